Context: an optimization exercise on an open-source flow, tuned for small area. The choices shown serve that exercise and are no tape-out recipe.
At most, simulation tests tie the RTL to the original design; equivalence was not proved.
Order is by start time. A run may have started before the one above it ended, and the first run may already hold edits.
The series may have gaps, and a smaller design here may also do less where the tests do not look.
No functional check of the RTL was part of run 2.

### flow/design.v
module cvn_top #(
	parameter int SAMPLE_WIDTH = 24
) (
	input  logic                    clk,
	input  logic                    arst_n,
	input  logic                    psel,
	input  logic                    penable,
	input  logic                    pwrite,
	input  logic [1:0]              paddr,
	input  logic [31:0]             pwdata,
	output logic [31:0]             prdata,
	output logic                    pready,
	input  logic                    cmd_valid,
	output logic                    cmd_ready,
	input  logic [1:0]              cmd_opcode,
	input  logic [SAMPLE_WIDTH-1:0] cmd_re,
	input  logic [SAMPLE_WIDTH-1:0] cmd_im,
	output logic                    rsp_valid,
	input  logic                    rsp_ready,
	output logic                    rsp_kind,
	output logic [SAMPLE_WIDTH-1:0] rsp_re,
	output logic [SAMPLE_WIDTH-1:0] rsp_im,
	output logic [31:0]             rsp_norm,
	output logic                    rsp_zero,
	output logic                    rsp_sat
);
	localparam logic [1:0] OP_ACCUM  = 2'd0;
	localparam logic [1:0] OP_FINISH = 2'd1;
	localparam logic [1:0] OP_SCALE  = 2'd2;
	localparam logic RESULT_SAMPLE = 1'b0;
	localparam logic RESULT_NORM   = 1'b1;
	localparam logic [1:0] ADDR_GRID_STEP = 2'd0;
	localparam logic [31:0] GRID_STEP_RESET = 32'h0100_0000;
	localparam logic [31:0] RECIP_ONE       = 32'h0100_0000;
	localparam logic [31:0] RECIP_MAX       = 32'hFFFF_FFFF;
	localparam int RECIP_FRAC = 24;
	localparam int DIV_BITS   = 41;
	localparam int NORM_SHIFT = 2 * SAMPLE_WIDTH - 10;
	localparam logic [5:0] DIV_TOP = 6'(DIV_BITS - 1);
	typedef enum logic [4:0] {
		S_IDLE = 5'b00001,
		S_MUL  = 5'b00010,
		S_SQRT = 5'b00100,
		S_DIV  = 5'b01000,
		S_EMIT = 5'b10000
	} state_t;
	typedef logic [SAMPLE_WIDTH-1:0] smp_t;
	function automatic logic [SAMPLE_WIDTH:0] round_sat(input logic [63:0] p, input logic neg);
		logic [40:0] r;
		logic [40:0] lim;
		smp_t        v;
		logic        s;
		r   = 41'(p >> RECIP_FRAC) + 41'(p[RECIP_FRAC-1]);
		lim = 41'(1) << (SAMPLE_WIDTH - 1);
		s   = 1'b0;
		if (neg) begin
			if (r > lim) begin
				r = lim;
				s = 1'b1;
			end
			v = SAMPLE_WIDTH'(41'd0 - r);
		end else begin
			if (r > lim - 41'd1) begin
				r = lim - 41'd1;
				s = 1'b1;
			end
			v = SAMPLE_WIDTH'(r);
		end
		round_sat = {s, v};
	endfunction
	state_t      state_q;
	logic [1:0]  step_q;
	logic [5:0]  cnt_q;
	logic        out_valid_q;
	logic [31:0] grid_q;
	logic [63:0] sum_q;
	logic [31:0] recip_q;
	logic [1:0]  op_q;
	smp_t        re_mag_q, im_mag_q;
	logic        re_neg_q, im_neg_q;
	logic [63:0] prod_q;
	logic [63:0] x_q;
	logic [63:0] res_q;
	logic [63:0] bit_q;
	logic [31:0] rem_q;
	logic [40:0] quo_q;
	smp_t        pend_re_q, pend_im_q;
	logic        pend_sat_q, pend_zero_q;
	logic                  rsp_kind_q;
	smp_t                  rsp_re_q, rsp_im_q;
	logic [31:0]           rsp_norm_q;
	logic                  rsp_zero_q, rsp_sat_q;
	logic        cmd_xfer, cfg_write, emit_load, sum_zero;
	smp_t        in_re, in_im;
	logic [31:0] mul_a, mul_b;
	logic [63:0] sub_a, sub_b;
	logic [64:0] diff;
	logic        sub_ge;
	logic [32:0] div_shift;
	logic [63:0] res_nxt;
	logic [40:0] quo_nxt;
	logic [95:0] fin_full;
	logic [127:0] fin_wide;
	logic        fin_clamp;
	logic [63:0] fin_sq;
	logic [64:0] sum_add;
	logic [SAMPLE_WIDTH:0] rnd;
	assign cmd_ready = (state_q == S_IDLE);
	assign cmd_xfer  = cmd_valid && cmd_ready;
	assign cfg_write = psel && penable && pwrite && (paddr == ADDR_GRID_STEP);
	assign pready    = 1'b1;
	assign prdata    = (paddr == ADDR_GRID_STEP) ? grid_q : '0;
	assign emit_load = (state_q == S_EMIT) && (!out_valid_q || rsp_ready);
	assign sum_zero  = (sum_q == '0);
	assign in_re = cmd_re[SAMPLE_WIDTH-1] ? smp_t'(~cmd_re + 1'b1) : cmd_re;
	assign in_im = cmd_im[SAMPLE_WIDTH-1] ? smp_t'(~cmd_im + 1'b1) : cmd_im;
	always_comb begin
		mul_a = '0;
		mul_b = '0;
		unique case (op_q)
			OP_ACCUM: begin
				mul_a = (step_q == 2'd0) ? 32'(re_mag_q) : 32'(im_mag_q);
				mul_b = mul_a;
			end
			OP_SCALE: begin
				mul_a = (step_q == 2'd0) ? 32'(re_mag_q) : 32'(im_mag_q);
				mul_b = recip_q;
			end
			OP_FINISH: begin
				mul_a = (step_q == 2'd0) ? sum_q[31:0] : sum_q[63:32];
				mul_b = grid_q;
			end
			default: begin
				mul_a = '0;
				mul_b = '0;
			end
		endcase
	end
	assign div_shift = {rem_q, (cnt_q == DIV_TOP)};
	always_comb begin
		if (state_q == S_DIV) begin
			sub_a = 64'(div_shift);
			sub_b = 64'(res_q[31:0]);
		end else begin
			sub_a = x_q;
			sub_b = res_q + bit_q;
		end
	end
	assign diff    = {1'b0, sub_a} - {1'b0, sub_b};
	assign sub_ge  = !diff[64];
	assign res_nxt = sub_ge ? (res_q >> 1) + bit_q : (res_q >> 1);
	assign quo_nxt = {quo_q[DIV_BITS-2:0], sub_ge};
	assign fin_full  = (96'(prod_q) << 32) + 96'(x_q);
	assign fin_wide  = 128'(fin_full);
	assign fin_clamp = (fin_wide >> (NORM_SHIFT + 64)) != '0;
	assign fin_sq    = fin_clamp ? '1 : 64'(fin_wide >> NORM_SHIFT);
	assign sum_add = {1'b0, sum_q} + {1'b0, prod_q};
	assign rnd     = round_sat(prod_q, (step_q == 2'd1) ? re_neg_q : im_neg_q);
	always_ff @(posedge clk or negedge arst_n) begin
		if (!arst_n) begin
			state_q     <= S_IDLE;
			step_q      <= '0;
			cnt_q       <= '0;
			out_valid_q <= 1'b0;
			grid_q      <= GRID_STEP_RESET;
			sum_q       <= '0;
			recip_q     <= RECIP_ONE;
		end else begin
			if (cfg_write) begin
				grid_q <= pwdata;
			end
			if (emit_load) begin
				out_valid_q <= 1'b1;
			end else if (rsp_ready) begin
				out_valid_q <= 1'b0;
			end
			unique case (state_q)
				S_IDLE: begin
					step_q <= '0;
					if (cmd_xfer && (cmd_opcode == OP_ACCUM || cmd_opcode == OP_SCALE ||
							cmd_opcode == OP_FINISH)) begin
						state_q <= S_MUL;
					end
				end
				S_MUL: begin
					step_q <= step_q + 2'd1;
					unique case (op_q)
						OP_ACCUM: begin
							if (step_q != 2'd0) begin
								sum_q <= sum_add[64] ? '1 : sum_add[63:0];
							end
							if (step_q == 2'd2) begin
								state_q <= S_IDLE;
							end
						end
						OP_SCALE: begin
							if (step_q == 2'd2) begin
								state_q <= S_EMIT;
							end
						end
						OP_FINISH: begin
							if (step_q == 2'd0 && sum_zero) begin
								recip_q <= RECIP_ONE;
								state_q <= S_EMIT;
							end else if (step_q == 2'd2) begin
								sum_q   <= '0;
								state_q <= S_SQRT;
							end
						end
						default: begin
							state_q <= S_IDLE;
						end
					endcase
				end
				S_SQRT: begin
					if (bit_q[0]) begin
						if (res_nxt == '0) begin
							recip_q <= RECIP_MAX;
							state_q <= S_EMIT;
						end else begin
							cnt_q   <= DIV_TOP;
							state_q <= S_DIV;
						end
					end
				end
				S_DIV: begin
					cnt_q <= cnt_q - 6'd1;
					if (cnt_q == '0) begin
						recip_q <= (quo_nxt[DIV_BITS-1:32] != '0) ? RECIP_MAX : quo_nxt[31:0];
						state_q <= S_EMIT;
					end
				end
				S_EMIT: begin
					if (emit_load) begin
						state_q <= S_IDLE;
					end
				end
				default: begin
					state_q <= S_IDLE;
				end
			endcase
		end
	end
	always_ff @(posedge clk) begin
		if (cmd_xfer) begin
			op_q        <= cmd_opcode;
			re_mag_q    <= in_re;
			im_mag_q    <= in_im;
			re_neg_q    <= cmd_re[SAMPLE_WIDTH-1];
			im_neg_q    <= cmd_im[SAMPLE_WIDTH-1];
			pend_sat_q  <= 1'b0;
			pend_zero_q <= 1'b0;
		end
		if (state_q == S_MUL) begin
			prod_q <= 64'(mul_a) * 64'(mul_b);
			if (op_q == OP_SCALE && step_q == 2'd1) begin
				pend_re_q  <= rnd[SAMPLE_WIDTH-1:0];
				pend_sat_q <= pend_sat_q | rnd[SAMPLE_WIDTH];
			end
			if (op_q == OP_SCALE && step_q == 2'd2) begin
				pend_im_q  <= rnd[SAMPLE_WIDTH-1:0];
				pend_sat_q <= pend_sat_q | rnd[SAMPLE_WIDTH];
			end
			if (op_q == OP_FINISH && step_q == 2'd0 && sum_zero) begin
				pend_zero_q <= 1'b1;
				res_q       <= '0;
			end
			if (op_q == OP_FINISH && step_q == 2'd1) begin
				x_q <= prod_q;
			end
			if (op_q == OP_FINISH && step_q == 2'd2) begin
				x_q        <= fin_sq;
				pend_sat_q <= pend_sat_q | fin_clamp;
				res_q      <= '0;
				bit_q      <= 64'(1) << 62;
			end
		end
		if (state_q == S_SQRT) begin
			if (sub_ge) begin
				x_q <= diff[63:0];
			end
			res_q <= res_nxt;
			bit_q <= bit_q >> 2;
			rem_q <= '0;
			quo_q <= '0;
			if (bit_q[0] && res_nxt == '0) begin
				pend_sat_q <= 1'b1;
			end
		end
		if (state_q == S_DIV) begin
			rem_q <= sub_ge ? diff[31:0] : div_shift[31:0];
			quo_q <= quo_nxt;
			if (cnt_q == '0 && quo_nxt[DIV_BITS-1:32] != '0) begin
				pend_sat_q <= 1'b1;
			end
		end
		if (emit_load) begin
			rsp_kind_q <= (op_q == OP_FINISH) ? RESULT_NORM : RESULT_SAMPLE;
			rsp_re_q   <= (op_q == OP_FINISH) ? '0 : pend_re_q;
			rsp_im_q   <= (op_q == OP_FINISH) ? '0 : pend_im_q;
			rsp_norm_q <= (op_q == OP_FINISH) ? res_q[31:0] : '0;
			rsp_zero_q <= pend_zero_q;
			rsp_sat_q  <= pend_sat_q;
		end
	end
	assign rsp_valid       = out_valid_q;
	assign rsp_kind = rsp_kind_q;
	assign rsp_re   = rsp_re_q;
	assign rsp_im   = rsp_im_q;
	assign rsp_norm  = rsp_norm_q;
	assign rsp_zero   = rsp_zero_q;
	assign rsp_sat   = rsp_sat_q;
endmodule
### flow/run.sh
#!/bin/bash
# synth_recipe.tcl (not shown) runs the flow's synth.tcl, then flattens the netlist and writes it again
# the make line also repeats each setting of config.mk as NAME=value (left out here)
make -C /OpenROAD-flow-scripts/flow DESIGN_CONFIG=/design/flow/config.mk WORK_HOME=/design/flow/orfs CLKGATE_MAP_FILE= SYNTH_SCRIPT=/design/flow/synth_recipe.tcl finish
### flow/config.mk
export PLATFORM = sky130hd
export DESIGN_NAME = cvn_top
export DESIGN_NICKNAME = cvn_top
export VERILOG_FILES = /design/flow/design.v
export SDC_FILE = /design/flow/constraint.sdc
export NUM_CORES = 4
export LEC_CHECK = 0
export CAP_MARGIN = 20
export CORE_MARGIN = 2
export CORE_UTILIZATION = 40
export PLACE_DENSITY = 0.6
export SLEW_MARGIN = 20
### flow/constraint.sdc
create_clock -name core_clock -period 11.0 [get_ports {clk}]
set_input_delay 2.2000 -clock core_clock [delete_from_list [all_inputs] [get_ports {clk}]]
set_output_delay 2.2000 -clock core_clock [all_outputs]
set_load 0.01 [all_outputs]
==> metrics.cfg, run 1 <==
[routing]
viasPerCell = 5.80
vias = 64700
highest_layer = met5
met2_length_um = 128000
remaining_drc_errors = 0
routed_wl_um = 283000
dr.pass1.iters = 8
drt_iter0_drc = 6322
wl_per_cell_um = 25.4
drtAntennaViolNets = 0
met3_wirelength_um = 22000
wl_met1_um = 118000

[synth]
synthesis.area_um2 = 75800
synthCells = 8549
ys_seq_area_share_pct = 22.9
synth_comb_area_leader = adder cells
synth-simple-area-share_pct = 17.8
synthAdderAreaFrac_pct = 32.0
yosys_warnings = 1
synth-seq-cells = 623
synth_top_flop_cell = edfxtp_1
synthXorXnorAreaFrac_pct = 4.63
synth_compound_area_share_pct = 13.4
yosysUniqueCellTypes = 109
synth_edf_count = 414
async_flop_share_pct = 22.8
synth_mux_area_share_pct = 1.93
syn_area_per_cell_um2 = 8.87

[global_route]
grtUsageTotal_pct = 29.2
grt_max_degree = 76
antenna_found_initial = 4
gr-total-overflow = 0
grt_pass1_vias = 65400
grt_pass1_wl_um = 424000

[sta]
setup_tns_ns = 0
worst_pin_slew_ns = 1.13
max-slew-margin-rel_pct = 23.8
hold_violations = 0
timing.final.ws_setup_ns = 0.387
maxSlewViolCount = 0
setup_violations = 0
fin_crit_sh_pct = 96.5
max_freq_mhz = 94.2
rsz0062_at_grt = no
period_needed_ns = 10.61
finClkSkew_ns = 0.0382

[cts]
clk_latency_ns = 0.72
h-tree-depth = 3
clock-sinks = 623
cts_tree = done
cts_buffers = 78
postCtsHoldBufs = 0
root_buffer = clkbuf_16
clockBufferDepth = 3
clkTransAtPathRegs_ns = 0.06

[cells_and_area]
layout_commonest_cell = nand2_1
nets = 10100
area_growth_pct = 10.5
layout-drive-gt1-share_pct = 6.94
layout_common_cells = nand2_1, inv_1, nor2_1, fa_1, ha_1

[place]
port_buffers = 207
dp_hpwl_um = 228000
gp_congestion = 0.981
dpl_worst_slack_ns = 0.373

[floorplanning]
core_um2 = 188000
start_util_pct = 40.3
die_area_um2 = 193000
die_y_um = 439
ios = 209
rows = 159
die_x_um = 439

[worst_setup_path]
crit_arrival_ns = 11.04
reg2reg_slack_ns = 0.39
crit_type = flip-flop to flip-flop
endpoint = prod_q[63]
slowest_delay_ns = 0.65
crit_fanout = 19
cp_common_cell = fa_1
cp_slowest_cell = a222oi_1
r2r_cells = 33
worstReg2RegStart = step_q[0]
crit_required_ns = 11.43
worst_setup_path_start_kind = flip-flop
r2r-end = prod_q[63]
endpoint_kind = flip-flop
crit_start = step_q[0]

[run_status]
status = complete, no violations

[hold_path]
hold_path.class = flip-flop to flip-flop

[flow_run]
drv_cap = 0

synthesized netlist by cell type (25+ instances only):
cell | instances | share of area [%]
fa_1 | 898 | 24
or3_1 | 54 | 0.45
o22ai_1 | 34 | 0.28
o21ai_0 | 354 | 2.3
a22o_1 | 30 | 0.35
a21o_1 | 158 | 1.6
o211ai_1 | 32 | 0.32
nand3_1 | 112 | 0.74
a21oi_1 | 392 | 2.6
nand2b_1 | 56 | 0.46
o31ai_1 | 41 | 0.41
dfrtp_1 | 139 | 4.6
xnor2_1 | 254 | 2.9
and3_1 | 51 | 0.42
inv_1 | 974 | 4.8
buf_1 | 32 | 0.16
mux2_2 | 92 | 1.4
a211oi_1 | 31 | 0.31
and2_1 | 201 | 1.7
or2_2 | 43 | 0.35
nor3_1 | 103 | 0.68
o21a_1 | 36 | 0.36
nand2_1 | 1108 | 5.5
edfxtp_1 | 414 | 16
a31o_2 | 25 | 0.29
mux2i_1 | 41 | 0.54
xor2_1 | 147 | 1.7
nor2_1 | 910 | 4.5
o21bai_1 | 51 | 0.51
nor2b_1 | 89 | 0.73
ha_1 | 503 | 8.3
nand4_1 | 103 | 0.85
dfxtp_1 | 67 | 1.8
a31oi_1 | 103 | 0.85
a22oi_1 | 44 | 0.44
clkbuf_1 | 425 | 2.1
nor4_1 | 49 | 0.40
sequential cells by signal, indices dropped and copies added, names as in the netlist, 2 cells and up:
name and flops:
prod_q 64, res_q 64, sum_q 64, x_q 64, quo_q 40, bit_q 32, grid_q 32, recip_q 32
rem_q 32, rsp_norm_q 32, im_mag_q 24, pend_im_q 24, pend_re_q 24, re_mag_q 24, rsp_im_q 24, rsp_re_q 24
cnt_q 6, state_q 5, op_q 2, step_q 2
cells by family after synthesis:
group | count (synthesis)
AND/OR/NAND/NOR | 2972
AO/OA/AOI/OAI | 1560
buffers and inverters | 1457
adder cells (fa/ha/maj) | 1401
flip-flops | 623
XOR/XNOR | 401
multiplexers | 134
other | 1
layout make-up:
cell class              instances  area, µm²
diodes                          1       2.50
clock buffers                 100       2180
clock inverters                43        520
fillers                     18400     104000
inverters                     975       3660
multi-input cells            6469      53100
flip-flops and latches        623      17300
well taps                    2495       3120
repair buffers                441       3910
metrics by stage:
step	instances	cell area (µm²)	hold slack, ns	utilization [%]
global placement	11000	81100	0.460	43.1
global route	11100	83800	0.498	44.6
finish	11100	83800	0.477	44.6
CTS	11100	83800	0.485	44.5
detailed placement	11000	81100	0.473	43.1
floorplan	8549	75800	0.408	-
critical path: cells and delay by family (launching register included):
kind / cells / cell delay, ns
adders and majority gates: 10 / 4.87
AOI/OAI and AO/OA: 11 / 2.89
and+or+nand+nor: 4 / 1.09
buffers and inverters: 6 / 0.51
muxes: 1 / 0.44
DFF: 1 / 0.41
xor gates and xnor gates: 1 / 0.09
worst min path at each step:
stage	cells after the start	end	start	slack, ns
2_1_floorplan	0	rsp_zero_q	pend_zero_q	0.41
3_3_place_gp	0	rsp_zero_q	pend_zero_q	0.46
3_5_place_dp	0	rsp_zero_q	pend_zero_q	0.47
4_1_cts	2	pend_zero_q	pend_zero_q	0.48
5_1_grt	0	rsp_zero_q	pend_zero_q	0.50
6_report	2	pend_zero_q	pend_zero_q	0.48
routing by layer:
layer	GRT usage [%]	vias to the layer above
met2	46.3	2881
met4	13.6	2
li1	-	28700
met5	0	-
met1	38.7	32500
met3	5.12	652
timing repair:
item,4_1_cts,5_1_grt
resized for setup,0,2
endpoints found under the setup margin,0,3
setup buffers,0,3
Power of run 1 is not shown: the default activity estimate is doubtful for this run.
==> run 2: changes to the inputs <==
==> flow/design.v (replaced) <==
module cvn_top #(
	parameter int SAMPLE_WIDTH = 24
) (
	input  logic                    clk,
	input  logic                    arst_n,
	input  logic                    psel,
	input  logic                    penable,
	input  logic                    pwrite,
	input  logic [1:0]              paddr,
	input  logic [31:0]             pwdata,
	output logic [31:0]             prdata,
	output logic                    pready,
	input  logic                    cmd_valid,
	output logic                    cmd_ready,
	input  logic [1:0]              cmd_opcode,
	input  logic [SAMPLE_WIDTH-1:0] cmd_re,
	input  logic [SAMPLE_WIDTH-1:0] cmd_im,
	output logic                    rsp_valid,
	input  logic                    rsp_ready,
	output logic                    rsp_kind,
	output logic [SAMPLE_WIDTH-1:0] rsp_re,
	output logic [SAMPLE_WIDTH-1:0] rsp_im,
	output logic [31:0]             rsp_norm,
	output logic                    rsp_zero,
	output logic                    rsp_sat
);
	localparam logic [3:0] ST_INIT  = 4'd0;
	localparam logic [3:0] ST_IDLE  = 4'd1;
	localparam logic [3:0] ST_AMUL  = 4'd2;
	localparam logic [3:0] ST_AADD  = 4'd3;
	localparam logic [3:0] ST_ASAT  = 4'd4;
	localparam logic [3:0] ST_SMUL  = 4'd5;
	localparam logic [3:0] ST_SCONV = 4'd6;
	localparam logic [3:0] ST_FMUL  = 4'd7;
	localparam logic [3:0] ST_FMOVE = 4'd8;
	localparam logic [3:0] ST_FSQRT = 4'd9;
	localparam logic [3:0] ST_FDIV  = 4'd11;
	localparam logic [3:0] ST_FCLR  = 4'd12;
	localparam logic [3:0] ST_DONE  = 4'd13;
	logic [3:0]  st;
	logic [5:0]  c;       
	logic [6:0]  b;       
	logic [5:0]  t;       
	logic        cy, m, mn, seen, ovt, brw;
	logic [63:0] S;
	logic [31:0] R, Gr, W;
	logic        gdef;    
	wire [31:0] G = gdef ? 32'h0100_0000 : Gr;
	logic [23:0] D;
	logic        vld, kind, zro, sat;
	wire         part = kind;
	wire         zf = !zro;
	logic [6:0] plast;
	logic [5:0] nlast;
	logic       algn;
	always_comb begin
		plast = 7'd63;
		nlast = 6'd0;
		algn  = 1'b1;
		case (st)
			ST_AMUL:  begin plast = 7'd24; nlast = 6'd24; end
			ST_AADD:  algn = (c == 6'd0);
			ST_SMUL:  begin plast = 7'd31; nlast = 6'd24; algn = (c[4:0] == 5'd0); end
			ST_SCONV: plast = 7'd31;
			ST_FMUL:  begin plast = 7'd64; nlast = 6'd63; algn = (c == 6'd0); end
			ST_FMOVE: begin plast = 7'd31; algn = (c == 6'd0); end
			ST_FSQRT: begin plast = 7'd61; nlast = 6'd29; algn = (c == 6'd30); end
			ST_FDIV:  begin plast = 7'd62; nlast = 6'd31; algn = (c[4:0] == 5'd0); end
			default: ;
		endcase
	end
	wire busy = (st != ST_IDLE) && (st != ST_DONE);
	wire act  = busy && ((b != 7'd0) || (t != 6'd0) || algn);
	wire pend = act && (b == plast);
	wire send = pend && (t == nlast);
	wire [23:0] xv  = part ? cmd_im : cmd_re;
	wire        xs  = xv[23];
	wire        blo = (b < 7'd24);
	wire        xb  = blo && xv[b[4:0]];
	wire        seen_b = (b != 7'd0) && seen;
	wire        ab  = blo && (xb ^ (xs && seen_b));    
	logic ain, bin, cin;
	wire  s  = ain ^ bin ^ cin;
	wire  co = (ain & bin) | (ain & cin) | (bin & cin);
	logic s_wr, s_val, r_wr, r_val, w_sh, w_in, d_sh, d_in;
	logic rj, satp, outb, mm, tb, kb;
	always_comb begin
		ain   = 1'b0;
		bin   = 1'b0;
		cin   = (b == 7'd0) ? 1'b0 : cy;
		s_wr  = 1'b0;
		s_val = 1'b0;
		r_wr  = 1'b0;
		r_val = 1'b0;
		w_sh  = 1'b0;
		w_in  = 1'b0;
		d_sh  = 1'b0;
		d_in  = 1'b0;
		rj    = (b == 7'd31) ? ovt : W[1];
		satp  = !brw || ovt;
		outb  = satp ? (xs ? (b == 7'd23) : (b != 7'd23)) : (rj ^ (xs && seen_b));
		mm    = (b == 7'd0) ? S[0] : m;
		tb    = 1'b0;
		kb    = 1'b0;
		case (st)
			ST_INIT: begin
				s_wr  = 1'b1;
				r_wr  = 1'b1;
				r_val = (c[4:0] == 5'd24);
			end
			ST_AMUL: begin
				ain  = (t != 6'd0) && (b != 7'd24) && D[0];
				bin  = m && ab;
				d_sh = act;
				d_in = s;
				w_sh = act && (b == 7'd0) && (t != 6'd0);
				w_in = s;
			end
			ST_AADD: begin
				ain   = S[0];
				bin   = (c < 6'd24) ? W[8] : ((c < 6'd48) ? D[0] : 1'b0);
				cin   = (c == 6'd0) ? 1'b0 : cy;
				s_wr  = act;
				s_val = s;
				w_sh  = act && (c < 6'd24);
				w_in  = W[0];
				d_sh  = act && (c >= 6'd24) && (c < 6'd48);
				d_in  = D[0];
			end
			ST_ASAT: begin
				s_wr  = 1'b1;
				s_val = 1'b1;
			end
			ST_SMUL: begin
				ain  = (t == 6'd0) ? (b == 7'd24) : rj;
				bin  = m && R[0];
				w_sh = act;
				w_in = s;
				kb   = (b == 7'd24) || ((b == 7'd1) && xs);
			end
			ST_SCONV: begin
				w_sh = act;
				w_in = (b < 7'd24) && outb;
				d_sh = act && !part && (b < 7'd24);
				d_in = outb;
			end
			ST_FMUL: begin
				ain   = (t != 6'd0) && (b < 7'd32) && W[0];
				bin   = (b < 7'd32) && mm && G[b[4:0]];
				w_sh  = act && (b <= 7'd32);
				w_in  = s;
				s_wr  = act && (b == 7'd0);
				s_val = s;
			end
			ST_FMOVE: begin
				s_wr  = act;
				s_val = W[0];
				w_sh  = act;
				d_sh  = act;
			end
			ST_FSQRT: begin
				ain   = (b < 7'd2) ? S[0] : ((t != 6'd0) && R[0]);
				tb    = (b == 7'd0) ? 1'b1 : (b == 7'd1) ? m : (b == 7'd2) ? mn : W[0];
				bin   = m ? tb : !tb;
				cin   = (b == 7'd0) ? !m : cy;
				r_wr  = act && (b < 7'd32);
				r_val = s;
				w_sh  = act && (b < 7'd32);
				w_in  = (b >= 7'd4) ? seen : ((b == 7'd3) && mn);
				kb    = (b == 7'd3) || (b == 7'd11);
			end
			ST_FDIV: begin
				ain   = (t == 6'd0) ? (b == 7'd9) : ((b != 7'd0) && S[0]);
				bin   = m ? !W[3] : W[3];
				cin   = (b == 7'd0) ? m : cy;
				w_sh  = act && (b < 7'd32);
				w_in  = W[0];
				s_wr  = act && (b < 7'd32);
				s_val = s;
				r_wr  = act && (b == 7'd31);
				r_val = zf ? (!s || sat) : (t == 6'd7);
			end
			ST_FCLR: begin
				s_wr = 1'b1;
			end
			default: ;
		endcase
	end
	wire bw_sm = (!s && (kb || ((b != 7'd1) && brw))) || (kb && (b != 7'd1) && brw);
	wire bw_in = (b != 7'd3) && brw;
	wire bw_qf = (!w_in && (kb || bw_in)) || (kb && bw_in);
	logic [3:0] st_nx;
	always_comb begin
		st_nx = st;
		case (st)
			ST_INIT:  st_nx = ST_IDLE;
			ST_AMUL:  st_nx = ST_AADD;
			ST_AADD:  st_nx = part ? (ovt ? ST_ASAT : ST_DONE) : ST_AMUL;
			ST_ASAT:  st_nx = ST_DONE;
			ST_SMUL:  st_nx = ST_SCONV;
			ST_SCONV: st_nx = part ? ST_DONE : ST_SMUL;
			ST_FMUL:  st_nx = ST_FMOVE;
			ST_FMOVE: st_nx = ST_FSQRT;
			ST_FSQRT: st_nx = ST_FDIV;
			ST_FDIV:  st_nx = ST_FCLR;
			ST_FCLR:  st_nx = ST_DONE;
			default:  st_nx = ST_IDLE;
		endcase
	end
	wire start = (st == ST_IDLE) && cmd_valid && (cmd_opcode != 2'd3) && !vld;
	assign cmd_ready = (st == ST_DONE) || ((st == ST_IDLE) && (cmd_opcode == 2'd3));
	always_ff @(posedge clk or negedge arst_n) begin
		if (!arst_n) begin
			st  <= ST_INIT;
			c   <= '0;
			b   <= '0;
			t   <= '0;
			vld <= 1'b0;
			gdef <= 1'b1;
		end else begin
			c <= c + 6'd1;
			if (psel && penable && pwrite && (paddr == 2'd0)) begin
				gdef <= 1'b0;
			end
			if (vld && rsp_ready) begin
				vld <= 1'b0;
			end
			if (send) begin
				st  <= st_nx;
				b   <= '0;
				t   <= '0;
			end else if (pend) begin
				b   <= '0;
				t   <= t + 6'd1;
			end else if (act) begin
				b   <= b + 7'd1;
			end
			if (start) begin
				case (cmd_opcode)
					2'd0:    st <= ST_AMUL;
					2'd1:    st <= ST_FMUL;
					default: st <= ST_SMUL;
				endcase
			end
			if (st == ST_DONE) begin
				st <= ST_IDLE;
				if (cmd_opcode != 2'd0) begin
					vld <= 1'b1;
				end
			end
		end
	end
	always_ff @(posedge clk) begin
		if (psel && penable && pwrite && (paddr == 2'd0)) begin
			Gr <= pwdata;
		end
		S <= {s_wr ? s_val : S[0], S[63:1]};
		R <= {r_wr ? r_val : R[0], R[31:1]};
		if (w_sh) begin
			W <= {w_in, W[31:1]};
		end
		if (d_sh) begin
			D <= {d_in, D[23:1]};
		end
		if (act) begin
			cy <= co;
		end
		if (start) begin
			kind <= 1'b0;
			m    <= 1'b0;
			ovt  <= 1'b0;
			zro  <= (cmd_opcode == 2'd1);
			sat  <= 1'b0;
		end
		if (st == ST_DONE) begin
			kind <= (cmd_opcode == 2'd1);
		end
		case (st)
			ST_AMUL, ST_SMUL: begin
				if (act) begin
					seen <= seen_b || xb;
					if (b == {1'b0, t}) begin
						mn <= ab;
					end
					if (pend) begin
						m <= mn;
					end
				end
				if (st == ST_SMUL && act) begin
					if (b == 7'd31) begin
						ovt <= co;
					end
					if (b != 7'd0) begin
						brw <= bw_sm;
					end
				end
			end
			ST_AADD: begin
				if (act && c == 6'd63) begin
					ovt <= ovt || co;
				end
				if (send) begin
					kind <= 1'b1;
					m    <= 1'b0;
				end
			end
			ST_SCONV: begin
				if (act) begin
					seen <= seen_b || rj;
				end
				if (send) begin
					sat  <= sat || satp;
					kind <= 1'b1;
					m    <= 1'b0;
				end
			end
			ST_FMUL: begin
				if (act && b == 7'd0) begin
					m   <= S[0];
					zro <= zro && !S[0];
				end
				if (send) begin
					m  <= 1'b0;
					mn <= 1'b0;
				end
			end
			ST_FSQRT: begin
				if (w_sh) begin
					seen <= W[0];
				end
				if (act && b == 7'd31) begin
					m  <= s;
					mn <= !s;
				end
				if (w_sh && b >= 7'd3) begin
					brw <= bw_qf;
				end
				if (send) begin
					sat <= brw;
					m   <= 1'b1;
				end
			end
			ST_FDIV: begin
				if (act && b == 7'd31) begin
					m <= !s;
				end
			end
			ST_FCLR: begin
				if (send) begin
					sat <= sat && !zro;
				end
			end
			default: ;
		endcase
	end
	assign pready    = 1'b1;
	assign prdata    = (paddr == 2'd0) ? G : 32'd0;
	assign rsp_valid = vld;
	assign rsp_kind  = kind;
	assign rsp_re    = D;
	assign rsp_im    = {W[23:3] & {21{!kind}}, W[2:0]};
	assign rsp_norm  = {3'b000, W[31:24], W[23:3] & {21{kind}}};
	assign rsp_zero  = zro;
	assign rsp_sat   = sat;
endmodule
==> flow/flow/run.sh (new file) <==
#!/bin/bash
# The standard layout (standard.sh, unchanged synthesis and steps), with the
# port buffers that global placement inserts taken as sky130_fd_sc_hd__buf_1.
# make's full output goes to flow_make.log in the work folder; ORFS keeps each
# step's own log under orfs/logs/.
set -euo pipefail
export BUFFER_PORTS_ARGS="-buffer_cell sky130_fd_sc_hd__buf_1"
bash standard.sh > flow_make.log 2>&1
==> flow/standard.sh (new file) <==
#!/bin/bash
# synth_recipe.tcl (not shown) runs the flow's synth.tcl, then flattens the netlist and writes it again
# the make line also repeats each setting of config.mk as NAME=value (left out here)
make -C /OpenROAD-flow-scripts/flow DESIGN_CONFIG=/design/flow/config.mk WORK_HOME=/design/flow/orfs CLKGATE_MAP_FILE= SYNTH_SCRIPT=/design/flow/synth_recipe.tcl "${@:-finish}"
--- a/flow/config.mk
+++ b/flow/config.mk
@@ -9,4 +9,6 @@
 export CORE_MARGIN = 2
 export CORE_UTILIZATION = 40
+export CTS_CLUSTER_DIAMETER = 100
+export CTS_CLUSTER_SIZE = 30
 export PLACE_DENSITY = 0.6
 export SLEW_MARGIN = 20
removed: flow/run.sh
==> run 2 against run 1 <==
Effect of this change:
- first-iteration DRC count fell by 92%
- cell count down 88%
- core utilization up 1.3 points
- critical path depth fell by 28
- die area down 87%
- global-route usage shrank 11 points
- synthesized cell count is 90% lower
- hold slack got worse by 0.15 ns
- via count fell by 89%
- clock-buffer cell count down 84
- critical path type is now primary input to primary output
==> metrics.cfg, run 2 <==
[synth]
ys_seq_area_share_pct = 57.6
synthesis.area_um2 = 9390
synth_top_area_cell = edfxtp_1
async_flop_share_pct = 11.5
yosys_warnings = 1
yosysMostFrequentCell = dfxtp_1
yosys.area.top_type_share_pct = 29.4
synth_area_leaders = edfxtp_1, dfxtp_1, dfrtp_1
syn_area_per_cell_um2 = 11.3
synth-seq-cells = 218
synthCells = 833
synth_edf_count = 92
synth_top_flop_cell = dfxtp_1
yosysUniqueCellTypes = 85
synth_commonest_cells = dfxtp_1, edfxtp_1, and2_1

[floorplanning]
die_area_um2 = 24700
core_um2 = 23300
ios = 209
start_util_pct = 40.4
rows = 56
die_y_um = 157
die_x_um = 157

[worst_setup_path]
crit_fanout = 22
cp.buffers_inverters = 2
slowest_delay_ns = 0.72
cp_common_cell = buf_1
crit_chain = buf_1 > or2_2 > nor2_1 > and2_1 > buf_1
crit_type = primary input to primary output
crit_arrival_ns = 3.77
cp_slowest_cell = nor2_1
cpLargestDelayFamily = simple AND/OR/NAND/NOR gates
endpoint_kind = primary output
worst_setup_path_start_kind = primary input
crit_required_ns = 8.80
reg2reg_slack_ns = 6.28

[cells_and_area]
layout_common_cells = buf_1, dfxtp_1, edfxtp_1
fillers = 2236
area_growth_pct = 13.6
layout-drive-gt1-share_pct = 6.31
layout_commonest_cell = buf_1
nets = 1095
diodes = 0
top_register = S
largest_reg_flops = 64

[sta]
max-slew-margin-rel_pct = 39.1
maxSlewViolCount = 0
max_freq_mhz = 168
fin_crit_sh_pct = 54.3
period_needed_ns = 5.97
worst_pin_slew_ns = 0.910
finClkSkew_ns = 0.0383
hold_violations = 0
setup_violations = 0
rsz0062_at_grt = no
setup_tns_ns = 0

[cts]
clockBufferDepth = 3
root_buffer = clkbuf_16
cts_resized = 0
h-tree-depth = 1
cts_buffers = 11
cts_tree = done
postCtsHoldBufs = 0
clock-sinks = 218
clkTransAtPathRegs_ns = 0.12
post_cts_buffers = 0
clk_latency_ns = 0.48

[global_route]
met1_usage_pct = 24.5
grt_use_met3_pct = 2.56
gr-total-overflow = 0
grt_max_degree = 68
use_met2_pct = 29.0
grt_pass1_wl_um = 34800
antenna_found_initial = 0
grtUsageTotal_pct = 17.7
top_usage_layer = met2
grt_pass1_vias = 6414

[flow_run]
drv_cap = 0

[routing]
routed_wl_um = 22500
drt_iter0_drc = 487
vias = 6838
drtAntennaViolNets = 0
wl_per_cell_um = 17.1
dr.pass1.iters = 5
remaining_drc_errors = 0
viasPerCell = 5.19

[place]
port_buffers = 204
gp_congestion = 0.975
dp_hpwl_um = 16200

[hold_path]
hold_path.class = flip-flop to flip-flop

[run_status]
status = complete, no violations

## run 2: changes by cell type after synthesis, moves of 146 or more
cell,delta
inv_1,-950
a21oi_1,-356
nand2_1,-1073
edfxtp_1,-322
a21o_1,-152
xnor2_1,-246
nor2_1,-859
ha_1,-495
o21ai_0,-317
and2_1,-146
clkbuf_1,-386
fa_1,-897
## run 2: stage by stage
stage	hold slack, ns	instances	instance area (µm²)	worst slack [ns]	utilization, %
after floorplan	0.310	835	9400	5.75	-
after global placement	0.311	1300	10300	5.11	44.4
after detailed placement	0.312	1300	10300	5.02	44.4
after CTS	0.329	1317	10600	5.02	45.8
after global routing	0.335	1318	10700	4.81	45.9
final	0.325	1318	10700	5.03	45.9
## run 2: logic make-up (layout without fill, tap and decap cells)
kind of cell | Yosys count | after routing | synth area share [%]
AND/OR/NAND/NOR | 286 | 286 | 16.7
flip-flops | 218 | 218 | 57.6
AO/OA/AOI/OAI | 164 | 164 | 11.8
buffers and inverters | 94 | 258 | 4.56
multiplexers | 39 | 39 | 5.98
XOR/XNOR | 20 | 20 | 1.87
adder cells (fa/ha/maj) | 10 | 10 | 1.39
other | 2 | 4 | 0.0800
## run 2: path summary, 6_finish.rpt
path,to,from,depth (start not counted)
min,R[5],R[6],0
max,prdata[20],paddr[1],5
min in group asynchronous,st[2],arst_n,2
min reg2reg,R[5],R[6],0
max reg2reg,brw,b[2],14
max in group asynchronous,gdef,arst_n,2
## run 2: layout make-up
type / count / area [µm²] / share of cell area (%)
Inverter: 24 / 90.1 / 0.844
Sequential cell: 218 / 5410 / 50.7
Multi-Input combinational cell: 523 / 3570 / 33.5
Clock inverter: 1 / 30.0 / 0.281
Tap cell: 319 / 399 / 3.74
Timing Repair Buffer: 217 / 871 / 8.16
Clock buffer: 16 / 294 / 2.76
## run 2: metal layers
metal	part of all wire (%)	up-vias	wire length, µm
met4	2.7	0	610
met3	6.9	50	1540
met5	0	-	0
li1	-	3297	-
met2	46	266	10300
met1	45	3225	10100
Power of run 2 is not shown: the default activity estimate is doubtful for this run.
==> run 3: changes to the inputs <==
==> flow/design.v (replaced) <==
module cvn_top #(
	parameter int SAMPLE_WIDTH = 24
) (
	input  logic                    clk,
	input  logic                    arst_n,
	input  logic                    psel,
	input  logic                    penable,
	input  logic                    pwrite,
	input  logic [1:0]              paddr,
	input  logic [31:0]             pwdata,
	output logic [31:0]             prdata,
	output logic                    pready,
	input  logic                    cmd_valid,
	output logic                    cmd_ready,
	input  logic [1:0]              cmd_opcode,
	input  logic [SAMPLE_WIDTH-1:0] cmd_re,
	input  logic [SAMPLE_WIDTH-1:0] cmd_im,
	output logic                    rsp_valid,
	input  logic                    rsp_ready,
	output logic                    rsp_kind,
	output logic [SAMPLE_WIDTH-1:0] rsp_re,
	output logic [SAMPLE_WIDTH-1:0] rsp_im,
	output logic [31:0]             rsp_norm,
	output logic                    rsp_zero,
	output logic                    rsp_sat
);
	localparam logic [3:0] ST_INIT  = 4'd0;
	localparam logic [3:0] ST_IDLE  = 4'd1;
	localparam logic [3:0] ST_COPY  = 4'd2;
	localparam logic [3:0] ST_ASQ   = 4'd3;
	localparam logic [3:0] ST_MUL   = 4'd4;
	localparam logic [3:0] ST_SCONV = 4'd5;
	localparam logic [3:0] ST_FMOVE = 4'd6;
	localparam logic [3:0] ST_FSQRT = 4'd7;
	localparam logic [3:0] ST_FDIV  = 4'd8;
	localparam logic [3:0] ST_FILL  = 4'd9;
	localparam logic [3:0] ST_DONE  = 4'd10;
	localparam logic [3:0] ST_ASAT  = 4'd11;
	logic [3:0]  st;
	logic [5:0]  c;       
	logic [6:0]  b;       
	logic [5:0]  t;       
	logic        cy, m, mn, seen, ovt, brw;
	logic [63:0] S;
	logic [31:0] R, Gr, W;
	logic        gdef;    
	wire  [31:0] G = gdef ? 32'h0100_0000 : Gr;
	logic [23:0] D;
	logic        vld, kind, zro, sat;
	wire         part = kind;
	wire         fin  = cmd_opcode[0];
	logic [6:0] plast;
	logic [5:0] nlast;
	logic       algn;
	always_comb begin
		plast = 7'd63;
		nlast = 6'd0;
		algn  = 1'b1;
		case (st)
			ST_COPY:  plast = 7'd31;
			ST_ASQ:   begin plast = 7'd64; nlast = 6'd24; algn = (c == 6'd63); end
			ST_MUL: begin
				plast = fin ? 7'd64 : 7'd31;
				nlast = fin ? 6'd63 : 6'd24;
				algn  = (c[4:0] == 5'd0) && !(fin && c[5]);
			end
			ST_SCONV: plast = 7'd31;
			ST_FMOVE: begin plast = 7'd31; algn = (c == 6'd0); end
			ST_FSQRT: begin plast = 7'd61; nlast = 6'd29; algn = (c == 6'd30); end
			ST_FDIV:  begin plast = 7'd62; nlast = 6'd31; algn = (c[4:0] == 5'd0); end
			default: ;
		endcase
	end
	wire busy = (st != ST_IDLE) && (st != ST_DONE);
	wire act  = busy && ((b != 7'd0) || (t != 6'd0) || algn);
	wire init = (st == ST_INIT);
	wire pend = act && (init ? (c == 6'd63) : (b == plast));
	wire send = pend && (init || (t == nlast));
	wire [23:0] xv  = part ? cmd_im : cmd_re;
	wire        xs  = xv[23];
	wire        blo = (b < 7'd24);
	wire        xb  = blo && xv[b[4:0]];
	wire        seen_b = (b != 7'd0) && seen;
	wire        ab  = blo && (xb ^ (xs && seen_b));    
	logic ain, bin, cin, crst;
	wire  s  = ain ^ bin ^ cin;
	wire  co = (ain & bin) | (ain & cin) | (bin & cin);
	logic s_wr, s_val, r_wr, r_val, w_sh, w_in, d_sh, d_in;
	logic rj, satp, outb, mm, tb, kb;
	always_comb begin
		crst  = (b == 7'd0);
		ain   = 1'b0;
		bin   = 1'b0;
		cin   = !crst && cy;
		s_wr  = 1'b0;
		s_val = 1'b0;
		r_wr  = 1'b0;
		r_val = 1'b0;
		w_sh  = 1'b0;
		w_in  = 1'b0;
		d_sh  = 1'b0;
		d_in  = 1'b0;
		rj    = (b == 7'd31) ? ovt : W[1];
		satp  = !brw || ovt;
		outb  = satp ? (xs ? (b == 7'd23) : (b != 7'd23)) : (rj ^ (xs && seen_b));
		mm    = (fin && (b == 7'd0)) ? S[0] : m;
		tb    = 1'b0;
		kb    = 1'b0;
		case (st)
			ST_INIT: begin
				s_wr  = 1'b1;
				r_wr  = 1'b1;
				r_val = (c[4:0] == 5'd24);
			end
			ST_COPY: begin
				d_sh = act && !part && blo;
				d_in = ab;
				w_sh = act && part;
				w_in = ab;
			end
			ST_ASQ: begin
				crst  = (b == 7'd0) || (c == 6'd0);
				cin   = !crst && cy;
				ain   = S[0];
				bin   = m && blo && (part ? W[0] : D[0]);
				s_wr  = act;
				s_val = s;
				d_sh  = act && !part && blo;
				d_in  = D[0];
				w_sh  = act && part && (b < 7'd32);
				w_in  = W[0];
			end
			ST_MUL: begin
				ain   = (t == 6'd0) ? (!fin && (b == 7'd24)) : rj;
				bin   = mm && (fin ? G[b[4:0]] : R[0]);
				w_sh  = act && (b < 7'd32);
				w_in  = s;
				s_wr  = act && fin && (b == 7'd0);
				s_val = s;
				kb    = (b == 7'd24) || ((b == 7'd1) && xs);
			end
			ST_SCONV: begin
				w_sh = act;
				w_in = (b < 7'd24) && outb;
				d_sh = act && !part && (b < 7'd24);
				d_in = outb;
			end
			ST_FMOVE: begin
				s_wr  = act;
				s_val = rj;
				w_sh  = act;
				d_sh  = act;
			end
			ST_FSQRT: begin
				ain   = (b < 7'd2) ? S[0] : ((t != 6'd0) && R[0]);
				tb    = (b == 7'd0) ? 1'b1 : (b == 7'd1) ? m : (b == 7'd2) ? mn : W[0];
				bin   = m ? tb : !tb;
				cin   = (b == 7'd0) ? !m : cy;
				r_wr  = act && (b < 7'd32);
				r_val = s;
				w_sh  = act && (b < 7'd32);
				w_in  = (b >= 7'd4) ? seen : ((b == 7'd3) && mn);
				kb    = (b == 7'd3) || (b == 7'd11);
			end
			ST_FDIV: begin
				ain   = (t == 6'd0) ? (b == 7'd9) : ((b != 7'd0) && S[0]);
				bin   = m ? !W[3] : W[3];
				cin   = (b == 7'd0) ? m : cy;
				w_sh  = act && (b < 7'd32);
				w_in  = W[0];
				s_wr  = act && (b < 7'd32);
				s_val = s;
				r_wr  = act && (b == 7'd31);
				r_val = !s || sat;
			end
			ST_FILL: begin
				s_wr  = 1'b1;
				r_wr  = zro;
				r_val = (c[4:0] == 5'd24);
			end
			ST_ASAT: begin
				s_wr  = 1'b1;
				s_val = 1'b1;
			end
			default: ;
		endcase
	end
	wire bw_sm = (!s && (kb || ((b != 7'd1) && brw))) || (kb && (b != 7'd1) && brw);
	wire bw_in = (b != 7'd3) && brw;
	wire bw_qf = (!w_in && (kb || bw_in)) || (kb && bw_in);
	logic [3:0] st_nx;
	always_comb begin
		st_nx = st;
		case (st)
			ST_INIT:  st_nx = ST_IDLE;
			ST_COPY:  st_nx = part ? ST_ASQ : ST_COPY;
			ST_ASQ:   st_nx = part ? (brw ? ST_ASAT : ST_IDLE) : ST_ASQ;
			ST_MUL:   st_nx = fin ? ST_FMOVE : ST_SCONV;
			ST_SCONV: st_nx = part ? ST_DONE : ST_MUL;
			ST_FMOVE: st_nx = ST_FSQRT;
			ST_FSQRT: st_nx = ST_FDIV;
			ST_FDIV:  st_nx = ST_FILL;
			ST_FILL:  st_nx = ST_DONE;
			default:  st_nx = ST_IDLE;
		endcase
	end
	wire idle  = (st == ST_IDLE);
	wire start = idle && cmd_valid && (cmd_opcode != 2'd3) && !vld;
	assign cmd_ready = (idle && (cmd_opcode == 2'd3)) ||
	                   ((st == ST_COPY) && part && send) || (st == ST_DONE);
	always_ff @(posedge clk or negedge arst_n) begin
		if (!arst_n) begin
			st   <= ST_INIT;
			c    <= '0;
			vld  <= 1'b0;
			gdef <= 1'b1;
		end else begin
			c <= c + 6'd1;
			if (psel && penable && pwrite && (paddr == 2'd0)) begin
				gdef <= 1'b0;
			end
			if (vld && rsp_ready) begin
				vld <= 1'b0;
			end
			if (send) begin
				st <= st_nx;
			end
			if (start) begin
				st <= (cmd_opcode == 2'd0) ? ST_COPY : ST_MUL;
			end
			if (st == ST_DONE) begin
				vld <= 1'b1;
			end
			if (st == ST_DONE) begin
				st <= ST_IDLE;
			end
		end
	end
	always_ff @(posedge clk) begin
		if (send) begin
			b <= '0;
			t <= '0;
		end else if (pend) begin
			b <= '0;
			t <= t + 6'd1;
		end else if (act) begin
			b <= b + 7'd1;
		end
		if (psel && penable && pwrite && (paddr == 2'd0)) begin
			Gr <= pwdata;
		end
		S <= {s_wr ? s_val : S[0], S[63:1]};
		R <= {r_wr ? r_val : R[0], R[31:1]};
		if (w_sh) begin
			W <= {w_in, W[31:1]};
		end
		if (d_sh) begin
			D <= {d_in, D[23:1]};
		end
		if (act) begin
			cy <= co;
		end
		if (start) begin
			kind <= 1'b0;
			m    <= 1'b0;
			brw  <= 1'b0;
			zro  <= cmd_opcode[0];
			sat  <= 1'b0;
		end
		if (st == ST_DONE) begin
			kind <= fin;
		end
		case (st)
			ST_COPY: begin
				if (act) begin
					seen <= seen_b || xb;
				end
				if (send) begin
					kind <= !part;
				end
			end
			ST_ASQ: begin
				if (act) begin
					if (b == {1'b0, t}) begin
						mn <= blo && (part ? W[0] : D[0]);
					end
					if (c == 6'd63) begin
						brw <= brw || co;
					end
				end
				if (pend) begin
					m <= mn;
				end
				if (send) begin
					kind <= 1'b1;
					m    <= 1'b0;
				end
			end
			ST_MUL: begin
				if (act) begin
					seen <= seen_b || xb;
					if (b == {1'b0, t}) begin
						mn <= ab;
					end
					if (b == 7'd31) begin
						ovt <= co;
					end
					if (!fin && (b != 7'd0)) begin
						brw <= bw_sm;
					end
					if (fin && (b == 7'd0)) begin
						m   <= S[0];
						zro <= zro && !S[0];
					end
				end
				if (pend && !fin) begin
					m <= mn;
				end
			end
			ST_SCONV: begin
				if (act) begin
					seen <= seen_b || rj;
				end
				if (send) begin
					sat  <= sat || satp;
					kind <= 1'b1;
					m    <= 1'b0;
				end
			end
			ST_FMOVE: begin
				if (send) begin
					m  <= 1'b0;
					mn <= 1'b0;
				end
			end
			ST_FSQRT: begin
				if (w_sh) begin
					seen <= W[0];
				end
				if (act && b == 7'd31) begin
					m  <= s;
					mn <= !s;
				end
				if (w_sh && b >= 7'd3) begin
					brw <= bw_qf;
				end
				if (send) begin
					sat <= brw;
					m   <= 1'b1;
				end
			end
			ST_FDIV: begin
				if (act && b == 7'd31) begin
					m <= !s;
				end
			end
			ST_FILL: begin
				if (send) begin
					sat <= sat && !zro;
				end
			end
			default: ;
		endcase
	end
	assign pready    = 1'b1;
	assign prdata    = (paddr == 2'd0) ? G : 32'd0;
	assign rsp_valid = vld;
	assign rsp_kind  = kind;
	assign rsp_re    = D;
	assign rsp_im    = {W[23:3] & {21{!kind}}, W[2:0]};
	assign rsp_norm  = {3'b000, W[31:24], W[23:3] & {21{kind}}};
	assign rsp_zero  = zro;
	assign rsp_sat   = sat;
endmodule
==> flow/flow/run.sh (replaced) <==
#!/bin/bash
# The standard layout (standard.sh, unchanged synthesis and steps), with the
# port buffers that global placement inserts taken as sky130_fd_sc_hd__buf_1 and the
# clock tree built from sky130_fd_sc_hd__clkbuf_8 in clusters of at most 20 sinks.
# make's full output goes to flow_make.log in the work folder; ORFS keeps each
# step's own log under orfs/logs/.
set -euo pipefail
export BUFFER_PORTS_ARGS="-buffer_cell sky130_fd_sc_hd__buf_1"
export CTS_ARGS="-sink_clustering_enable -repair_clock_nets -sink_clustering_size 20 -sink_clustering_max_diameter 60 -buf_list sky130_fd_sc_hd__clkbuf_8 -dont_use_dummy_load"
bash standard.sh > flow_make.log 2>&1
==> flow/config.mk (replaced) <==
export PLATFORM = sky130hd
export DESIGN_NAME = cvn_top
export DESIGN_NICKNAME = cvn_top
export VERILOG_FILES = /design/flow/design.v
export SDC_FILE = /design/flow/constraint.sdc
export NUM_CORES = 4
export LEC_CHECK = 0
export CAP_MARGIN = 0
export CORE_MARGIN = 2
export CORE_UTILIZATION = 70
export PLACE_DENSITY = 0.85
export SLEW_MARGIN = 0
==> run 3 against run 2 <==
Effect of this change:
- cell count down 11%
- register-to-register slack better by 0.18 ns
- sequential share of layout area up 1.5 points
- maximum frequency down 17%
- final area down 4.1%
- flip-flop and latch count unchanged
- hold slack worse by 0.029 ns
- routed wire length up 4.2%
- setup slack worse by 1.2 ns
==> metrics.cfg, run 3 <==
[worst_setup_path]
reg2reg_slack_ns = 6.46
cpLargestDelayFamily = simple AND/OR/NAND/NOR gates
cp_common_cell = buf_1
slowest_delay_ns = 0.62
crit_required_ns = 8.80
endpoint = cmd_ready
r2r-end = brw
cp_num_cells = 10
crit_arrival_ns = 4.98
cp_slowest_cell = nor2b_1
worst_setup_path_start_kind = primary input
crit_fanout = 13
crit_chain = buf_1 > nand4bb_1 > a211oi_1 > o2111ai_1 > nor4b_2 > o21ai_2 > nor2b_1 > a21oi_1 > o32ai_1 > buf_1
worstReg2RegStart = b[2]
cp.buffers_inverters = 2
crit_type = primary input to primary output
crit_start = cmd_opcode[0]
r2r_cells = 12
endpoint_kind = primary output

[sta]
finClkSkew_ns = 0.0461
fin_crit_sh_pct = 65.3
period_needed_ns = 7.18
timing.final.ws_setup_ns = 3.82
setup_tns_ns = 0
hold_violations = 0
max-slew-margin-rel_pct = 23.5
maxSlewViolCount = 0
max_freq_mhz = 139
worst_pin_slew_ns = 1.14
rsz0062_at_grt = no
setup_violations = 0

[global_route]
antenna_found_initial = 0
grt_max_degree = 46
gr-total-overflow = 0
grt_pass1_vias = 6793
grt_pass1_wl_um = 36400
grtUsageTotal_pct = 32.7

[cells_and_area]
layout-drive-gt1-share_pct = 6.54
stdcell_count = 1170
nets = 1096
diodes = 0
layout_common_cells = buf_1, dfxtp_1, edfxtp_1
largest_reg_flops = 64
top_register = S
fin_util_pct = 78.2
area_growth_pct = 10.5
layout_commonest_cell = buf_1

[synth]
synth_edf_count = 92
yosys.area.top_type_share_pct = 29.8
yosys_warnings = 1
synth_area_leaders = edfxtp_1, dfxtp_1, and2_1
synth-seq-cells = 218
synth_top_area_cell = edfxtp_1
yosysMostFrequentCell = dfxtp_1
ys_seq_area_share_pct = 57.7
yosysUniqueCellTypes = 81
synth_top_flop_cell = dfxtp_1
syn_area_per_cell_um2 = 11.1
async_flop_share_pct = 5.50
synthesis.area_um2 = 9260
synth_commonest_cells = dfxtp_1, edfxtp_1, nand2_1
synthCells = 831

[cts]
root_buffer = clkbuf_8
clockBufferDepth = 3
cts_resized = 0
cts_tree = done
postCtsHoldBufs = 0
h-tree-depth = 1
cts_buffers = 16
clkTransAtPathRegs_ns = 0.11
post_cts_buffers = 0
clk_latency_ns = 0.51
clock-sinks = 218

[routing]
vias = 7176
drtAntennaViolNets = 0
routed_wl_um = 23500
drt_iter0_drc = 1004
viasPerCell = 6.13
wl_per_cell_um = 20.0
dr.pass1.iters = 6
remaining_drc_errors = 0

[place]
dpl.cell_count = 1154
gp_congestion = 1.02
port_buffers = 204
dp_hpwl_um = 16400
dpl_worst_slack_ns = 3.89

[floorplanning]
rows = 42
ios = 209
die_x_um = 119
die_area_um2 = 14200
core_um2 = 13100
start_util_pct = 70.8
die_y_um = 119

[run_status]
status = complete, no violations

[hold_path]
hold_path.class = flip-flop to flip-flop

[flow_run]
drv_cap = 0

run 3: changes by cell type after synthesis, moves of 7 or more:
cell      before  now
dfxtp_1      101  114
nand2_1       35   57
dfrtp_1       24   11
nand2b_1      21   12
mux2i_1       19   12
and2_1        55   47
run 3: cell families after synthesis:
| group | share of synthesized area (%) |
|---|---|
| simple gates | 17.2 |
| flops | 57.7 |
| fa+ha+maj | 1.41 |
| compound gates | 12.1 |
| buf+inv | 4.59 |
| other cells | 0.0811 |
| mux | 5.31 |
| xor+xnor | 1.51 |
run 3: worst min path at each step:
stage	startpoint	endpoint	slack, ns	depth (start not counted)
6_report	S[3]	S[2]	0.30	0
5_1_grt	S[3]	S[2]	0.27	0
4_1_cts	S[3]	S[2]	0.28	0
3_5_place_dp	S[36]	S[35]	0.31	0
3_3_place_gp	S[17]	S[16]	0.31	0
2_1_floorplan	R[1]	R[0]	0.31	0
run 3: area by class of cell:
| cell class | count | area, µm² |
|---|---|---|
| Tap cell | 176 | 220 |
| Fill cell | 813 | 2860 |
| Multi-Input combinational cell | 523 | 3500 |
| Inverter | 21 | 78.8 |
| Clock buffer | 16 | 220 |
| Sequential cell | 218 | 5350 |
| Timing Repair Buffer | 216 | 856 |
run 3: routing by layer:
metal | global-route usage (%) | routed length (µm)
met1 | 43.2 | 8960
met2 | 55.0 | 11500
met3 | 6.18 | 2260
met4 | 10.6 | 759
met5 | 0 | 0
run 3: per-stage QoR:
step	cell area [µm²]	hold WS, ns
floorplan	9270	0.310
global placement	10000	0.311
detailed placement	10000	0.312
CTS	10200	0.277
global route	10200	0.271
finish	10200	0.296
Power of run 3 is not shown: the default activity estimate is doubtful for this run.
==> run 4: changes to the inputs <==
==> flow/flow/run.sh (replaced) <==
#!/bin/bash
# The standard layout (standard.sh, unchanged synthesis and steps), with the
# port buffers that global placement inserts taken as sky130_fd_sc_hd__buf_1 and the
# clock tree built from sky130_fd_sc_hd__clkbuf_8 in clusters of at most 24 sinks.
# make's full output goes to flow_make.log in the work folder; ORFS keeps each
# step's own log under orfs/logs/.
set -euo pipefail
export BUFFER_PORTS_ARGS="-buffer_cell sky130_fd_sc_hd__buf_1"
export CTS_ARGS="-sink_clustering_enable -repair_clock_nets -sink_clustering_size 24 -sink_clustering_max_diameter 55 -buf_list sky130_fd_sc_hd__clkbuf_8 -dont_use_dummy_load"
bash standard.sh > flow_make.log 2>&1
--- a/flow/config.mk
+++ b/flow/config.mk
@@ -8,5 +8,5 @@
 export CAP_MARGIN = 0
 export CORE_MARGIN = 2
-export CORE_UTILIZATION = 70
-export PLACE_DENSITY = 0.85
+export CORE_UTILIZATION = 60
+export PLACE_DENSITY = 0.8
 export SLEW_MARGIN = 0
==> run 4 against run 3 <==
Effect of this change:
- routed wire length down 8.2%
- non-clock buffer count down 1
- critical path depth unchanged
- core utilization down 11 points
- clock skew up 0.031 ns
- still clean
- synthesized cell count unchanged
- flip-flop and latch count unchanged
- maximum frequency down 0.69%
==> metrics.cfg, run 4 <==
[worst_setup_path]
r2r_cells = 12
worstReg2RegStart = b[2]
crit_type = primary input to primary output
reg2reg_slack_ns = 6.55
endpoint_kind = primary output
crit_arrival_ns = 5.03
crit_required_ns = 8.80
worst_setup_path_start_kind = primary input
crit_fanout = 13
r2r-end = brw

[sta]
worst_pin_slew_ns = 1.21
period_needed_ns = 7.23
max-slew-margin-rel_pct = 18.9
maxSlewViolCount = 0
rsz0062_at_grt = no
max_freq_mhz = 138
finClkSkew_ns = 0.0769
setup_violations = 0
fin_crit_sh_pct = 65.7
setup_tns_ns = 0
hold_violations = 0

[synth]
yosysMostFrequentCell = dfxtp_1
synth_area_leaders = edfxtp_1, dfxtp_1, and2_1
synth_commonest_cells = dfxtp_1, edfxtp_1, nand2_1
yosysUniqueCellTypes = 81
syn_area_per_cell_um2 = 11.1
synth_edf_count = 92
async_flop_share_pct = 5.50
yosys_warnings = 1
yosys.area.top_type_share_pct = 29.8
synth-seq-cells = 218
synth_top_area_cell = edfxtp_1
synthCells = 831
synthesis.area_um2 = 9260
synth_top_flop_cell = dfxtp_1
ys_seq_area_share_pct = 57.7

[global_route]
grtUsageTotal_pct = 25.9
grt_max_degree = 47
gr-total-overflow = 0
grt_pass1_wl_um = 33700
grt_pass1_vias = 6321
antenna_found_initial = 0

[floorplanning]
rows = 45
core_um2 = 15100
die_y_um = 128
ios = 209
start_util_pct = 61.1
die_area_um2 = 16400
die_x_um = 128

[cts]
clk_latency_ns = 0.51
h-tree-depth = 1
cts_buffers = 15
clock-sinks = 218
clockBufferDepth = 3
cts_tree = done
root_buffer = clkbuf_8
clkTransAtPathRegs_ns = 0.11
postCtsHoldBufs = 0
cts_resized = 0
post_cts_buffers = 0

[routing]
dr.pass1.iters = 6
drt_iter0_drc = 923
remaining_drc_errors = 0
viasPerCell = 5.92
routed_wl_um = 21500
wl_per_cell_um = 18.2
vias = 6986
drtAntennaViolNets = 0

[place]
dpl.cell_count = 1165
gp_congestion = 0.983
dp_hpwl_um = 15300
placed_cell_area_um2 = 10000
port_buffers = 204

[hold_path]
min_path_cells = 0
hold_path.startpoint = S[62]
min_to = S[61]
hold_path.class = flip-flop to flip-flop

[cells_and_area]
diodes = 0
layout-drive-gt1-share_pct = 6.35
fillers = 1193
largest_reg_flops = 64
layout_common_cells = buf_1, dfxtp_1, edfxtp_1
top_register = S
fin_util_pct = 67.5
area_growth_pct = 10.4
layout_commonest_cell = buf_1
final_cell_area_um2 = 10200
nets = 1094
stdcell_count = 1180

[run_status]
status = complete, no violations

[flow_run]
drv_cap = 0

## run 4: cell counts after synthesis
Identical to the previous run, type by type.
## run 4: how the worst max path moves through the flow
stage / slack (ns) / end / from
final: 3.77 / cmd_ready / cmd_opcode[0]
after global routing: 3.61 / cmd_ready / cmd_opcode[0]
after CTS: 3.83 / cmd_ready / cmd_opcode[0]
after detailed placement: 3.86 / cmd_ready / cmd_opcode[0]
after global placement: 3.95 / cmd_ready / cmd_opcode[0]
after floorplan: 4.92 / cmd_ready / cmd_opcode[0]
## run 4: final cells by class
| class | count | area, µm² | share of cell area [%] |
|---|---|---|---|
| Clock buffer | 15 | 206 | 2.02 |
| Inverter | 21 | 78.8 | 0.771 |
| Multi-Input combinational cell | 523 | 3500 | 34.3 |
| Sequential cell | 218 | 5350 | 52.3 |
| Tap cell | 188 | 235 | 2.30 |
| Timing Repair Buffer | 215 | 848 | 8.30 |
## run 4: critical path, stage by stage
cell,delay (ns)
buf_1,0.31
nand4bb_1,0.22
a211oi_1,0.26
o2111ai_1,0.17
nor4b_2,0.41
o21ai_2,0.25
nor2b_1,0.58
a21oi_1,0.15
o32ai_1,0.28
buf_1,0.18
## run 4: kinds of logic after synthesis
kind of cell    share of synthesized area, %
fa+ha+maj                               1.41
flops                                   57.7
xor+xnor                                1.51
simple gates                            17.2
other cells                           0.0811
mux                                     5.31
compound gates                          12.1
buf+inv                                 4.59
## run 4: through the flow
step,setup WS (ns),hold WS (ns)
2_1_floorplan,4.92,0.310
5_1_grt,3.61,0.268
6_report,3.77,0.268
3_3_place_gp,3.95,0.311
4_1_cts,3.83,0.270
3_5_place_dp,3.86,0.312
## run 4: metal layers
layer / part of all wire [%] / vias up / track usage, % / wire length (µm)
met5: 0 / - / 0 / 0
met4: 3.2 / 0 / 8.92 / 696
met3: 8.2 / 66 / 5.13 / 1770
met2: 45 / 369 / 39.5 / 9730
met1: 43 / 3263 / 37.2 / 9320
li1: - / 3288 / - / -
Power of run 4 is not shown: the default activity estimate is doubtful for this run.
==> run 5: changes to the inputs <==
==> flow/flow/run.sh (replaced) <==
#!/bin/bash
# The standard layout (standard.sh, unchanged synthesis and steps), with the
# port buffers that global placement inserts taken as sky130_fd_sc_hd__buf_1, the
# clock tree built from sky130_fd_sc_hd__clkbuf_8 in clusters of at most 20 sinks, and
# global route's power recovery (downsizing gates on paths with positive slack) on.
# make's full output goes to flow_make.log in the work folder; ORFS keeps each
# step's own log under orfs/logs/.
set -euo pipefail
export BUFFER_PORTS_ARGS="-buffer_cell sky130_fd_sc_hd__buf_1"
export CTS_ARGS="-sink_clustering_enable -repair_clock_nets -sink_clustering_size 20 -sink_clustering_max_diameter 60 -buf_list sky130_fd_sc_hd__clkbuf_8 -dont_use_dummy_load"
export RECOVER_POWER=100
bash standard.sh > flow_make.log 2>&1
==> run 5 against run 4 <==
Effect of this change:
- now fails the layout checks on max-capacitance violations, max-slew violations
- global-route usage about the same
- sequential share of layout area up 0.16 points
- critical path depth stayed put
- maximum frequency shrank 7.5%
- highest routed layer unchanged
==> metrics.cfg, run 5 <==
[cells_and_area]
diodes = 0
final_cell_area_um2 = 10200
top_register = S
layout_commonest_cell = buf_1
layout-drive-gt1-share_pct = 5.24
area_growth_pct = 10.0
layout_common_cells = buf_1, dfxtp_1, edfxtp_1
largest_reg_flops = 64
fin_util_pct = 67.3
nets = 1095

[floorplanning]
ios = 209
die_x_um = 128
die_area_um2 = 16400
start_util_pct = 61.1
core_um2 = 15100
die_y_um = 128
rows = 45

[global_route]
met1_usage_pct = 36.8
antenna_found_initial = 0
grtUsageTotal_pct = 25.9
grt_use_met3_pct = 5.30
gr-total-overflow = 0
grt_pass1_wl_um = 33800
grt_pass1_vias = 6368
grt_max_degree = 47
top_usage_layer = met2
use_met2_pct = 40.0

[cts]
clkTransAtPathRegs_ns = 0.11
clock-sinks = 218
cts_resized = 0
postCtsHoldBufs = 0
cts_buffers = 16
cts_tree = done
clk_latency_ns = 0.51
root_buffer = clkbuf_8
h-tree-depth = 1
clockBufferDepth = 3
post_cts_buffers = 0

[run_status]
status = complete, but fails checks
check.faults = max-capacitance violations, max-slew violations

[routing]
routed_wl_um = 21600
wl_per_cell_um = 18.3
vias = 7018
viasPerCell = 5.94
drt_iter0_drc = 867
drtAntennaViolNets = 0
remaining_drc_errors = 0
dr.pass1.iters = 6

[place]
port_buffers = 204
placed_cell_area_um2 = 10000
dpl_worst_slack_ns = 3.86
dp_hpwl_um = 15300
gp_congestion = 0.983

[sta]
max-slew-margin-rel_pct = -59.7
period_needed_ns = 7.81
hold_violations = 0
setup_violations = 0
maxSlewViolCount = 80
max_freq_mhz = 128
fin_crit_sh_pct = 71.0
timing.final.ws_setup_ns = 3.19
setup_tns_ns = 0
worst_pin_slew_ns = 2.40
rsz0062_at_grt = no
finClkSkew_ns = 0.0696

[worst_setup_path]
slowest_delay_ns = 0.73
crit_required_ns = 8.80
cp_slowest_cell = nor2b_1
crit_arrival_ns = 5.61
worst_setup_path_start_kind = primary input
crit_chain = clkbuf_1 > nand4bb_1 > a211oi_1 > o2111ai_1 > nor4b_1 > o21ai_0 > nor2b_1 > a21oi_1 > o32ai_1 > buf_1
cp.buffers_inverters = 2
endpoint_kind = primary output
cpLargestDelayFamily = compound AO/OA/AOI/OAI gates
crit_type = primary input to primary output
crit_fanout = 13

[synth]
synth_area_leaders = edfxtp_1, dfxtp_1, and2_1
yosys_warnings = 1
synth_top_area_cell = edfxtp_1
syn_area_per_cell_um2 = 11.1
synth_top_flop_cell = dfxtp_1
yosysMostFrequentCell = dfxtp_1
yosys.area.top_type_share_pct = 29.8
yosysUniqueCellTypes = 81
ys_seq_area_share_pct = 57.7
synthesis.area_um2 = 9260
async_flop_share_pct = 5.50
synth_edf_count = 92
synthCells = 831
synth_commonest_cells = dfxtp_1, edfxtp_1, nand2_1
synth-seq-cells = 218

[hold_path]
hold_path.class = flip-flop to flip-flop

[flow_run]
drv_cap = 2

==> run 5: cell counts after synthesis <==
Identical to the previous run, type by type.
==> run 5: metrics by stage <==
stage / cells / hold WS (ns)
after floorplan: 833 / 0.310
final: 1181 / 0.314
after global routing: 1181 / 0.322
after detailed placement: 1165 / 0.312
after CTS: 1181 / 0.311
after global placement: 1165 / 0.311
==> run 5: cell type report <==
cell class	count	area (µm²)
flip-flops and latches	218	5350
fillers	1203	4960
multi-input cells	523	3470
repair buffers	215	833
well taps	188	235
clock buffers	16	220
inverters	21	78.8
==> run 5: kinds of logic after synthesis <==
group / after synthesis / share of synthesized area [%]
AO/OA/AOI/OAI: 170 / 12.1
XOR/XNOR: 16 / 1.51
adder cells (fa/ha/maj): 10 / 1.41
buffers and inverters: 92 / 4.59
flip-flops: 218 / 57.7
multiplexers: 32 / 5.31
other: 2 / 0.0811
AND/OR/NAND/NOR: 291 / 17.2
==> run 5: worst register-to-register path: cells and delay by family (launching register included) <==
kind / cells / cell delay [ns]
buffers and inverters: 1 / 1.76
adder cells (fa/ha/maj): 2 / 1.17
flip-flops: 1 / 0.72
AO/OA/AOI/OAI: 5 / 0.70
multiplexers: 1 / 0.49
AND/OR/NAND/NOR: 4 / 0.40
==> run 5: final timing paths <==
path	from	to	slack [ns]	cells after the start
max reg2reg	kind	brw	5.65	13
max in group asynchronous	arst_n	c[1]	8.65	1
min	R[1]	R[0]	0.31	0
min reg2reg	R[1]	R[0]	0.31	0
min in group asynchronous	arst_n	vld	1.79	1
max	cmd_opcode[0]	cmd_ready	3.19	10
==> run 5: metal layers <==
metal	share of wire, %	wire length [µm]	vias to the layer above
met2	45	9750	368
met3	8.1	1760	68
li1	-	-	3287
met5	0	0	-
met4	3.2	682	0
met1	44	9420	3295
Power of run 5 is not shown: the default activity estimate is doubtful for this run.
==> run 6: changes to the inputs <==
==> flow/flow/run.sh (replaced) <==
#!/bin/bash
# The standard layout (standard.sh, unchanged synthesis and steps), with the
# port buffers that global placement inserts taken as sky130_fd_sc_hd__buf_1 and the
# clock tree built from sky130_fd_sc_hd__clkbuf_4 in clusters of at most 12 sinks.
# make's full output goes to flow_make.log in the work folder; ORFS keeps each
# step's own log under orfs/logs/.
set -euo pipefail
export BUFFER_PORTS_ARGS="-buffer_cell sky130_fd_sc_hd__buf_1"
export CTS_ARGS="-sink_clustering_enable -repair_clock_nets -sink_clustering_size 12 -sink_clustering_max_diameter 40 -buf_list sky130_fd_sc_hd__clkbuf_4 -dont_use_dummy_load"
bash standard.sh > flow_make.log 2>&1
==> run 6 against run 5 <==
Effect of this change:
- now clean on timing, DRC and antenna
- cell count rose by 0.85%
- die area did not move
- sequential share of layout area fell by 0.097 points
- first-iteration DRC count rose by 9.7%
- maximum frequency rose by 8.2%
- critical endpoint unchanged
==> metrics.cfg, run 6 <==
[run_status]
status = complete, no violations

[worst_setup_path]
cp_slowest_cell = nor2b_1
reg2reg_slack_ns = 6.52
cp.buffers_inverters = 2
cpLargestDelayFamily = simple AND/OR/NAND/NOR gates
worst_setup_path_start_kind = primary input
crit_required_ns = 8.80
crit_type = primary input to primary output
cp_common_cell = buf_1
crit_fanout = 13
slowest_delay_ns = 0.58
crit_arrival_ns = 5.02
endpoint_kind = primary output
crit_chain = buf_1 > nand4bb_1 > a211oi_1 > o2111ai_1 > nor4b_2 > o21ai_2 > nor2b_1 > a21oi_1 > o32ai_1 > buf_1

[cts]
post_cts_buffers = 0
root_buffer = clkbuf_4
clk_latency_ns = 0.62
clkTransAtPathRegs_ns = 0.11
clockBufferDepth = 3
cts_buffers = 26
postCtsHoldBufs = 0
clock-sinks = 218
h-tree-depth = 1
cts_resized = 0
cts_tree = done

[sta]
hold_violations = 0
fin_crit_sh_pct = 65.7
max_freq_mhz = 138
max-slew-margin-rel_pct = 20.3
setup_violations = 0
rsz0062_at_grt = no
setup_tns_ns = 0
maxSlewViolCount = 0
timing.hold.ws_ns = 0.311
worst_pin_slew_ns = 1.19
period_needed_ns = 7.22
finClkSkew_ns = 0.0442

[cells_and_area]
fin_util_pct = 67.4
largest_reg_flops = 64
layout-drive-gt1-share_pct = 7.38
diodes = 0
area_growth_pct = 10.3
layout_commonest_cell = buf_1
top_register = S
nets = 1105
layout_common_cells = buf_1, dfxtp_1, edfxtp_1
final_cell_area_um2 = 10200

[hold_path]
hold_path.class = flip-flop to flip-flop

[global_route]
grt_max_degree = 47
grt_pass1_vias = 6445
antenna_found_initial = 0
grtUsageTotal_pct = 26.1
grt_pass1_wl_um = 34000
gr-total-overflow = 0

[place]
gp_congestion = 0.983
dp_hpwl_um = 15300
port_buffers = 204
placed_cell_area_um2 = 10000

[synth]
async_flop_share_pct = 5.50
synth_top_area_cell = edfxtp_1
synth-seq-cells = 218
syn_area_per_cell_um2 = 11.1
synth_comb_area_leader = simple AND/OR/NAND/NOR gates
ys_seq_area_share_pct = 57.7
synthAdderAreaFrac_pct = 1.41
synth_top_flop_cell = dfxtp_1
synth_commonest_cells = dfxtp_1, edfxtp_1, nand2_1
synth_mux_area_share_pct = 5.31
yosysUniqueCellTypes = 81
synth_compound_area_share_pct = 12.1
yosys.area.top_type_share_pct = 29.8
yosysMostFrequentCell = dfxtp_1
synth-simple-area-share_pct = 17.2
synth_edf_count = 92
synthesis.area_um2 = 9260
synth_area_leaders = edfxtp_1, dfxtp_1, and2_1
synthXorXnorAreaFrac_pct = 1.51
yosys_warnings = 1
synthCells = 831

[routing]
wl_per_cell_um = 18.2
drtAntennaViolNets = 0
dr.pass1.iters = 7
drt_iter0_drc = 951
remaining_drc_errors = 0
vias = 7093
viasPerCell = 5.96
routed_wl_um = 21700

[floorplanning]
die_y_um = 128
die_x_um = 128
start_util_pct = 61.1
core_um2 = 15100
die_area_um2 = 16400
ios = 209
rows = 45

[flow_run]
drv_cap = 0

run 6: path summary, 6_finish.rpt:
kind / end / cells past startpoint / from
worst max-delay path: cmd_ready / 10 / cmd_opcode[0]
worst min-delay path: S[35] / 0 / S[36]
worst max register to register: brw / 12 / b[2]
worst min register to register: S[35] / 0 / S[36]
max in group asynchronous: st[3] / 1 / arst_n
min in group asynchronous: c[2] / 1 / arst_n
run 6: kinds of logic after synthesis:
kind of cell	after synthesis
AOI/OAI and AO/OA	170
xor gates and xnor gates	16
adders and majority gates	10
buffers and inverters	92
DFF	218
muxes	32
other	2
and+or+nand+nor	291
run 6: worst register-to-register path, cell delays in order, from the launching register on:
cell and delay, ns:
dfxtp_1 0.83, clkinv_1 0.47, nor2_1 0.35, and3_1 0.36, mux2i_1 0.44, o21ai_0 0.13, nand2_1 0.09, nand3_1 0.10
fa_1 0.80, a221oi_1 0.22, maj3_1 0.41, nand3_1 0.09, nand3_1 0.08
run 6: routing by layer:
| metal | global-route usage [%] | wire length (µm) | part of all wire (%) | vias up |
|---|---|---|---|---|
| met5 | 0 | 0 | 0 | - |
| met4 | 9.57 | 670 | 3.1 | 0 |
| met3 | 5.09 | 2010 | 9.3 | 61 |
| met2 | 39.9 | 9740 | 45 | 388 |
| met1 | 37.2 | 9230 | 43 | 3324 |
| li1 | - | - | - | 3320 |
run 6: layout make-up:
type                            count  area (µm²)
Inverter                           21        78.8
Timing Repair Buffer              215         848
Tap cell                          188         235
Sequential cell                   218        5350
Clock buffer                       26         195
Multi-Input combinational cell    523        3500
Fill cell                        1203        4940
run 6: stage by stage:
stage,cells,setup slack (ns)
finish,1191,3.78
global route,1191,3.61
CTS,1191,3.83
detailed placement,1165,3.86
global placement,1165,3.95
floorplan,833,4.92
Power of run 6 is not shown: the default activity estimate is doubtful for this run.

==> re-timing with driven ports <==
In the flow no input, the clock included, has a driving cell. The finished layouts below were timed again as built, in two steps.
Step 1 (the two cells are an assumption about what drives the block):
set clk [get_ports {clk}]
set_driving_cell -lib_cell sky130_fd_sc_hd__clkbuf_16 $clk
set_driving_cell -lib_cell sky130_fd_sc_hd__buf_2 [delete_from_list [all_inputs] $clk]
Step 2 also shifts input and output timing later by t, the mid clock arrival at the registers, as if the neighbouring blocks saw the same clock.
Slacks: no drivers / after step 1 / after step 2; pairs: no drivers / after step 1.
run | t, ns | setup WS [ns] | worst hold slack (ns) | worst setup path at the end | worst register clock-pin slew, ns
run 1 | 0.786 | 0.387 / 0.387 / 0.387 | 0.477 / 0.477 / 0.477 | register to register | 0.07 / 0.07
run 2 | 0.505 | 5.032 / 5.012 / 5.012 | 0.325 / 0.325 / 0.325 | input to output | 0.12 / 0.12
run 3 | 0.521 | 3.822 / 3.794 / 3.794 | 0.296 / 0.296 / 0.296 | input to output | 0.12 / 0.12
run 4 | 0.508 | 3.772 / 3.739 / 3.739 | 0.268 / 0.268 / 0.268 | input to output | 0.13 / 0.13
run 5 | 0.513 | 3.188 / 3.159 / 3.159 | 0.314 / 0.314 / 0.314 | input to output | 0.11 / 0.11
run 6 | 0.636 | 3.778 / 3.749 / 3.749 | 0.311 / 0.311 / 0.311 | input to output | 0.12 / 0.12
The setup slack of run 4, which loses most, moves by -0.033 ns with the drivers and by -0.033 ns with both steps.
